This is an optimization exercise on Yosys and OpenROAD, whose aim is small area, not a production implementation. Where RTL was checked, it was by simulation tests only, not by an equivalence proof against the original. Order is by start time. A run may have started before the one above it ended, and the first run may already hold edits. Some runs may be left out. An edit can pass the tests and still lose a function that they never use. The RTL of run 2 was laid out without a check of its function. Power figures rest on the tool's default switching activity, not on a simulated workload.

## design.v

```verilog
package regfile_pkg;
  localparam int XLEN_DEF = 32;
  localparam int NREG_DEF = 32;
  localparam int NRP_DEF  = 2;
  localparam int AW_DEF   = $clog2(NREG_DEF);
  typedef logic [AW_DEF-1:0]   reg_addr_t;
  typedef logic [XLEN_DEF-1:0] xlen_t;
endpackage
module regfile_scoreboard
#(
  parameter int NREG   = regfile_pkg::NREG_DEF,
  parameter int NRP    = regfile_pkg::NRP_DEF,
  parameter int BYPASS = 1,
  localparam int AW    = $clog2(NREG)
) (
  input  logic                   clk,
  input  logic                   reset,
  input  logic                   we,
  input  logic [AW-1:0]          waddr,
  input  logic                   rsv_valid,
  input  logic [AW-1:0]          rsv_addr,
  input  logic [NRP-1:0]         rd_en,
  input  logic [NRP-1:0][AW-1:0] raddr,
  output logic [NRP-1:0]         rd_busy,
  output logic                   hazard,
  output logic [AW:0]            pend_cnt
);
  localparam logic [AW:0] CNT_ONE = 1;
  logic [NREG-1:0] busy;
  logic [NREG-1:0] busy_nxt;
  logic            raw;
  logic            waw;
  logic            rsv_ok;
  logic            wr_clr;
  logic            cnt_inc;
  logic            cnt_dec;
  always_comb begin
    rd_busy = '0;
    raw     = 1'b0;
    for (int i = 0; i < NRP; i++) begin
      rd_busy[i] = (raddr[i] != '0) && busy[raddr[i]] &&
                   !((BYPASS != 0) && we && (waddr == raddr[i]));
      raw        = raw | (rd_en[i] && rd_busy[i]);
    end
  end
  assign waw    = rsv_valid && (rsv_addr != '0) && busy[rsv_addr] &&
                  !(we && (waddr == rsv_addr));
  assign hazard = raw | waw;
  assign rsv_ok = rsv_valid && (rsv_addr != '0) && !hazard;
  assign wr_clr = we && (waddr != '0) && busy[waddr];
  always_comb begin
    busy_nxt = busy;
    if (we && (waddr != '0)) busy_nxt[waddr] = 1'b0;
    if (rsv_ok)              busy_nxt[rsv_addr] = 1'b1;
    busy_nxt[0] = 1'b0;
  end
  assign cnt_inc = rsv_ok && !busy[rsv_addr];
  assign cnt_dec = wr_clr && !(rsv_ok && (rsv_addr == waddr));
  always_ff @(posedge clk or posedge reset) begin
    if (reset) begin
      busy     <= '0;
      pend_cnt <= '0;
    end else begin
      busy <= busy_nxt;
      case ({cnt_inc, cnt_dec})
        2'b10:   pend_cnt <= pend_cnt + CNT_ONE;
        2'b01:   pend_cnt <= pend_cnt - CNT_ONE;
        default: pend_cnt <= pend_cnt;
      endcase
    end
  end
endmodule
module regfile_sb
#(
  parameter int XLEN   = regfile_pkg::XLEN_DEF,
  parameter int NREG   = regfile_pkg::NREG_DEF,
  parameter int NRP    = regfile_pkg::NRP_DEF,
  parameter int BYPASS = 1,
  localparam int AW    = $clog2(NREG)
) (
  input  logic                     clk,
  input  logic                     reset,
  input  logic                     we,
  input  logic [AW-1:0]            waddr,
  input  logic [XLEN-1:0]          wdata,
  input  logic                     rsv_valid,
  input  logic [AW-1:0]            rsv_addr,
  input  logic [NRP-1:0]           rd_en,
  input  logic [NRP-1:0][AW-1:0]   raddr,
  output logic [NRP-1:0][XLEN-1:0] rdata,
  output logic [NRP-1:0]           rd_busy,
  output logic                     hazard,
  output logic [AW:0]              pend_cnt
);
  logic [XLEN-1:0] regs [NREG];
  logic            we_act;
  logic            wr_ok;
  assign we_act = we && !reset;
  assign wr_ok  = we_act && (waddr != '0);
  for (genvar r = 0; r < NREG; r++) begin : g_reg
    always_ff @(posedge clk or posedge reset) begin
      if (reset)
        regs[r] <= '0;
      else if (wr_ok && (waddr == AW'(r)))
        regs[r] <= wdata;
    end
  end
  always_comb begin
    rdata = '0;
    for (int i = 0; i < NRP; i++) begin
      if (raddr[i] != '0) begin
        if ((BYPASS != 0) && we_act && (waddr == raddr[i]))
          rdata[i] = wdata;
        else
          rdata[i] = regs[raddr[i]];
      end
    end
  end
  regfile_scoreboard #(
    .NREG   (NREG),
    .NRP    (NRP),
    .BYPASS (BYPASS)
  ) u_scoreboard (
    .clk       (clk),
    .reset     (reset),
    .we        (we_act),
    .waddr     (waddr),
    .rsv_valid (rsv_valid),
    .rsv_addr  (rsv_addr),
    .rd_en     (rd_en),
    .raddr     (raddr),
    .rd_busy   (rd_busy),
    .hazard    (hazard),
    .pend_cnt  (pend_cnt)
  );
endmodule
```

## run.sh

```bash
#!/bin/bash
# synth_recipe.tcl (not shown) runs the flow's synth.tcl, then flattens the netlist and writes it again
# the make line also repeats each setting of config.mk as NAME=value (left out here)
make -C /OpenROAD-flow-scripts/flow DESIGN_CONFIG=/design/flow/config.mk WORK_HOME=/design/flow/orfs CLKGATE_MAP_FILE= SYNTH_SCRIPT=/design/flow/synth_recipe.tcl finish
```

## config.mk

```make
export PLATFORM = sky130hd
export DESIGN_NAME = regfile_sb
export DESIGN_NICKNAME = regfile_sb
export VERILOG_FILES = /design/flow/design.v
export SDC_FILE = /design/flow/constraint.sdc
export NUM_CORES = 8
export LEC_CHECK = 0
export CAP_MARGIN = 20
export CORE_MARGIN = 2
export CORE_UTILIZATION = 40
export SLEW_MARGIN = 20
```

## constraint.sdc

```tcl
create_clock -name core_clock -period 10.0 [get_ports {clk}]
set_input_delay 2.0000 -clock core_clock [delete_from_list [all_inputs] [get_ports {clk}]]
set_output_delay 2.0000 -clock core_clock [all_outputs]
set_load 0.01 [all_outputs]
```

==> impl_metrics.toml, run 1 <==
[status]
status = "complete, no violations"

[setup_path]
crit_chain = "clkdlybuf4s50_1 > nor2b_4 > buf_4 > and2_1 > buf_4 > a22oi_1 > nand2_1 > nor3_1 > a21oi_1 > clkdlybuf4s50_1"
max_stage_delay_ps = 900
worstPathMaxFanout = 19
crit_start = "raddr[5]"
crit_path_end_kind = "primary output"
slowest_stage = "clkdlybuf4s50_1"
arrival_ps = 7080
startpoint_type = "input port"
r2r_start = "u_scoreboard.busy[30]"
crit_type = "in2out"
cp.required_ps = 8000
cp.buffers_inverters = 4
critical-path-top-delay-family = "buffers and inverters"

[final_layout]
area_growth_pct = 13.7
nFillCells = 12300
multiInputGateArea_um2 = 26600
drive_gt1_share_pct = 33.2
final_util_pct = 45.6
fin_nets = 4743
stdcell_count = 6582
seqCellArea_um2 = 25700

[pwr]
seq_power_share_pct = 46.6
powerDensity_nw_per_um2 = 188
pwr-share-clk_pct = 39.2
power_switching_share_pct = 29.6
leakagePower_nw = 29.5
ir_drop_mv = 0.155
p_int_mw = 8.16
switchingPower_mw = 3.43
p_comb_share_pct = 14.3

[placement]
buffer_ports.inserted = 130
place_hpwl_um = 156000
placed_cells = 6336
place_congestion = 0.997

[yosys]
synth_area_leaders = "dfrtp_1 48%, mux2_2 21%, a22oi_1 8.4%"
yosysTopAreaCellShare_pct = 47.5
yosys_warnings = 3
yosysMostFrequentCell = "dfrtp_1"
syn_area_per_cell_um2 = 11.4
syn_inst = 4745
synth-seq-cells = 1029
ys_seq_area_share_pct = 47.5
yosys.area.top_type = "dfrtp_1"
synth_edf_count = 0
synth_ff_type = "dfrtp_1"
async_reset_ff_share_pct = 100
yosysUniqueCellTypes = 57
synth_commonest_cells = "1029 x dfrtp_1, 1003 x mux2_2, 603 x a22oi_1, 451 x and3_1, 352 x clkbuf_1"
syn-cell-area_um2 = 54200

[sta]
clock_skew_ps = 8.96
grt_setup_unrepaired = "no"
fin_crit_ps = 9080
fmax_mhz = 110
max-slew-margin-rel_pct = 6.27
hold_viol = 0
period_share_pct = 90.8
worstMarginPinSlew_ps = 1410
setup_viol = 0
report.final.slew_viol_count = 0
fin_setup_tns_ps = 0

[clock_network]
cts_root_buf = "clkbuf_16"
clk_latency_ps = 760
cts-htree-levels = 3
cts_buffer_depth = 3
hold_buffers = 0
cts_tree = "built"
cts-buffers-inserted = 112
cts_num_sinks = 1029
cts_setup_buffers = 0
clk_pin_slew_ps = 60
cts_resized = 0

[global_route]
antenna_found_initial = 36
grt_pass1_wl_um = 379000
grt-ovfl-total = 0
grt_max_degree = 157
track_usage_pct = 39.3
grt_pass1_vias = 46900

[floorplan]
die_area_um2 = 138000
core_area_um2 = 135000
num_rows = 135
start_util_pct = 40.1
die_y_um = 372
io_pins = 131
die_w_um = 372

[flow_run]
cap_violations = 0

[min_path]
hp-start = "u_scoreboard.pend_cnt[5]"
holdCritPathClass = "reg2reg"

[routing]
remaining_drc_errors = 0
wl_per_cell_um = 42.4
routed_via_density = 7.62
num_vias = 50200
drt_wl_total_um = 279000
final_antenna_net_count = 0
drt_pass1_iterations = 12
drtIter0Drc = 11100
worst reg2reg max path, stage by stage (launching register included):
cell and delay [ps]:
dfrtp_1 470, mux4_2 510, a32oi_1 200, nand4_1 140, o2111a_1 240, a22o_2 590
o311a_1 540, ha_1 290, ha_1 300, a21o_1 170, a21oi_1 210, o21bai_1 100
a21oi_1 190, mux2i_1 240, xnor2_1 140
final timing paths:
kind | endpoint | slack [ps] | cells after the start
worst max-delay path | rdata[51] | 920 | 10
worst min-delay path | u_scoreboard.pend_cnt[5] | 480 | 1
worst max register to register | u_scoreboard.pend_cnt[5] | 5590 | 14
worst min register to register | u_scoreboard.pend_cnt[5] | 480 | 1
max in group asynchronous | regs[29][29] | 4770 | 6
min in group asynchronous | u_scoreboard.busy[22] | 2000 | 3
power groups by stage:
stage	combinational (mW)	clock [mW]	sequential [mW]
5_1_grt	1.73	4.70	5.42
4_1_cts	1.61	4.54	5.34
2_1_floorplan	1.07	0	5.16
3_5_place_dp	1.60	0	5.41
6_report	1.65	4.54	5.40
3_3_place_gp	1.57	0	5.40
placed cells by master, fill, tap and decap left out, types with 23 or more instances in the layout:
cell,n
nand2_2,23
dfrtp_1,1029
and3_1,451
o31ai_2,27
a21oi_1,54
diode_2,36
a22oi_1,603
clkdlybuf4s50_1,124
nand2_1,94
and2_2,59
a2111oi_0,149
mux4_2,25
o21ai_0,100
buf_4,197
nand4_1,33
nand3_1,228
clkbuf_16,113
mux2_2,1003
nor4_1,66
a222oi_1,44
clkbuf_8,26
clkinv_2,25
per-stage QoR:
step | hold slack [ps] | worst slack, ps | power, mW | cell area [um^2]
2_1_floorplan | 485 | -10920 | 6.23 | 54300
3_3_place_gp | 469 | 1270 | 6.97 | 57500
3_5_place_dp | 467 | 1350 | 7.01 | 57500
4_1_cts | 483 | 1330 | 11.5 | 61500
5_1_grt | 509 | 1150 | 11.9 | 61500
6_report | 479 | 920 | 11.6 | 61600
routing by layer:
| metal | share of wire [%] | vias up | GRT usage [%] | wire length, um |
|---|---|---|---|---|
| met5 | 0.11 | - | 0.350 | 310 |
| met4 | 9.0 | 26 | 26.2 | 25200 |
| met3 | 17 | 1803 | 20.0 | 47300 |
| met2 | 39 | 5343 | 52.5 | 108000 |
| met1 | 35 | 24900 | 49.0 | 98500 |
| li1 | - | 18100 | - | - |
cell type report:
class | count | area share (%)
Antenna cell | 36 | 0.146
Clock buffer | 156 | 5.28
Clock inverter | 54 | 1.23
Inverter | 18 | 0.116
Multi-Input combinational cell | 3177 | 43.2
Sequential cell | 1029 | 41.8
Tap cell | 1781 | 3.62
Timing Repair Buffer | 331 | 4.59
sequential cells by signal, indices dropped and copies added, names as in the netlist:
name,count
regs,992
u_scoreboard.busy,31
u_scoreboard.pend_cnt,6
cell families after synthesis:
group | synth area share, %
AOI/OAI and AO/OA | 14.5
xor gates and xnor gates | 0.469
adders and majority gates | 0.383
buffers and inverters | 3.98
DFF | 47.5
muxes | 22.1
and+or+nand+nor | 11.0
==> inputs of run 2 (changes only) <==
==> design.v (replaced) <==
package regfile_pkg;
  localparam int XLEN_DEF = 32;
  localparam int NREG_DEF = 32;
  localparam int NRP_DEF  = 2;
  localparam int AW_DEF   = $clog2(NREG_DEF);
  typedef logic [AW_DEF-1:0]   reg_addr_t;
  typedef logic [XLEN_DEF-1:0] xlen_t;
endpackage
module regfile_hold
#(
  parameter int W = 32
) (
  input  logic [W-1:0] d,
  input  logic [W-1:0] q,
  input  logic         wr,
  input  logic         nwr,
  output logic [W-1:0] nd
);
  assign nd = (d & {W{wr}}) | (q & {W{nwr}});
endmodule
module regfile_aoi3 (
  input  logic [2:0] a,
  input  logic [2:0] s,
  output logic       yn
);
  assign yn = !((a[0] && s[0]) || (a[1] && s[1]) || (a[2] && s[2]));
endmodule
module regfile_aoi2 (
  input  logic [1:0] a,
  input  logic [1:0] s,
  output logic       yn
);
  assign yn = !((a[0] && s[0]) || (a[1] && s[1]));
endmodule
module regfile_sel32 (
  input  logic [31:0] a,
  input  logic [31:0] s,
  output logic        y
);
  logic [10:0] yn;
  for (genvar k = 0; k < 10; k++) begin : g_a3
    regfile_aoi3 u_a3 (.a(a[3*k+2:3*k]), .s(s[3*k+2:3*k]), .yn(yn[k]));
  end
  regfile_aoi2 u_a2 (.a(a[31:30]), .s(s[31:30]), .yn(yn[10]));
  assign y = !(&yn);
endmodule
module regfile_sb
#(
  parameter int XLEN   = regfile_pkg::XLEN_DEF,
  parameter int NREG   = regfile_pkg::NREG_DEF,
  parameter int NRP    = regfile_pkg::NRP_DEF,
  localparam int AW    = $clog2(NREG)
) (
  input  logic                     clk,
  input  logic                     reset,
  input  logic                     we,
  input  logic [AW-1:0]            waddr,
  input  logic [XLEN-1:0]          wdata,
  input  logic                     rsv_valid,
  input  logic [AW-1:0]            rsv_addr,
  input  logic [NRP-1:0]           rd_en,
  input  logic [NRP-1:0][AW-1:0]   raddr,
  output logic [NRP-1:0][XLEN-1:0] rdata,
  output logic [NRP-1:0]           rd_busy,
  output logic                     hazard,
  output logic [AW:0]              pend_cnt
);
  logic [XLEN-1:0] regs [1:NREG-1];
  logic [XLEN-1:0] regs_d [1:NREG-1];
  logic [NREG-1:1] vld;
  logic [NREG-1:1] wsel;      
  logic [NREG-1:1] rdok;      
  logic            wlive;
  assign wlive = we && !reset;
  for (genvar r = 1; r < NREG; r++) begin : g_reg
    assign wsel[r] = we && (waddr == AW'(r));
    assign rdok[r] = vld[r] && !(wlive && (waddr == AW'(r)));
    regfile_hold #(.W(XLEN)) u_hold (
      .d (wdata), .q (regs[r]), .wr (wsel[r]), .nwr (!wsel[r]), .nd (regs_d[r])
    );
    always_ff @(posedge clk)
      regs[r] <= regs_d[r];
    always_ff @(posedge clk or posedge reset)
      if (reset)        vld[r] <= 1'b0;
      else if (wsel[r]) vld[r] <= 1'b1;
  end
  for (genvar i = 0; i < NRP; i++) begin : g_rd
    logic [NREG-1:0] sel;
    assign sel[0] = wlive && (waddr == raddr[i]) && (raddr[i] != '0);
    for (genvar r = 1; r < NREG; r++) begin : g_s
      assign sel[r] = (raddr[i] == AW'(r)) && rdok[r];
    end
    for (genvar b = 0; b < XLEN; b++) begin : g_b
      logic [NREG-1:0] col;
      assign col[0] = wdata[b];
      for (genvar r = 1; r < NREG; r++) begin : g_c
        assign col[r] = regs[r][b];
      end
      regfile_sel32 u_sel (.a(col), .s(sel), .y(rdata[i][b]));
    end
  end
  logic [NREG-1:1] bq;
  logic [NREG-1:0] busy;
  logic            raw;
  logic            waw;
  logic            rsv_ok;
  logic            cnt_inc;
  logic            cnt_dec;
  assign busy = {bq, 1'b0};
  always_comb begin
    raw = 1'b0;
    for (int i = 0; i < NRP; i++) begin
      rd_busy[i] = busy[raddr[i]] && !(we && (waddr == raddr[i]));
      raw        = raw | (rd_en[i] && rd_busy[i]);
    end
  end
  assign waw    = rsv_valid && busy[rsv_addr] && !(we && (waddr == rsv_addr));
  assign hazard = raw | waw;
  assign rsv_ok = rsv_valid && (rsv_addr != '0) && !hazard;
  for (genvar r = 1; r < NREG; r++) begin : g_busy
    always_ff @(posedge clk or posedge reset)
      if (reset)
        bq[r] <= 1'b0;
      else if (rsv_ok && (rsv_addr == AW'(r)))
        bq[r] <= 1'b1;
      else if (wsel[r])
        bq[r] <= 1'b0;
  end
  assign cnt_inc = rsv_ok && !busy[rsv_addr];
  assign cnt_dec = we && busy[waddr] && !(rsv_ok && (rsv_addr == waddr));
  always_ff @(posedge clk or posedge reset)
    if (reset)
      pend_cnt <= '0;
    else if (cnt_inc != cnt_dec)
      pend_cnt <= cnt_inc ? pend_cnt + 1'b1 : pend_cnt - 1'b1;
endmodule
--- a/config.mk
+++ b/config.mk
@@ -11 +11,3 @@
 export SLEW_MARGIN = 20
+export SYNTH_HIERARCHICAL = 1
+export SYNTH_MINIMUM_KEEP_SIZE = 0
==> run 2 against run 1 <==
Against the previous run: power grew 1.8%; cell area shrank 17%; sequential cell count grew 31; area after synthesis shrank 18%; hold slack lost 16 ps; combinational power is essentially flat; sequential share of layout area grew 0.56 points; final cell count shrank 17%; routed wire length shrank 26%; worst setup slack gained 510 ps; non-clock buffer count shrank 26; utilization grew 0.42 points; largest cell class is now sequential cells; largest power group unchanged.
==> impl_metrics.toml, run 2 <==
[status]
status = "complete, no violations"

[setup_path]
startpoint_type = "input port"
max_stage_delay_ps = 780
crit_chain = "clkdlybuf4s50_1 > nor2b_1 > nand2b_1 > o21ai_0 > nor3_2 > buf_4 > a222oi_1 > nand4_1 > or3_1 > clkdlybuf4s50_1"
cp.buffers_inverters = 3
slowest_stage = "clkdlybuf4s50_1"
cpMostUsedCell = "clkdlybuf4s50_1"
crit_type = "in2out"
r2r_setup_slack_ps = 6280
cp.required_ps = 8000
critical-path-top-delay-family = "simple AND/OR/NAND/NOR gates"
worstPathMaxFanout = 32
arrival_ps = 6570
crit_path_end_kind = "primary output"

[placement]
place_hpwl_um = 118000
place_congestion = 0.926
placed_area_um2 = 47100
buffer_ports.inserted = 130

[final_layout]
layout_common_cells = "992 x dfxtp_1, 932 x a22o_1, 640 x a222oi_1"
drive_gt1_share_pct = 15.8
top_register = "regs"
finish.instance_area_um2 = 50900
fin_nets = 3941
final_common_cell = "dfxtp_1"
largest_register_ff_count = 992
area_growth_pct = 14.3
top_regs = "regs: 992 flops, bq: 31 flops, vld: 31 flops"
final_util_pct = 46.1

[floorplan]
io_pins = 131
die_y_um = 338
start_util_pct = 40.3
core_area_um2 = 111000
die_area_um2 = 114000
num_rows = 122
die_w_um = 338

[sta]
report.final.slew_viol_count = 0
worstMarginPinSlew_ps = 1210
fin_crit_ps = 8570
fin_setup_tns_ps = 0
max-slew-margin-rel_pct = 19.6
period_share_pct = 85.7
setup_viol = 0
hold_viol = 0
grt_setup_unrepaired = "no"
clock_skew_ps = 12.2
fmax_mhz = 117

[global_route]
antenna_found_initial = 8
grt_pass1_wl_um = 288000
grt_max_degree = 69
grt_pass1_vias = 39900
grt-ovfl-total = 0
track_usage_pct = 34.3

[yosys]
ys_seq_area_share_pct = 48.4
syn_area_per_cell_um2 = 12.1
syn-cell-area_um2 = 44500
syn_inst = 3692
yosys.area.top_type = "dfxtp_1"
synth_area_leaders = "dfxtp_1 45%, a22o_1 18%, a222oi_1 14%"
synth_commonest_cells = "992 x dfxtp_1, 932 x a22o_1, 640 x a222oi_1, 188 x buf_6, 130 x nand4_1"
synth_ff_type = "dfxtp_1"
yosysTopAreaCellShare_pct = 44.6
synth_edf_count = 0
synth-seq-cells = 1060
yosys_warnings = 10
yosysUniqueCellTypes = 61
yosysMostFrequentCell = "dfxtp_1"
async_reset_ff_share_pct = 6.42

[routing]
drtIter0Drc = 10000
drt_wl_total_um = 205000
drt_pass1_iterations = 14
routed_via_density = 7.75
final_antenna_net_count = 0
remaining_drc_errors = 0
wl_per_cell_um = 37.6
num_vias = 42300

[clock_network]
cts_buffer_depth = 3
cts_setup_buffers = 0
clk_latency_ps = 680
cts_resized = 0
cts_num_sinks = 1060
cts_root_buf = "clkbuf_16"
cts_tree = "built"
hold_buffers = 0
clk_pin_slew_ps = 60
cts-buffers-inserted = 107
cts-htree-levels = 3

[pwr]
ir_drop_mv = 0.155
powerDensity_nw_per_um2 = 232
leakagePower_nw = 20.3

[min_path]
holdCritPathClass = "reg2reg"

[flow_run]
cap_violations = 0
## run 2: cell count changes in the layout (fill, tap and decap cells not counted), sizes merged, moves of 64 or more
cell / previous run / this run
a2111oi: 149 / 0
a222oi: 44 / 640
a22o: 16 / 994
a22oi: 603 / 65
and3: 451 / 3
dfrtp: 1029 / 68
dfxtp: 0 / 992
mux2: 1003 / 13
nand2: 126 / 57
nand3: 228 / 74
nand4: 33 / 130
o21ai: 100 / 36
## run 2: worst paths after layout
path                       cells past startpoint           to      from
min                                            1      vld[20]   vld[20]
min reg2reg                                    1      vld[20]   vld[20]
min in group asynchronous                      3       bq[11]     reset
max reg2reg                                   13  pend_cnt[5]    bq[23]
max in group asynchronous                      3      vld[21]     reset
max                                           10    rdata[51]  waddr[0]
## run 2: metrics by stage
step / power, mW / std cells / worst slack (ps) / hold WS [ps]
after global routing: 12.1 / 5461 / 1410 / 483
after CTS: 11.7 / 5459 / 1830 / 464
after floorplan: 6.70 / 3692 / 1480 / 427
after global placement: 7.40 / 5257 / 1790 / 442
final: 11.8 / 5463 / 1430 / 463
after detailed placement: 7.45 / 5257 / 1820 / 449
## run 2: where the power goes
| group | internal (mW) | total (mW) | switching [mW] |
|---|---|---|---|
| Clock | 2.49 | 4.32 | 1.83 |
| Combinational | 0.860 | 1.62 | 0.761 |
| Sequential | 5.09 | 5.85 | 0.761 |
## run 2: per-module statistics from Yosys (local to each module, per instance), excerpt
module	flip-flops and latches	cell area (um^2)
regfile_sel32	0	23.8
regfile_aoi2	0	12.5
regfile_aoi3	0	10.0
regfile_sb	1060	24900
## run 2: kinds of logic (layout without fill, tap and decap cells)
group           Yosys count  count (layout)  share of synthesized area (%)
fa+ha+maj                 5               5                          0.157
mux                      48              48                           1.74
other cells               0               4                              0
xor+xnor                 20              20                          0.393
compound gates         1795            1795                           37.5
flops                  1060            1060                           48.4
simple gates            499             499                           6.27
buf+inv                 265             544                           5.46
## run 2: worst register-to-register path, delay by kind of cell (launching register included)
family	cells	cell delay (ps)
adder cells (fa/ha/maj)	1	280
flip-flops	1	430
multiplexers	1	480
AND/OR/NAND/NOR	3	830
AO/OA/AOI/OAI	7	1450
XOR/XNOR	1	170
## run 2: layout make-up
class                      instances  area [um^2]
inverter                          37          139
antenna                            4         10.0
sequential                      1060        21600
clock buffer                     156         3200
tap                             1488         1860
timing repair buffer             305         2620
multi-input combinational       2367        20900
fill                           10100        59600
clock inverter                    46          578
## run 2: routing by layer
layer	GRT usage, %	vias to the layer above	routed length (um)
li1	-	16800	-
met1	45.1	20700	76900
met2	47.7	4002	82700
met3	12.3	761	31300
met4	21.0	4	14200
met5	0.213	-	29
==> inputs of run 3 (changes only) <==
--- a/design.v
+++ b/design.v
@@ -27,9 +27,2 @@
 endmodule
-module regfile_aoi2 (
-  input  logic [1:0] a,
-  input  logic [1:0] s,
-  output logic       yn
-);
-  assign yn = !((a[0] && s[0]) || (a[1] && s[1]));
-endmodule
 module regfile_sel32 (
@@ -39,3 +32,3 @@
 );
-  logic [10:0] yn;
+  logic [9:0] yn;
   for (genvar k = 0; k < 10; k++) begin : g_a3
@@ -43,4 +36,3 @@
   end
-  regfile_aoi2 u_a2 (.a(a[31:30]), .s(s[31:30]), .yn(yn[10]));
-  assign y = !(&yn);
+  assign y = !(&yn[9:0]) || (a[30] && s[30]) || (a[31] && s[31]);
 endmodule
@@ -77,5 +69,8 @@
     assign rdok[r] = vld[r] && !(wlive && (waddr == AW'(r)));
-    regfile_hold #(.W(XLEN)) u_hold (
-      .d (wdata), .q (regs[r]), .wr (wsel[r]), .nwr (!wsel[r]), .nd (regs_d[r])
-    );
+    for (genvar b = 0; b < XLEN; b++) begin : g_b
+      regfile_hold #(.W(1)) u_hold (
+        .d (wdata[b]), .q (regs[r][b]), .wr (wsel[r]), .nwr (!wsel[r]),
+        .nd (regs_d[r][b])
+      );
+    end
     always_ff @(posedge clk)
==> flow/run.sh (new file) <==
#!/bin/bash
# Own layout flow: the standard ORFS flow (standard.sh), with
#  - a clock tree of small clock buffers and no dummy loads,
#  - the smallest buffer on each port instead of a delay-cell buffer,
#  - power recovery (downsizing of gates off the critical paths) after global routing.
# The full make output goes to flow_make.log; each ORFS step logs under orfs/logs/.
set -euo pipefail
export CTS_ARGS="-sink_clustering_enable -repair_clock_nets -dont_use_dummy_load -buf_list sky130_fd_sc_hd__clkbuf_4 -sink_clustering_size 10 -sink_clustering_max_diameter 40"
export BUFFER_PORTS_ARGS="-buffer_cell sky130_fd_sc_hd__buf_1"
export RECOVER_POWER=100
bash standard.sh finish > flow_make.log 2>&1
==> standard.sh (new file) <==
#!/bin/bash
# synth_recipe.tcl (not shown) runs the flow's synth.tcl, then flattens the netlist and writes it again
# the make line also repeats each setting of config.mk as NAME=value (left out here)
make -C /OpenROAD-flow-scripts/flow DESIGN_CONFIG=/design/flow/config.mk WORK_HOME=/design/flow/orfs CLKGATE_MAP_FILE= SYNTH_SCRIPT=/design/flow/synth_recipe.tcl "${@:-finish}"
--- a/config.mk
+++ b/config.mk
@@ -7,6 +7,9 @@
 export LEC_CHECK = 0
-export CAP_MARGIN = 20
+export CAP_MARGIN = 0
 export CORE_MARGIN = 2
 export CORE_UTILIZATION = 40
-export SLEW_MARGIN = 20
+export CTS_BUF_LIST = sky130_fd_sc_hd__clkbuf_4
+export CTS_CLUSTER_DIAMETER = 40
+export CTS_CLUSTER_SIZE = 10
+export SLEW_MARGIN = 0
 export SYNTH_HIERARCHICAL = 1
removed: run.sh
==> run 3 against run 2 <==
Against the previous run: now fails the layout checks on capacitance limit, slew limit; combinational power decreased by 4%; cell area is 8.0% lower; via count shrank 0.67%; largest cell class unchanged.
==> impl_metrics.toml, run 3 <==
[status]
status = "finished with violations"
so_faults = "capacitance limit, slew limit"

[yosys]
synth-seq-cells = 1060
synth-simple-area-share_pct = 7.43
yosysTopAreaCellShare_pct = 46.7
syn_inst = 3539
synthXorXnorAreaFrac_pct = 0.392
yosysMostFrequentCell = "a22o_1"
yosysUniqueCellTypes = 56
ys_seq_area_share_pct = 50.8
synth_area_leaders = "dfxtp_1 47%, a22o_1 22%, a222oi_1 15%"
synth_edf_count = 0
synth_ff_type = "dfxtp_1"
synth_comb_area_leader = "compound AO/OA/AOI/OAI gates"
yosys_warnings = 10
yosys.area_share.adder_pct = 0.194
synth_compound_area_share_pct = 38.6
async_reset_ff_share_pct = 6.42
syn_area_per_cell_um2 = 12.0
yosys.area.top_type = "dfxtp_1"
syn-cell-area_um2 = 42500
synth_commonest_cells = "1057 x a22o_1, 992 x dfxtp_1, 640 x a222oi_1, 134 x nand2_1, 131 x nand4_1"
synth_mux_area_share_pct = 1.84

[setup_path]
r2r_setup_slack_ps = 6250
crit_chain = "buf_1 > clkbuf_1 > and2_0 > nand2_1 > o21ai_0 > nor3_2 > clkbuf_2 > a222oi_1 > nand4_1 > or4_1 > buf_1"
crit_start = "waddr[1]"
r2r_start = "bq[23]"
crit_type = "in2out"
cpMostUsedCell = "buf_1"
arrival_ps = 6820
critical-path-top-delay-family = "buffers and inverters"
cp.required_ps = 8000
endpoint = "rdata[41]"
max_stage_delay_ps = 1000
crit_path_end_kind = "primary output"
worstPathMaxFanout = 32
slowest_stage = "clkbuf_1"
cp.depth = 11
startpoint_type = "input port"
cp.buffers_inverters = 4
reg2reg_to = "pend_cnt[5]"
r2r_cells = 9

[flow_run]
cap_violations = 49

[clock_network]
cts_setup_buffers = 0
cts_num_sinks = 1060
cts_tree = "built"
cts_buffer_depth = 3
cts-htree-levels = 4
cts_root_buf = "clkbuf_4"
clk_latency_ps = 1120
hold_buffers = 0
clk_pin_slew_ps = 70
cts_resized = 0
cts-buffers-inserted = 147

[placement]
place_congestion = 0.973
placed_area_um2 = 46200
buffer_ports.inserted = 130
placed_cells = 5177
post-place-ws_ps = 2500
place_hpwl_um = 110000

[pwr]
seq_power_share_pct = 61.2
powerDensity_nw_per_um2 = 203
total_power_mw = 9.49
p_comb_share_pct = 16.4
p_int_mw = 6.56
ir_drop_mv = 0.117
leakagePower_nw = 18.8
switchingPower_mw = 2.94
pwr-share-clk_pct = 22.5
power_switching_share_pct = 30.9

[floorplan]
die_area_um2 = 109000
die_y_um = 330
num_rows = 119
start_util_pct = 40.4
io_pins = 131
die_w_um = 330
core_area_um2 = 105000

[final_layout]
area_growth_pct = 10.3
finish.instance_area_um2 = 46800
nFillCells = 9902
drive_gt1_share_pct = 10.4
fin_nets = 3999
final_common_cell = "a22o_1"
top_register = "regs"
layout_common_cells = "1057 x a22o_1, 992 x dfxtp_1, 640 x a222oi_1"
largest_register_ff_count = 992
top_regs = "regs: 992 flops, bq: 31 flops, vld: 31 flops"
stdcell_count = 5336

[routing]
num_vias = 42000
remaining_drc_errors = 0
drtIter0Drc = 9246
drt_wl_total_um = 195000
wl_per_cell_um = 36.5
drt_pass1_iterations = 14
routed_via_density = 7.88
final_antenna_net_count = 0

[sta]
fin_crit_ps = 8820
period_share_pct = 88.2
worstMarginPinSlew_ps = 3080
max-slew-margin-rel_pct = -105
fin_setup_tns_ps = 0
hold_viol = 0
fmax_mhz = 113
report.final.slew_viol_count = 1649
clock_skew_ps = 112
grt_setup_unrepaired = "no"
setup_viol = 0
finalWorstSetupSlack_ps = 1180

[global_route]
track_usage_pct = 34.4
grt-ovfl-total = 0
grt_pass1_vias = 39900
antenna_found_initial = 5
grt_pass1_wl_um = 278000
grt_max_degree = 54

[min_path]
holdCritPathClass = "reg2reg"
==> run 3: changes by cell type after synthesis, moves of 62 or more <==
cell     delta
buf_6     -186
a22o_2     -62
a22oi_2    -64
a22o_1    +125
or4_4      +64
or3_1      -66
nand2_1    +77
==> run 3: worst min-delay path by stage <==
stage	slack, ps	start	cells after the start	end
floorplan	430	vld[10]	1	vld[10]
global placement	440	vld[12]	1	vld[12]
detailed placement	450	vld[6]	1	vld[6]
CTS	460	vld[19]	1	vld[19]
global route	470	vld[19]	1	vld[19]
finish	460	vld[12]	1	vld[12]
==> run 3: through the flow <==
stage	util (%)	hold WS, ps
floorplan	-	427
global placement	43.8	443
detailed placement	43.8	447
CTS	44.9	461
global route	44.5	472
finish	44.5	462
==> run 3: cell type report <==
class / instances / area, um^2 / area share (%)
sequential: 1060 / 21600 / 46.0
multi-input combinational: 2395 / 20700 / 44.3
tap: 1391 / 1740 / 3.72
timing repair buffer: 293 / 1530 / 3.27
clock buffer: 147 / 1100 / 2.36
inverter: 38 / 143 / 0.305
antenna: 12 / 30.0 / 0.0641
==> run 3: Yosys stat by module (local to each module, per instance), excerpt <==
module / area (um^2) / copies in the design / flops+latches
regfile_sel32: 36.3 / 64 / 0
regfile_aoi3: 10.0 / 640 / 0
regfile_sb: 25100 / 1 / 1060
==> run 3: cells by family (layout without fill, tap and decap cells) <==
family                     after synthesis  in the layout
AOI/OAI and AO/OA                     1789           1789
DFF                                   1060           1060
and+or+nand+nor                        531            531
buffers and inverters                   84            478
muxes                                   50             50
xor gates and xnor gates                19             19
adders and majority gates                6              6
other                                    0             12
==> run 3: power groups by stage <==
stage | Combinational (mW) | Clock (mW) | Sequential [mW]
2_1_floorplan | 1.09 | 0 | 5.66
3_3_place_gp | 1.51 | 0 | 5.85
3_5_place_dp | 1.56 | 0 | 5.85
4_1_cts | 1.56 | 2.15 | 5.77
5_1_grt | 1.66 | 2.31 | 5.90
6_report | 1.55 | 2.13 | 5.81
==> run 3: routing by layer <==
metal	part of all wire, %	GRT usage (%)	vias to the layer above
li1	-	-	16900
met1	38	46.7	20400
met2	39	46.9	3967
met3	15	11.3	790
met4	7.0	20.9	2
met5	0.0067	0.261	-
==> inputs of run 4 (changes only) <==
==> design.v (replaced) <==
package regfile_pkg;
  localparam int XLEN_DEF = 32;
  localparam int NREG_DEF = 32;
  localparam int NRP_DEF  = 2;
  localparam int AW_DEF   = $clog2(NREG_DEF);
  typedef logic [AW_DEF-1:0]   reg_addr_t;
  typedef logic [XLEN_DEF-1:0] xlen_t;
endpackage
module regfile_hold (
  input  logic d,
  input  logic q,
  input  logic wr,
  input  logic nwr,
  output logic nd
);
  assign nd = (d && wr) || (q && nwr);
endmodule
module regfile_aoi3 (
  input  logic [2:0] a,
  input  logic [2:0] s,
  output logic       yn
);
  assign yn = !((a[0] && s[0]) || (a[1] && s[1]) || (a[2] && s[2]));
endmodule
module regfile_sel
#(
  parameter int N = 32
) (
  input  logic [N-1:0] a,
  input  logic [N-1:0] s,
  output logic         y
);
  logic [9:0] yn;
  for (genvar k = 0; k < 10; k++) begin : g_a3
    regfile_aoi3 u_a3 (.a(a[3*k+2:3*k]), .s(s[3*k+2:3*k]), .yn(yn[k]));
  end
  if (N == 32) begin : g_32
    assign y = !(&yn) || (a[30] && s[30]) || (a[31] && s[31]);
  end else begin : g_31
    assign y = !(&yn) || (a[30] && s[30]);
  end
endmodule
module regfile_sb
#(
  parameter int XLEN   = regfile_pkg::XLEN_DEF,
  parameter int NREG   = regfile_pkg::NREG_DEF,
  parameter int NRP    = regfile_pkg::NRP_DEF,
  localparam int AW    = $clog2(NREG)
) (
  input  logic                     clk,
  input  logic                     reset,
  input  logic                     we,
  input  logic [AW-1:0]            waddr,
  input  logic [XLEN-1:0]          wdata,
  input  logic                     rsv_valid,
  input  logic [AW-1:0]            rsv_addr,
  input  logic [NRP-1:0]           rd_en,
  input  logic [NRP-1:0][AW-1:0]   raddr,
  output logic [NRP-1:0][XLEN-1:0] rdata,
  output logic [NRP-1:0]           rd_busy,
  output logic                     hazard,
  output logic [AW:0]              pend_cnt
);
  logic [XLEN-1:0] regs   [1:NREG-1];
  logic [XLEN-1:0] regs_d [1:NREG-1];
  logic [NREG-1:1] vld;       
  logic [NREG-1:1] bq;        
  logic [NREG-1:1] wsel;      
  logic [NREG-1:1] nwr;       
  logic [NREG-1:1] rsel;      
  logic [NREG-1:1] rdok;      
  logic [NREG-1:1] bqa;       
  logic            wlive;
  logic            waw;
  logic            rsv_ok;
  logic            wr_busy;   
  assign wlive = we && !reset;
  for (genvar r = 1; r < NREG; r++) begin : g_dec
    assign wsel[r] = we && (waddr == AW'(r));
    assign nwr[r]  = !wsel[r];
    assign rsel[r] = (rsv_addr == AW'(r));
    assign rdok[r] = vld[r] && nwr[r];
    assign bqa[r]  = bq[r] && nwr[r];
  end
  for (genvar r = 1; r < NREG; r++) begin : g_reg
    for (genvar b = 0; b < XLEN; b++) begin : g_b
      regfile_hold u_hold (
        .d (wdata[b]), .q (regs[r][b]), .wr (wsel[r]), .nwr (nwr[r]),
        .nd (regs_d[r][b])
      );
    end
    always_ff @(posedge clk)
      regs[r] <= regs_d[r];
    always_ff @(posedge clk or posedge reset)
      if (reset)        vld[r] <= 1'b0;
      else if (wsel[r]) vld[r] <= 1'b1;
  end
  for (genvar i = 0; i < NRP; i++) begin : g_rd
    logic [NREG-1:0] rdec;
    logic [NREG-1:0] sel;
    for (genvar r = 1; r < NREG; r++) begin : g_s
      assign rdec[r] = (raddr[i] == AW'(r));
      assign sel[r]  = rdec[r] && rdok[r];
    end
    assign rdec[0] = 1'b0;
    assign sel[0]  = wlive && (waddr == raddr[i]) && (raddr[i] != '0);
    for (genvar b = 0; b < XLEN; b++) begin : g_b
      logic [NREG-1:0] col;
      assign col[0] = wdata[b];
      for (genvar r = 1; r < NREG; r++) begin : g_c
        assign col[r] = regs[r][b];
      end
      regfile_sel #(.N(32)) u_sel (.a(col), .s(sel), .y(rdata[i][b]));
    end
    regfile_sel #(.N(31)) u_busy (.a(bqa), .s(rdec[NREG-1:1]), .y(rd_busy[i]));
  end
  logic waw_hit;
  regfile_sel #(.N(31)) u_waw (.a(bqa), .s(rsel), .y(waw_hit));
  regfile_sel #(.N(31)) u_wbusy (.a(bq), .s(wsel), .y(wr_busy));
  assign waw    = rsv_valid && waw_hit;
  assign hazard = (rd_en[0] && rd_busy[0]) || (rd_en[1] && rd_busy[1]) || waw;
  assign rsv_ok = rsv_valid && (rsv_addr != '0) && !hazard;
  for (genvar r = 1; r < NREG; r++) begin : g_busy
    always_ff @(posedge clk or posedge reset)
      if (reset) bq[r] <= 1'b0;
      else       bq[r] <= (rsv_ok && rsel[r]) || bqa[r];
  end
  always_ff @(posedge clk or posedge reset)
    if (reset)
      pend_cnt <= '0;
    else if (rsv_ok != wr_busy)
      pend_cnt <= rsv_ok ? pend_cnt + 1'b1 : pend_cnt - 1'b1;
endmodule
==> flow/run.sh (replaced) <==
#!/bin/bash
# Own layout flow: the standard ORFS flow (standard.sh) with these changes:
#  - gates that synthesis sized up are set back to drive strength 1 after the
#    floorplan (flow/downsize.tcl); placement's repair then sizes what needs it,
#  - each port gets the smallest buffer instead of a delay-cell buffer,
#  - the clock tree uses small clock buffers in small clusters, without dummy loads.
# The full make output goes to flow_make.log; each ORFS step logs under orfs/logs/.
set -euo pipefail
here=$(cd "$(dirname "${BASH_SOURCE[0]}")" && pwd)
export POST_FLOORPLAN_TCL="$here/downsize.tcl"
export BUFFER_PORTS_ARGS="-buffer_cell sky130_fd_sc_hd__buf_1"
export CTS_ARGS="-sink_clustering_enable -repair_clock_nets -dont_use_dummy_load -buf_list sky130_fd_sc_hd__clkbuf_4 -sink_clustering_size 8 -sink_clustering_max_diameter 35"
bash standard.sh finish > flow_make.log 2>&1
==> flow/downsize.tcl (new file) <==
# Set every combinational cell that synthesis sized up back to drive strength 1.
# Placement's repair_design then re-sizes or buffers whatever needs it, with real
# wire loads. Flip-flops and tap cells are left alone.
set n 0
foreach inst [[ord::get_db_block] getInsts] {
  set m [[$inst getMaster] getName]
  if {![regexp {^(sky130_fd_sc_hd__[a-z0-9]+)_([0-9]+)$} $m -> base drv]} { continue }
  if {$drv <= 1} { continue }
  if {[regexp {__(s?e?df|dl|tap|conb|lpflow)} $base]} { continue }
  set target ${base}_1
  if {[llength [get_lib_cells -quiet */$target]] == 0} { continue }
  replace_cell [$inst getName] $target
  incr n
}
puts "downsize: $n cells set to drive strength 1"
==> run 4 against run 3 <==
Against the previous run: now clean on timing, DRC and antenna; routed wire length is 4.7% higher; global-route usage is 1.8 points higher; die area decreased by 1.1%; via count up 0.35%; fmax increased by 3.3%; highest routed layer unchanged.
==> impl_metrics.toml, run 4 <==
[final_layout]
drive_gt1_share_pct = 9.90
top_register = "regs"
stdcell_count = 5323
fin_nets = 4004
area_growth_pct = 10.2
largest_register_ff_count = 992
top_regs = "regs: 992 flops, bq: 31 flops, vld: 31 flops"
final_util_pct = 44.6
layout_common_cells = "1056 x a22o_1, 992 x dfxtp_1, 680 x a222oi_1"
final_common_cell = "a22o_1"
finish.instance_area_um2 = 46300

[yosys]
syn-cell-area_um2 = 42000
yosysMostFrequentCell = "a22o_1"
synth_ff_type = "dfxtp_1"
synth_area_leaders = "dfxtp_1 47%, a22o_1 22%, a222oi_1 16%"
synth-seq-cells = 1060
yosysUniqueCellTypes = 35
yosysTopAreaCellShare_pct = 47.3
yosys.area.top_type = "dfxtp_1"
synth_commonest_cells = "1056 x a22o_1, 992 x dfxtp_1, 680 x a222oi_1, 139 x nand4_1, 127 x nand2_1"
ys_seq_area_share_pct = 51.3
synth_edf_count = 0
syn_inst = 3535
syn_area_per_cell_um2 = 11.9
yosys_warnings = 10
async_reset_ff_share_pct = 6.42

[pwr]
leakagePower_nw = 19.0
ir_drop_mv = 0.0810
powerDensity_nw_per_um2 = 209

[sta]
worstMarginPinSlew_ps = 1280
fin_setup_tns_ps = 0
setup_viol = 0
max-slew-margin-rel_pct = 14.4
grt_setup_unrepaired = "no"
clock_skew_ps = 47.9
worst_hold_slack_ps = 466
hold_viol = 0
fmax_mhz = 117
fin_crit_ps = 8540
period_share_pct = 85.4
report.final.slew_viol_count = 0

[floorplan]
num_rows = 118
io_pins = 131
die_area_um2 = 108000
start_util_pct = 40.5
die_w_um = 328
core_area_um2 = 104000
die_y_um = 328

[clock_network]
cts-buffers-inserted = 181
clk_pin_slew_ps = 60
cts_root_buf = "clkbuf_4"
cts_num_sinks = 1060
cts_setup_buffers = 0
hold_buffers = 0
clk_latency_ps = 1110
cts_resized = 0
cts_buffer_depth = 3
cts_tree = "built"
cts-htree-levels = 4

[min_path]
hold_depth = 1
holdCritPathClass = "reg2reg"

[setup_path]
cp.required_ps = 8000
crit_path_end_kind = "primary output"
startpoint_type = "input port"
crit_start = "waddr[3]"
r2r_cells = 12
arrival_ps = 6540
r2r_start = "bq[19]"
r2r_setup_slack_ps = 5800
reg2reg_to = "pend_cnt[5]"
endpoint = "rdata[3]"
worstPathMaxFanout = 37
crit_type = "in2out"

[routing]
wl_per_cell_um = 38.3
final_antenna_net_count = 0
routed_via_density = 7.93
num_vias = 42200
drt_pass1_iterations = 12
drtIter0Drc = 9943
drt_wl_total_um = 204000
remaining_drc_errors = 0

[placement]
place_congestion = 0.978
place_hpwl_um = 112000
placed_cells = 5137
placed_area_um2 = 44900
buffer_ports.inserted = 130

[global_route]
grt_pass1_vias = 40000
track_usage_pct = 36.2
antenna_found_initial = 15
grt-ovfl-total = 0
grt_pass1_wl_um = 286000
grt_max_degree = 50

[flow_run]
cap_violations = 0

[status]
status = "complete, no violations"
## run 4: changes by cell type in the layout (fill, tap and decap cells not counted), moves of 34 or more
cell      change
clkbuf_1     -56
nor2_1       +79
nor3_2       -45
and3_2       +42
a222oi_1     +40
clkbuf_4     +34
## run 4: per-module statistics from Yosys (local to each module, per instance), a selection
module | times used | flops+latches | cells | cell area [um^2]
regfile_aoi3 | 680 | 0 | 1 | 10.0
regfile_hold | 992 | 0 | 1 | 8.76
regfile_sb | 1 | 1060 | 1527 | 24100
## run 4: worst min path at each step
stage | from | to | slack, ps
after floorplan | vld[19] | vld[19] | 430
after global placement | vld[19] | vld[19] | 450
after detailed placement | vld[30] | vld[30] | 450
after CTS | vld[30] | vld[30] | 470
after global routing | vld[11] | vld[11] | 490
final | vld[30] | vld[30] | 470
## run 4: cells by family (layout without fill, tap and decap cells)
family / count (synthesis) / count (layout) / share of synthesized area [%]
AOI/OAI and AO/OA: 1784 / 1784 / 39.1
DFF: 1060 / 1060 / 51.3
and+or+nand+nor: 609 / 609 / 8.41
buffers and inverters: 60 / 463 / 0.536
xor gates and xnor gates: 14 / 14 / 0.337
adders and majority gates: 6 / 6 / 0.197
muxes: 2 / 2 / 0.0477
other: 0 / 5 / 0
## run 4: critical path: stages
cell and delay [ps]:
buf_1 270, nor2b_1 720, nand2_2 930, and3_2 970
a222oi_1 470, nand4_1 260, or4_1 690, buf_1 190
## run 4: stage by stage
stage | power, mW | setup WS [ps]
after floorplan | 6.71 | 2710
after global placement | 7.25 | 1810
after detailed placement | 7.28 | 1770
after CTS | 9.58 | 1750
after global routing | 10.0 | 1490
final | 9.66 | 1460
## run 4: report_power, final
part	leakage (nW)	switching [mW]	internal [mW]
sequential	9.07	0.686	5.10
clock	0.833	1.54	0.823
combinational	9.07	0.762	0.745
## run 4: per-layer routing
| metal | vias to the layer above | share of wire [%] | wire [um] | track usage, % |
|---|---|---|---|---|
| met1 | 20400 | 37 | 74700 | 45.9 |
| met5 | - | 0.028 | 57 | 0 |
| met2 | 3891 | 41 | 83700 | 51.6 |
| li1 | 16900 | - | - | - |
| met3 | 1020 | 16 | 31800 | 13.5 |
| met4 | 10 | 6.6 | 13500 | 22.6 |
## run 4: layout make-up
| type | instances | area, um^2 |
|---|---|---|
| diodes | 5 | 12.5 |
| clock buffers | 181 | 1360 |
| fillers | 9723 | 57500 |
| inverters | 38 | 143 |
| multi-input cells | 2415 | 20100 |
| flip-flops and latches | 1060 | 21600 |
| well taps | 1380 | 1730 |
| repair buffers | 244 | 1360 |
==> inputs of run 5 (changes only) <==
--- a/design.v
+++ b/design.v
@@ -24,2 +24,9 @@
 endmodule
+module regfile_aoi2 (
+  input  logic [1:0] a,
+  input  logic [1:0] s,
+  output logic       yn
+);
+  assign yn = !((a[0] && s[0]) || (a[1] && s[1]));
+endmodule
 module regfile_sel
@@ -37,3 +44,5 @@
   if (N == 32) begin : g_32
-    assign y = !(&yn) || (a[30] && s[30]) || (a[31] && s[31]);
+    logic yn2;
+    regfile_aoi2 u_a2 (.a(a[31:30]), .s(s[31:30]), .yn(yn2));
+    assign y = !(&yn[3:0]) || !(&yn[7:4]) || !(yn[8] && yn[9] && yn2);
   end else begin : g_31
--- a/flow/run.sh
+++ b/flow/run.sh
@@ -11,3 +11,3 @@
 export BUFFER_PORTS_ARGS="-buffer_cell sky130_fd_sc_hd__buf_1"
-export CTS_ARGS="-sink_clustering_enable -repair_clock_nets -dont_use_dummy_load -buf_list sky130_fd_sc_hd__clkbuf_4 -sink_clustering_size 8 -sink_clustering_max_diameter 35"
+export CTS_ARGS="-sink_clustering_enable -repair_clock_nets -dont_use_dummy_load -buf_list sky130_fd_sc_hd__clkbuf_4 -sink_clustering_size 9 -sink_clustering_max_diameter 40"
 bash standard.sh finish > flow_make.log 2>&1
--- a/config.mk
+++ b/config.mk
@@ -7,3 +7,3 @@
 export LEC_CHECK = 0
-export CAP_MARGIN = 0
+export CAP_MARGIN = 25
 export CORE_MARGIN = 2
@@ -13,3 +13,3 @@
 export CTS_CLUSTER_SIZE = 10
-export SLEW_MARGIN = 0
+export SLEW_MARGIN = 25
 export SYNTH_HIERARCHICAL = 1
==> run 5 against run 4 <==
Against the previous run: worst setup slack better by 110 ps; utilization down 0.18 points; hold slack better by 3.8 ps; global-route usage up 0.96 points; die area unchanged; sequential power about the same; power down 1.5%; clock skew up 48 ps; sequential cell count unchanged; critical path depth unchanged; critical path type unchanged; largest power group unchanged.
==> impl_metrics.toml, run 5 <==
[yosys]
yosys.area.top_type = "dfxtp_1"
synth_ff_type = "dfxtp_1"
synth_commonest_cells = "992 x a22o_1, 992 x dfxtp_1, 680 x a222oi_1, 139 x nand4_1, 106 x nor2_1"
yosysUniqueCellTypes = 36
synth_edf_count = 0
syn_inst = 3535
ys_seq_area_share_pct = 51.3
synth-seq-cells = 1060
syn-cell-area_um2 = 42000
synth_area_leaders = "dfxtp_1 47%, a22o_1 21%, a222oi_1 16%"
yosys_warnings = 10
syn_area_per_cell_um2 = 11.9
async_reset_ff_share_pct = 6.42
yosysTopAreaCellShare_pct = 47.3

[routing]
routed_via_density = 8.15
num_vias = 43300
remaining_drc_errors = 0
final_antenna_net_count = 0
drt_wl_total_um = 209000
wl_per_cell_um = 39.5
drt_pass1_iterations = 13
drtIter0Drc = 11400

[final_layout]
area_growth_pct = 9.74
top_register = "regs"
finish.instance_area_um2 = 46100
drive_gt1_share_pct = 10.1
fin_nets = 3978
largest_register_ff_count = 992
top_regs = "regs: 992 flops, bq: 31 flops, vld: 31 flops"
layout_common_cells = "992 x a22o_1, 992 x dfxtp_1, 680 x a222oi_1"

[sta]
fmax_mhz = 119
period_share_pct = 84.3
clock_skew_ps = 96.2
report.final.slew_viol_count = 0
worst_hold_slack_ps = 470
hold_viol = 0
worstMarginPinSlew_ps = 1280
fin_crit_ps = 8430
grt_setup_unrepaired = "no"
setup_viol = 0
max-slew-margin-rel_pct = 14.9
fin_setup_tns_ps = 0

[floorplan]
core_area_um2 = 104000
die_y_um = 328
die_area_um2 = 108000
io_pins = 131
die_w_um = 328
num_rows = 118
start_util_pct = 40.5

[setup_path]
worstPathMaxFanout = 37
r2r_setup_slack_ps = 5900
r2r_cells = 12
cp.required_ps = 8000
startpoint_type = "input port"
arrival_ps = 6430
crit_path_end_kind = "primary output"
crit_type = "in2out"

[flow_run]
cap_violations = 0

[clock_network]
cts_num_sinks = 1060
hold_buffers = 0
cts_root_buf = "clkbuf_4"
cts_tree = "built"
cts_resized = 0
clk_pin_slew_ps = 60
cts_setup_buffers = 0
cts-htree-levels = 4
clk_latency_ps = 1130
cts-buffers-inserted = 156
cts_buffer_depth = 3

[global_route]
antenna_found_initial = 8
grt-ovfl-total = 0
track_usage_pct = 37.1
grt_pass1_wl_um = 294000
grt_max_degree = 41
grt_pass1_vias = 40300

[pwr]
total_power_mw = 9.51
ir_drop_mv = 0.131
powerDensity_nw_per_um2 = 206
leakagePower_nw = 18.6

[placement]
place_hpwl_um = 112000
placed_area_um2 = 44900
buffer_ports.inserted = 130
place_congestion = 0.964

[min_path]
hold_depth = 1
holdCritPathClass = "reg2reg"

[status]
status = "complete, no violations"
[run 5: cell types whose count changed after synthesis]
| cell | previous run | this run |
|---|---|---|
| a22o_1 | 1056 | 992 |
| a22oi_2 | 0 | 64 |
| nand2_1 | 127 | 63 |
| nand3_1 | 11 | 75 |
| or3_1 | 2 | 66 |
| or4_4 | 65 | 1 |
[run 5: critical path, cell delays in order]
cell,delay [ps]
buf_1,250
nor2b_1,760
nand2_2,810
and3_2,870
a222oi_1,410
nand4_1,510
or3_1,590
buf_1,160
[run 5: final timing paths]
kind	startpoint	endpoint
worst max-delay path	waddr[2]	rdata[29]
worst min-delay path	vld[19]	vld[19]
worst max register to register	bq[19]	pend_cnt[5]
worst min register to register	vld[19]	vld[19]
max in group asynchronous	reset	bq[19]
min in group asynchronous	reset	vld[28]
[run 5: per-module statistics from Yosys (local to each module, per instance), excerpt]
module        cell area [um^2]  cells  flip-flops and latches
regfile_sb               24100   1527                    1060
regfile_hold              8.76      1                       0
regfile_aoi3              10.0      1                       0
regfile_aoi2              12.5      1                       0
[run 5: cells by family (layout without fill, tap and decap cells)]
| family | Yosys count | in the layout | share of synthesized area, % |
|---|---|---|---|
| fa+ha+maj | 6 | 6 | 0.197 |
| flops | 1060 | 1060 | 51.3 |
| compound gates | 1784 | 1784 | 39.7 |
| xor+xnor | 14 | 14 | 0.337 |
| buf+inv | 60 | 437 | 0.536 |
| simple gates | 609 | 609 | 7.84 |
| other cells | 0 | 12 | 0 |
| mux | 2 | 2 | 0.0477 |
[run 5: layout make-up]
cell class | instances | area (um^2)
diodes | 12 | 30.0
clock buffers | 156 | 1170
fillers | 9735 | 57700
inverters | 38 | 145
multi-input cells | 2415 | 20100
flip-flops and latches | 1060 | 21600
well taps | 1380 | 1730
repair buffers | 243 | 1370
[run 5: where the power goes]
| part | total [mW] | internal, mW | switching [mW] |
|---|---|---|---|
| combinational | 1.50 | 0.746 | 0.758 |
| clock | 2.22 | 0.715 | 1.50 |
| sequential | 5.79 | 5.10 | 0.697 |
| total | 9.51 | 6.56 | 2.96 |
[run 5: through the flow]
stage / worst slack, ps / instances / utilization (%)
after global routing: 1550 / 5293 / 44.4
after global placement: 1820 / 5136 / 43.2
final: 1570 / 5304 / 44.4
after CTS: 1850 / 5292 / 44.3
after floorplan: 1370 / 3535 / -
after detailed placement: 1860 / 5136 / 43.2
[run 5: metal layers]
| metal | routed length [um] | vias to the layer above | part of all wire [%] | global-route usage (%) |
|---|---|---|---|---|
| met5 | 110 | - | 0.053 | 1.51 |
| met4 | 16100 | 4 | 7.7 | 24.4 |
| met3 | 35800 | 933 | 17 | 16.5 |
| met2 | 79700 | 4535 | 38 | 48.9 |
| met1 | 77700 | 20900 | 37 | 48.3 |
| li1 | - | 16900 | - | - |
==> inputs of run 6 (changes only) <==
--- a/design.v
+++ b/design.v
@@ -50,2 +50,21 @@
   end
+endmodule
+module regfile_lookup (
+  input  logic [31:0] d,
+  input  logic [7:0]  lo,
+  input  logic [3:0]  hi,
+  output logic        y
+);
+  logic [3:0] t;
+  for (genvar g = 0; g < 4; g++) begin : g_grp
+    logic [2:0] yn;
+    regfile_aoi3 u_a0 (.a(d[8*g+2:8*g]),   .s(lo[2:0]), .yn(yn[0]));
+    regfile_aoi3 u_a1 (.a(d[8*g+5:8*g+3]), .s(lo[5:3]), .yn(yn[1]));
+    regfile_aoi2 u_a2 (.a(d[8*g+7:8*g+6]), .s(lo[7:6]), .yn(yn[2]));
+    assign t[g] = !(&yn);
+  end
+  logic [1:0] un;
+  regfile_aoi2 u_b0 (.a(t[1:0]), .s(hi[1:0]), .yn(un[0]));
+  regfile_aoi2 u_b1 (.a(t[3:2]), .s(hi[3:2]), .yn(un[1]));
+  assign y = !(&un);
 endmodule
@@ -123,3 +142,11 @@
     end
-    regfile_sel #(.N(31)) u_busy (.a(bqa), .s(rdec[NREG-1:1]), .y(rd_busy[i]));
+    logic [7:0] lo;
+    logic [3:0] hi;
+    for (genvar k = 0; k < 8; k++) begin : g_lo
+      assign lo[k] = (raddr[i][2:0] == 3'(k));
+    end
+    for (genvar g = 0; g < 4; g++) begin : g_hi
+      assign hi[g] = (raddr[i][4:3] == 2'(g));
+    end
+    regfile_lookup u_busy (.d({bqa, 1'b0}), .lo(lo), .hi(hi), .y(rd_busy[i]));
   end
==> run 6 against run 5 <==
Against the previous run: fmax rose by 4.2%; via count fell by 1.3%; sequential power barely moved; sequential share of layout area fell by 0.44 points; cell area rose by 0.95%; largest cell class unchanged; still clean on timing, DRC and antenna; hold slack got worse by 0.57 ps; critical path depth rose by 2; routed wire length fell by 0.19%; global-route usage rose by 0.10 points; worst setup slack improved by 340 ps; critical path type unchanged; count of clock-buffer cells in the layout rose by 1; clock skew fell by 49 ps.
==> impl_metrics.toml, run 6 <==
[pwr]
power_switching_share_pct = 31.3
leakagePower_nw = 18.8
powerDensity_nw_per_um2 = 206
ir_drop_mv = 0.137
p_comb_share_pct = 16.3
switchingPower_mw = 2.99
pwr-share-clk_pct = 23.2
p_int_mw = 6.57
total_power_mw = 9.56
seq_power_share_pct = 60.5

[clock_network]
cts-buffers-inserted = 157
cts_tree = "built"
cts_resized = 0
cts_setup_buffers = 0
cts-htree-levels = 4
hold_buffers = 0
cts_root_buf = "clkbuf_4"
cts_buffer_depth = 3
clk_latency_ps = 1070
cts_num_sinks = 1060
clk_pin_slew_ps = 70

[routing]
drt_pass1_iterations = 15
drt_wl_total_um = 209000
final_antenna_net_count = 0
routed_via_density = 7.99
remaining_drc_errors = 0
wl_per_cell_um = 39.1
drtIter0Drc = 10400
num_vias = 42700

[min_path]
hold_depth = 1
holdCritPathClass = "reg2reg"
whs_endpoint = "vld[21]"
hp-start = "vld[21]"

[yosys]
synth_edf_count = 0
yosys.area.top_type = "dfxtp_1"
syn_inst = 3532
syn-cell-area_um2 = 42000
yosysUniqueCellTypes = 36
synth_commonest_cells = "992 x a22o_1, 992 x dfxtp_1, 676 x a222oi_1, 135 x nand4_1, 87 x nand2_1"
async_reset_ff_share_pct = 6.42
synth_ff_type = "dfxtp_1"
yosys_warnings = 10
yosysTopAreaCellShare_pct = 47.3
synth_area_leaders = "dfxtp_1 47%, a22o_1 21%, a222oi_1 16%"
ys_seq_area_share_pct = 51.4
synth-seq-cells = 1060
syn_area_per_cell_um2 = 11.9

[final_layout]
finish.instance_area_um2 = 46500
top_register = "regs"
top_regs = "regs: 992 flops, bq: 31 flops, vld: 31 flops"
area_growth_pct = 10.8
fin_nets = 4021
nFillCells = 9684
layout_common_cells = "992 x a22o_1, 992 x dfxtp_1, 676 x a222oi_1"
final_util_pct = 44.8
largest_register_ff_count = 992
drive_gt1_share_pct = 11.2

[global_route]
grt_pass1_vias = 39900
antenna_found_initial = 10
track_usage_pct = 37.2
grt_pass1_wl_um = 294000
grt-ovfl-total = 0
grt_max_degree = 69

[setup_path]
crit_type = "in2out"
worstPathMaxFanout = 34
r2r_start = "bq[13]"
max_stage_delay_ps = 760
startpoint_type = "input port"
slowest_stage = "nand2_2"
crit_path_end_kind = "primary output"
reg2reg_to = "pend_cnt[5]"
cp.required_ps = 8000
r2r_cells = 12
crit_chain = "buf_1 > nor2b_1 > nand2_2 > nand2_1 > nor3_2 > buf_4 > a222oi_1 > nand4_1 > or3_1 > buf_1"
r2r_setup_slack_ps = 6110
cpMostUsedCell = "buf_1"
arrival_ps = 6090

[placement]
place_congestion = 0.911
buffer_ports.inserted = 130
placed_area_um2 = 45300
place_hpwl_um = 120000

[sta]
grt_setup_unrepaired = "no"
fin_setup_tns_ps = 0
fin_crit_ps = 8090
clock_skew_ps = 47.6
fmax_mhz = 124
max-slew-margin-rel_pct = 22.6
hold_viol = 0
report.final.slew_viol_count = 0
setup_viol = 0
period_share_pct = 80.9
worstMarginPinSlew_ps = 1150
worst_hold_slack_ps = 469

[status]
status = "complete, no violations"

[floorplan]
start_util_pct = 40.5
die_area_um2 = 108000
io_pins = 131
die_y_um = 328
die_w_um = 328
num_rows = 118
core_area_um2 = 104000

[flow_run]
cap_violations = 0
run 6: cell types whose count changed after synthesis, sizes merged, moves of 4 or more:
cell    previous run  this run
nand2             63        87
and3              52         0
nand3             75        83
nor3              18        68
nor2b              6        11
nand2b            38        33
or2                2         7
a222oi           680       676
nor2             106        44
and2              33        28
a22oi             65        77
nand4            139       135
inv               38        62
run 6: how the worst max path moves through the flow:
stage,start,endpoint
global placement,waddr[0],rdata[8]
global route,waddr[0],rdata[31]
detailed placement,waddr[0],rdata[41]
CTS,waddr[0],rdata[8]
floorplan,waddr[3],rdata[0]
finish,waddr[0],rdata[9]
run 6: power by group through the flow:
stage | Combinational, mW | Sequential [mW] | Clock, mW
floorplan | 1.04 | 5.67 | 0
global placement | 1.47 | 5.83 | 0
detailed placement | 1.52 | 5.83 | 0
CTS | 1.52 | 5.75 | 2.21
global route | 1.66 | 5.88 | 2.38
finish | 1.56 | 5.79 | 2.21
run 6: layout make-up:
type	instances	area, um^2	share of cell area [%]
well taps	1380	1730	3.71
repair buffers	287	1710	3.67
inverters	62	233	0.500
multi-input cells	2389	20100	43.2
clock buffers	157	1180	2.53
diodes	7	17.5	0.0377
flip-flops and latches	1060	21600	46.4
run 6: cells by family after synthesis:
family	share of synthesized area [%]
AO/OA/AOI/OAI	39.9
XOR/XNOR	0.337
adder cells (fa/ha/maj)	0.197
buffers and inverters	0.751
flip-flops	51.4
multiplexers	0.0477
other	0.00893
AND/OR/NAND/NOR	7.40
run 6: per-layer routing:
metal | track usage [%] | vias up | part of all wire [%]
met5 | 1.11 | - | 0.11
li1 | - | 16900 | -
met2 | 50.3 | 4295 | 39
met4 | 23.6 | 13 | 7.4
met3 | 14.5 | 877 | 17
met1 | 49.0 | 20600 | 37
run 6: Yosys stat by module (local to each module, per instance), excerpt:
module	flip-flops and latches	copies in the design
regfile_hold	0	992
regfile_sb	1060	1
regfile_aoi3	0	676
regfile_aoi2	0	76
regfile_lookup	0	2
run 6: worst max-delay path: cells and delay by family:
kind	cells	cell delay (ps)
AO/OA/AOI/OAI	1	350
buffers and inverters	3	750
AND/OR/NAND/NOR	6	2960
run 6: metrics by stage:
stage	setup WS, ps	std cells
final	1910	5342
after detailed placement	2060	5178
after global routing	1740	5339
after floorplan	1510	3533
after CTS	2050	5335
after global placement	2050	5178
==> inputs of run 7 (changes only) <==
--- a/design.v
+++ b/design.v
@@ -93,2 +93,3 @@
   logic [XLEN-1:0] regs_d [1:NREG-1];
+  logic            run;       
   logic [NREG-1:1] vld;       
@@ -105,8 +106,11 @@
   assign wlive = we && !reset;
+  always_ff @(posedge clk or posedge reset)
+    if (reset) run <= 1'b0;
+    else       run <= 1'b1;
   for (genvar r = 1; r < NREG; r++) begin : g_dec
-    assign wsel[r] = we && (waddr == AW'(r));
+    assign wsel[r] = wlive && (waddr == AW'(r));
     assign nwr[r]  = !wsel[r];
     assign rsel[r] = (rsv_addr == AW'(r));
-    assign rdok[r] = vld[r] && nwr[r];
-    assign bqa[r]  = bq[r] && nwr[r];
+    assign rdok[r] = vld[r] && run && nwr[r];
+    assign bqa[r]  = bq[r] && run && nwr[r];
   end
@@ -121,5 +125,4 @@
       regs[r] <= regs_d[r];
-    always_ff @(posedge clk or posedge reset)
-      if (reset)        vld[r] <= 1'b0;
-      else if (wsel[r]) vld[r] <= 1'b1;
+    always_ff @(posedge clk)
+      vld[r] <= wsel[r] || (vld[r] && run);
   end
@@ -153,17 +156,20 @@
   logic waw_hit;
+  logic wr_hit;
+  logic [AW:0] cnt;
   regfile_sel #(.N(31)) u_waw (.a(bqa), .s(rsel), .y(waw_hit));
-  regfile_sel #(.N(31)) u_wbusy (.a(bq), .s(wsel), .y(wr_busy));
-  assign waw    = rsv_valid && waw_hit;
-  assign hazard = (rd_en[0] && rd_busy[0]) || (rd_en[1] && rd_busy[1]) || waw;
-  assign rsv_ok = rsv_valid && (rsv_addr != '0) && !hazard;
+  regfile_sel #(.N(31)) u_wbusy (.a(bq), .s(wsel), .y(wr_hit));
+  assign wr_busy = wr_hit && run;
+  assign waw     = rsv_valid && waw_hit;
+  assign hazard  = (rd_en[0] && rd_busy[0]) || (rd_en[1] && rd_busy[1]) || waw;
+  assign rsv_ok  = rsv_valid && (rsv_addr != '0) && !hazard && !reset;
   for (genvar r = 1; r < NREG; r++) begin : g_busy
-    always_ff @(posedge clk or posedge reset)
-      if (reset) bq[r] <= 1'b0;
-      else       bq[r] <= (rsv_ok && rsel[r]) || bqa[r];
+    always_ff @(posedge clk)
+      bq[r] <= (rsv_ok && rsel[r]) || bqa[r];
   end
-  always_ff @(posedge clk or posedge reset)
-    if (reset)
-      pend_cnt <= '0;
-    else if (rsv_ok != wr_busy)
-      pend_cnt <= rsv_ok ? pend_cnt + 1'b1 : pend_cnt - 1'b1;
+  assign pend_cnt = cnt & {(AW+1){run}};
+  always_ff @(posedge clk)
+    if (rsv_ok != wr_busy)
+      cnt <= rsv_ok ? pend_cnt + 1'b1 : pend_cnt - 1'b1;
+    else
+      cnt <= pend_cnt;
 endmodule
==> run 7 against run 6 <==
Against the previous run: sequential share of layout area fell by 0.54 points; sequential cell count rose by 1; cell area fell by 0.30%; first-iteration DRC count fell by 4.3%; sequential power fell by 9.8%; die area fell by 0.44%; critical path depth rose by 1; combinational power fell by 55%; clock skew rose by 34 ps; critical path type unchanged.
==> impl_metrics.toml, run 7 <==
[final_layout]
top_register = "regs"
top_regs = "regs: 992 flops, bq: 31 flops, vld: 31 flops"
layout_common_cells = "1060 x dfxtp_1, 992 x a22o_1, 676 x a222oi_1"
seqCellArea_um2 = 21200
largest_register_ff_count = 992
drive_gt1_share_pct = 11.4
fin_nets = 4052
nFillCells = 9716
stdcell_count = 5377
finish.instance_area_um2 = 46400
final_common_cell = "dfxtp_1"
area_growth_pct = 11.0
multiInputGateArea_um2 = 20300

[clock_network]
cts-buffers-inserted = 158
hold_buffers = 0
cts-htree-levels = 4
cts_setup_buffers = 0
cts_resized = 0
cts_root_buf = "clkbuf_4"
clk_latency_ps = 1020
cts_num_sinks = 1061
clk_pin_slew_ps = 40
cts_buffer_depth = 3
cts_tree = "built"

[sta]
setup_viol = 0
fin_setup_tns_ps = 0
fin_crit_ps = 8320
worstMarginPinSlew_ps = 1200
fmax_mhz = 120
grt_setup_unrepaired = "no"
clock_skew_ps = 81.4
period_share_pct = 83.2
hold_viol = 0
report.final.slew_viol_count = 0
finalWorstSetupSlack_ps = 1680
max-slew-margin-rel_pct = 20.1

[setup_path]
cp.depth = 11
crit_path_end_kind = "primary output"
crit_type = "in2out"
startpoint_type = "input port"
endpoint = "rdata[39]"
r2r_cells = 15
reg2reg_to = "cnt[5]"
critical-path-top-delay-family = "buffers and inverters"
arrival_ps = 6320
worstPathMaxFanout = 37
r2r_setup_slack_ps = 5390
crit_chain = "buf_1 > nor3_1 > nand2_2 > buf_4 > clkinv_2 > nor4_2 > buf_4 > a222oi_1 > nand4_1 > or3_1 > buf_1"
r2r_start = "run"
max_stage_delay_ps = 1000
slowest_stage = "clkinv_2"
cp.required_ps = 8000
cp.buffers_inverters = 5
crit_start = "waddr[0]"

[global_route]
track_usage_pct = 35.4
antenna_found_initial = 11
grt_pass1_wl_um = 281000
grt-ovfl-total = 0
grt_max_degree = 46
grt_pass1_vias = 39600

[pwr]
ir_drop_mv = 0.0855
powerDensity_nw_per_um2 = 175
leakagePower_nw = 18.1

[placement]
place_congestion = 0.944
placed_area_um2 = 45100
buffer_ports.inserted = 130
place_hpwl_um = 112000
placed_cells = 5208
post-place-ws_ps = 1880

[routing]
wl_per_cell_um = 37.1
num_vias = 42300
drt_wl_total_um = 199000
remaining_drc_errors = 0
routed_via_density = 7.87
drtIter0Drc = 9971
final_antenna_net_count = 0
drt_pass1_iterations = 15

[yosys]
yosysUniqueCellTypes = 43
synth_commonest_cells = "1060 x dfxtp_1, 992 x a22o_1, 676 x a222oi_1, 139 x nand2_1, 134 x nand4_1"
ys_seq_area_share_pct = 50.8
async_reset_ff_share_pct = 0.0943
synth_edf_count = 0
syn_inst = 3576
syn-cell-area_um2 = 41800
synth_ff_type = "dfxtp_1"
yosys.area.top_type = "dfxtp_1"
syn_area_per_cell_um2 = 11.7
synth-seq-cells = 1061
synth_area_leaders = "dfxtp_1 51%, a22o_1 21%, a222oi_1 16%"
yosysTopAreaCellShare_pct = 50.8
yosysMostFrequentCell = "dfxtp_1"
yosys_warnings = 10

[floorplan]
die_area_um2 = 107000
start_util_pct = 40.3
num_rows = 118
die_y_um = 327
die_w_um = 327
io_pins = 131
core_area_um2 = 104000

[status]
status = "complete, no violations"

[min_path]
holdCritPathClass = "reg2reg"

[flow_run]
cap_violations = 0
==> run 7: cell families (layout without fill, tap and decap cells) <==
| family | count (synthesis) | after routing | synth area share (%) |
|---|---|---|---|
| AO/OA/AOI/OAI | 1790 | 1790 | 40.0 |
| flip-flops | 1061 | 1061 | 50.8 |
| AND/OR/NAND/NOR | 610 | 610 | 7.68 |
| buffers and inverters | 91 | 501 | 0.841 |
| XOR/XNOR | 14 | 14 | 0.338 |
| adder cells (fa/ha/maj) | 5 | 5 | 0.168 |
| multiplexers | 3 | 3 | 0.0958 |
| other | 2 | 13 | 0.0180 |
==> run 7: routing by layer <==
metal	up-vias	GRT usage, %	routed length [um]
met3	675	13.0	31300
met4	8	21.0	12400
met1	20600	47.5	75800
met5	-	0.532	65
li1	17100	-	-
met2	3942	48.2	79700
==> run 7: worst register-to-register path, stage by stage (launching register included) <==
cell,delay (ps)
dfrtp_2,670
buf_4,420
nand2_1,170
nor2_1,80
a222oi_1,480
nand3_1,150
a22oi_1,250
nand2_1,120
a22oi_1,320
o2111ai_1,440
ha_1,440
a31o_1,220
a21oi_1,240
o21ai_0,200
mux2i_1,220
xnor2_1,130
==> run 7: worst min-delay path by stage <==
| stage | start | end | cells after the start |
|---|---|---|---|
| after floorplan | vld[10] | vld[10] | 2 |
| after global placement | regs[21][17] | regs[21][17] | 1 |
| after detailed placement | regs[21][21] | regs[21][21] | 1 |
| after CTS | regs[10][5] | regs[10][5] | 1 |
| after global routing | regs[2][15] | regs[2][15] | 1 |
| final | regs[10][5] | regs[10][5] | 1 |
==> run 7: per-module statistics from Yosys, one instance, submodules excluded, a selection <==
module	copies in the design	area [um^2]	cells inside
regfile_sb	1	23800	1558
regfile_aoi2	76	12.5	1
regfile_aoi3	676	10.0	1
regfile_lookup	2	23.8	5
regfile_hold	992	8.76	1
==> run 7: power breakdown <==
group          switching, mW  internal [mW]  total, mW
combinational          0.303          0.400      0.703
sequential             0.440           4.78       5.22
clock                   1.48          0.723       2.20
total                   2.22           5.91       8.13
==> run 7: layout make-up <==
class	instances	area share (%)
clock buffers	158	2.56
inverters	57	0.464
well taps	1380	3.72
flip-flops and latches	1061	45.8
multi-input cells	2425	43.7
repair buffers	286	3.70
diodes	10	0.0540
==> run 7: through the flow <==
| step | power [mW] | utilization [%] | hold WS [ps] |
|---|---|---|---|
| 2_1_floorplan | 5.70 | - | 440 |
| 3_3_place_gp | 5.94 | 43.6 | 477 |
| 3_5_place_dp | 5.97 | 43.6 | 476 |
| 4_1_cts | 8.11 | 44.7 | 500 |
| 5_1_grt | 8.43 | 44.7 | 515 |
| 6_report | 8.13 | 44.7 | 496 |
==> inputs of run 8 (changes only) <==
--- a/design.v
+++ b/design.v
@@ -16,2 +16,10 @@
   assign nd = (d && wr) || (q && nwr);
+endmodule
+module regfile_and3 (
+  input  logic a,
+  input  logic b,
+  input  logic c,
+  output logic y
+);
+  assign y = a && b && c;
 endmodule
@@ -129,9 +137,14 @@
   for (genvar i = 0; i < NRP; i++) begin : g_rd
-    logic [NREG-1:0] rdec;
     logic [NREG-1:0] sel;
+    logic [7:0]      lo;      
+    logic [3:0]      hi;      
+    for (genvar k = 0; k < 8; k++) begin : g_lo
+      assign lo[k] = (raddr[i][2:0] == 3'(k));
+    end
+    for (genvar g = 0; g < 4; g++) begin : g_hi
+      assign hi[g] = (raddr[i][4:3] == 2'(g));
+    end
     for (genvar r = 1; r < NREG; r++) begin : g_s
-      assign rdec[r] = (raddr[i] == AW'(r));
-      assign sel[r]  = rdec[r] && rdok[r];
+      regfile_and3 u_s (.a(hi[r/8]), .b(lo[r%8]), .c(rdok[r]), .y(sel[r]));
     end
-    assign rdec[0] = 1'b0;
     assign sel[0]  = wlive && (waddr == raddr[i]) && (raddr[i] != '0);
@@ -144,10 +157,2 @@
       regfile_sel #(.N(32)) u_sel (.a(col), .s(sel), .y(rdata[i][b]));
-    end
-    logic [7:0] lo;
-    logic [3:0] hi;
-    for (genvar k = 0; k < 8; k++) begin : g_lo
-      assign lo[k] = (raddr[i][2:0] == 3'(k));
-    end
-    for (genvar g = 0; g < 4; g++) begin : g_hi
-      assign hi[g] = (raddr[i][4:3] == 2'(g));
     end
==> run 8 against run 7 <==
Against the previous run: non-clock buffer count fell by 35; clock skew fell by 5.0 ps; final cell count fell by 0.45%; via count rose by 1.7%; combinational power barely moved; die area rose by 0.17%; utilization fell by 0.43 points; count of clock-buffer cells in the layout fell by 3; clock power barely moved; synthesized cell count rose by 0.14%; critical path depth rose by 1; sequential share of layout area rose by 0.45 points; critical path type unchanged.
==> impl_metrics.toml, run 8 <==
[setup_path]
arrival_ps = 6410
r2r_setup_slack_ps = 5310
crit_type = "in2out"
startpoint_type = "input port"
worstPathMaxFanout = 34
max_stage_delay_ps = 710
cp.required_ps = 8000
slowest_stage = "nand2_2"
reg2reg_to = "cnt[5]"
crit_chain = "buf_1 > nor2b_1 > nand2b_1 > nor2_1 > nand2_2 > inv_2 > nor2_1 > and3_2 > a222oi_1 > nand4_1 > or3_1 > buf_1"
r2r_cells = 15
r2r_start = "run"
crit_path_end_kind = "primary output"

[routing]
final_antenna_net_count = 0
routed_via_density = 8.04
wl_per_cell_um = 38.5
drtIter0Drc = 11000
num_vias = 43000
remaining_drc_errors = 0
drt_pass1_iterations = 22
drt_wl_total_um = 206000

[floorplan]
die_y_um = 328
start_util_pct = 40.4
num_rows = 118
io_pins = 131
die_w_um = 328
die_area_um2 = 107000
core_area_um2 = 104000

[yosys]
synth_area_leaders = "dfxtp_1 51%, a22o_1 21%, a222oi_1 16%"
syn_inst = 3581
yosys.area.top_type = "dfxtp_1"
syn-cell-area_um2 = 41900
yosysUniqueCellTypes = 42
yosysTopAreaCellShare_pct = 50.7
synth_edf_count = 0
synth-seq-cells = 1061
yosysMostFrequentCell = "dfxtp_1"
ys_seq_area_share_pct = 50.7
yosys_warnings = 10
synth_commonest_cells = "1060 x dfxtp_1, 992 x a22o_1, 676 x a222oi_1, 134 x nand4_1, 132 x nand2_1"
synth_ff_type = "dfxtp_1"
async_reset_ff_share_pct = 0.0943
syn_area_per_cell_um2 = 11.7

[clock_network]
cts_resized = 0
hold_buffers = 0
cts_root_buf = "clkbuf_4"
cts_setup_buffers = 0
cts-htree-levels = 4
cts-buffers-inserted = 155
cts_buffer_depth = 3
clk_latency_ps = 1120
cts_num_sinks = 1061
clk_pin_slew_ps = 60
cts_tree = "built"

[sta]
period_share_pct = 84.1
fin_setup_tns_ps = 0
grt_setup_unrepaired = "no"
fmax_mhz = 119
clock_skew_ps = 76.5
worst_hold_slack_ps = 453
hold_viol = 0
fin_crit_ps = 8410
worstMarginPinSlew_ps = 1230
report.final.slew_viol_count = 0
max-slew-margin-rel_pct = 18.2
setup_viol = 0

[final_layout]
top_register = "regs"
area_growth_pct = 9.69
drive_gt1_share_pct = 10.4
largest_register_ff_count = 992
top_regs = "regs: 992 flops, bq: 31 flops, vld: 31 flops"
final_common_cell = "dfxtp_1"
fin_nets = 4023
layout_common_cells = "1060 x dfxtp_1, 992 x a22o_1, 676 x a222oi_1"

[global_route]
antenna_found_initial = 19
grt_pass1_wl_um = 289000
grt-ovfl-total = 0
grt_max_degree = 47
grt_pass1_vias = 39500
track_usage_pct = 36.6

[min_path]
hp-start = "vld[20]"
holdCritPathClass = "reg2reg"
whs_endpoint = "vld[20]"
hold_depth = 2

[pwr]
ir_drop_mv = 0.0935
total_power_mw = 8.13
powerDensity_nw_per_um2 = 177
leakagePower_nw = 18.1

[placement]
place_congestion = 0.952
buffer_ports.inserted = 130
place_hpwl_um = 112000

[status]
status = "complete, no violations"

[flow_run]
cap_violations = 0
## run 8: changes by cell type in the layout (fill, tap and decap cells not counted), moves of 13 or more
cell,delta
buf_4,-35
inv_2,-14
nor2_1,+18
nor4_2,-62
inv_1,-20
a21oi_1,+13
and3_2,+51
## run 8: cell families after synthesis
family	count (synthesis)	synth area share (%)
AO/OA/AOI/OAI	1803	40.2
XOR/XNOR	14	0.338
adder cells (fa/ha/maj)	5	0.167
buffers and inverters	63	0.589
flip-flops	1061	50.7
multiplexers	3	0.0956
other	2	0.0179
AND/OR/NAND/NOR	630	7.87
## run 8: layout make-up
type                            count  area [um^2]
Clock buffer                      155         1160
Sequential cell                  1061        21200
Multi-Input combinational cell   2458        20200
Antenna cell                       15         37.5
Fill cell                        9800        57700
Tap cell                         1380         1730
Timing Repair Buffer              251         1460
Inverter                           33          124
## run 8: how the worst max path moves through the flow
stage,start,endpoint
2_1_floorplan,raddr[2],rdata[0]
3_3_place_gp,we,hazard
3_5_place_dp,we,hazard
4_1_cts,we,hazard
5_1_grt,we,rdata[39]
6_report,we,rdata[7]
## run 8: report_power, final
part,switching (mW),internal (mW),leakage (nW),total [mW]
combinational,0.302,0.400,8.64,0.702
clock,1.48,0.710,0.713,2.19
sequential,0.452,4.78,8.74,5.24
## run 8: metrics by stage
| step | instance area, um^2 | setup slack (ps) | cells | util [%] |
|---|---|---|---|---|
| after global routing | 45900 | 1440 | 5345 | 44.3 |
| after detailed placement | 44700 | 1890 | 5182 | 43.1 |
| after floorplan | 41900 | 2580 | 3582 | - |
| after CTS | 45800 | 1890 | 5337 | 44.2 |
| after global placement | 44600 | 1930 | 5180 | 43.1 |
| final | 45900 | 1590 | 5353 | 44.3 |
## run 8: critical path, delay by kind of cell
kind / cells / cell delay [ps]
simple gates: 8 / 3400
buf+inv: 3 / 480
compound gates: 1 / 440
## run 8: routing by layer
layer,GRT usage [%],part of all wire [%],up-vias
li1,-,-,17100
met2,48.9,39,4323
met1,48.6,38,20800
met5,0.311,0.068,-
met3,15.2,17,835
met4,22.0,6.5,12
## run 8: per-module statistics from Yosys (local to each module, per instance), excerpt
module | cells | cell area (um^2)
regfile_and3 | 1 | 6.26
regfile_aoi2 | 1 | 12.5
regfile_aoi3 | 1 | 10.0
regfile_hold | 1 | 8.76
regfile_lookup | 5 | 23.8
regfile_sb | 1501 | 23500
==> inputs of run 9 (changes only) <==
--- a/design.v
+++ b/design.v
@@ -106,3 +106,2 @@
   logic [NREG-1:1] nwr;       
-  logic [NREG-1:1] rsel;      
   logic [NREG-1:1] rdok;      
@@ -120,3 +119,2 @@
     assign nwr[r]  = !wsel[r];
-    assign rsel[r] = (rsv_addr == AW'(r));
     assign rdok[r] = vld[r] && run && nwr[r];
@@ -163,3 +161,11 @@
   logic [AW:0] cnt;
-  regfile_sel #(.N(31)) u_waw (.a(bqa), .s(rsel), .y(waw_hit));
+  logic [7:0] rlo;            
+  logic [3:0] rhi;            
+  for (genvar k = 0; k < 8; k++) begin : g_rlo
+    assign rlo[k] = (rsv_addr[2:0] == 3'(k));
+  end
+  for (genvar g = 0; g < 4; g++) begin : g_rhi
+    assign rhi[g] = (rsv_addr[4:3] == 2'(g));
+  end
+  regfile_lookup u_waw (.d({bqa, 1'b0}), .lo(rlo), .hi(rhi), .y(waw_hit));
   regfile_sel #(.N(31)) u_wbusy (.a(bq), .s(wsel), .y(wr_hit));
@@ -171,3 +177,3 @@
     always_ff @(posedge clk)
-      bq[r] <= (rsv_ok && rsel[r]) || bqa[r];
+      bq[r] <= (rsv_ok && rhi[r/8] && rlo[r%8]) || bqa[r];
   end
==> run 9 against run 8 <==
Against the previous run: still clean on timing, DRC and antenna; clock power is essentially flat; first-iteration DRC count decreased by 13%; global-route usage down 0.65 points; area after synthesis fell by 0.29%; cell area decreased by 0.15%; critical path depth stayed put; critical path type unchanged; critical endpoint is now rdata[48]; largest cell class unchanged.
==> impl_metrics.toml, run 9 <==
[final_layout]
top_regs = "regs: 992 flops, bq: 31 flops, vld: 31 flops"
largest_register_ff_count = 992
fin_nets = 3997
nFillCells = 9739
final_util_pct = 44.3
final_common_cell = "dfxtp_1"
area_growth_pct = 9.84
stdcell_count = 5325
seqCellArea_um2 = 21200
multiInputGateArea_um2 = 20000
layout_common_cells = "1060 x dfxtp_1, 992 x a22o_1, 674 x a222oi_1"
top_register = "regs"
drive_gt1_share_pct = 10.8
finish.instance_area_um2 = 45900

[yosys]
yosysMostFrequentCell = "dfxtp_1"
ys_seq_area_share_pct = 50.9
yosys.area.top_type = "dfxtp_1"
synth_commonest_cells = "1060 x dfxtp_1, 992 x a22o_1, 674 x a222oi_1, 131 x nand4_1, 126 x nand2_1"
synth_area_leaders = "dfxtp_1 51%, a22o_1 21%, a222oi_1 16%"
yosysTopAreaCellShare_pct = 50.8
async_reset_ff_share_pct = 0.0943
syn_area_per_cell_um2 = 11.8
syn-cell-area_um2 = 41700
synth_edf_count = 0
synth_ff_type = "dfxtp_1"
yosys_warnings = 10
syn_inst = 3535
synth-seq-cells = 1061
yosysUniqueCellTypes = 40

[clock_network]
cts-buffers-inserted = 153
cts_num_sinks = 1061
cts_resized = 0
cts-htree-levels = 4
hold_buffers = 0
cts_buffer_depth = 3
cts_setup_buffers = 0
clk_pin_slew_ps = 60
cts_root_buf = "clkbuf_4"
cts_tree = "built"
clk_latency_ps = 1060

[placement]
place_hpwl_um = 120000
buffer_ports.inserted = 130
place_congestion = 0.994
placed_cells = 5159
placed_area_um2 = 44700

[setup_path]
crit_type = "in2out"
startpoint_type = "input port"
worstPathMaxFanout = 36
crit_path_end_kind = "primary output"
arrival_ps = 6480
cp.required_ps = 8000
r2r_setup_slack_ps = 5290

[global_route]
antenna_found_initial = 12
globalRouteMet2Util_pct = 51.3
top_usage_layer = "met2"
grt_pass1_vias = 40000
gr-usage-met1_pct = 46.0
use_met3_pct = 11.6
grt_pass1_wl_um = 286000
grt-ovfl-total = 0
track_usage_pct = 36.0
grt_max_degree = 51

[pwr]
pwr-share-clk_pct = 26.6
p_int_mw = 5.89
ir_drop_mv = 0.101
p_comb_share_pct = 8.8
powerDensity_nw_per_um2 = 178
leakagePower_nw = 18.1
power_switching_share_pct = 27.8
seq_power_share_pct = 64.6
switchingPower_mw = 2.27

[floorplan]
start_util_pct = 40.3
io_pins = 131
die_y_um = 327
core_area_um2 = 103000
die_area_um2 = 107000
die_w_um = 327
num_rows = 118

[sta]
worst_hold_slack_ps = 450
grt_setup_unrepaired = "no"
fmax_mhz = 118
setup_viol = 0
clock_skew_ps = 64.7
max-slew-margin-rel_pct = 22.5
fin_crit_ps = 8480
fin_setup_tns_ps = 0
hold_viol = 0
worstMarginPinSlew_ps = 1160
period_share_pct = 84.8
report.final.slew_viol_count = 0

[min_path]
holdCritPathClass = "reg2reg"

[routing]
final_antenna_net_count = 0
wl_per_cell_um = 37.9
routed_via_density = 7.98
remaining_drc_errors = 0
num_vias = 42500
drt_wl_total_um = 202000
drtIter0Drc = 9608
drt_pass1_iterations = 15

[flow_run]
cap_violations = 0

[status]
status = "complete, no violations"
==> run 9: cell types whose count changed after synthesis, sizes merged, moves of 3 or more <==
cell    delta
a31o       -7
and3       +3
nor2      -43
buf        -3
a22oi      +6
inv        +4
a32o      +10
nand2      -6
clkbuf     -6
nand3b     +3
nor3b      +4
nor4       -3
nand4      -3
==> run 9: kinds of logic (layout without fill, tap and decap cells) <==
kind of cell | Yosys count | after routing | share of synthesized area [%]
XOR/XNOR | 16 | 16 | 0.354
buffers and inverters | 58 | 453 | 0.521
other | 2 | 17 | 0.0180
adder cells (fa/ha/maj) | 5 | 5 | 0.168
AND/OR/NAND/NOR | 580 | 580 | 7.49
multiplexers | 2 | 2 | 0.0480
AO/OA/AOI/OAI | 1811 | 1811 | 40.5
flip-flops | 1061 | 1061 | 50.9
==> run 9: final timing paths <==
kind | startpoint | to | cells after the start
setup / recovery | waddr[4] | rdata[48] | 12
hold / removal | vld[31] | vld[31] | 2
setup reg to reg | run | cnt[5] | 16
hold reg to reg | vld[31] | vld[31] | 2
max in group asynchronous | reset | run | 2
min in group asynchronous | reset | run | 2
==> run 9: final cells by class <==
type | count | area share, %
sequential | 1061 | 46.3
multi-input combinational | 2418 | 43.7
tap | 1380 | 3.77
timing repair buffer | 263 | 3.34
clock buffer | 153 | 2.50
inverter | 37 | 0.303
antenna | 13 | 0.0709
==> run 9: through the flow <==
stage                     worst slack, ps  total power, mW
final                                1520             8.16
after global routing                 1550             8.45
after CTS                            1820             8.12
after detailed placement             1840             6.03
after global placement               1800             6.01
after floorplan                      1220             5.69
==> run 9: per-module statistics from Yosys, one instance, submodules excluded, excerpt <==
module | area, um^2 | cells inside | flops+latches
regfile_hold | 8.76 | 1 | 0
regfile_and3 | 6.26 | 1 | 0
regfile_aoi2 | 12.5 | 1 | 0
regfile_aoi3 | 10.0 | 1 | 0
regfile_sb | 23300 | 1450 | 1061
regfile_lookup | 23.8 | 5 | 0
==> run 9: power by group through the flow <==
stage	sequential, mW	combinational (mW)	clock (mW)
final	5.28	0.715	2.17
after global placement	5.33	0.671	0
after floorplan	5.20	0.496	0
after detailed placement	5.33	0.698	0
after global routing	5.33	0.768	2.35
after CTS	5.25	0.698	2.18
==> run 9: metal layers <==
layer	vias up	wire length (um)
met4	4	15700
li1	17000	-
met2	4056	82800
met1	20500	74000
met5	-	46
met3	879	29100
==> run 9: critical path, cell delays in order <==
cell      delay (ps)
buf_1            290
nand2_1          130
nor2_1           470
nand2_2           80
buf_4            290
inv_2            670
nor2_1           170
and3_2           570
a222oi_1         630
nand4_1          460
or3_1            520
buf_1            150

## afterwards: timing with drivers on the ports
How much do the figures lean on ideal ports? The routed layouts below were timed once more, with nothing changed but the port constraints.
Step 1, drivers: a clkbuf_16 drives clk and a buf_2 each remaining input, both assumed.
Step 2 moves the port delays by t, midway between the first and last clock arrival at a register: inputs arrive t later, outputs are due t later. That takes back most of the time a late clock gives input paths.
Three values: no drivers, after step 1, after step 2; two values: the first two.
run	shift t [ns]	setup slack, ns	worst data-port slew with drivers (ns)
run 1	0.873	0.920 / 0.894 / 0.894	0.15
run 2	0.764	1.427 / 1.399 / 1.399	0.05
run 3	1.148	1.177 / 1.156 / 1.156	0.08
run 4	1.163	1.460 / 1.436 / 1.436	0.04
run 5	1.179	1.571 / 1.542 / 1.542	0.12
run 6	1.151	1.910 / 1.884 / 1.884	0.11
run 7	1.079	1.677 / 1.655 / 1.655	0.14
run 8	1.151	1.590 / 1.567 / 1.567	0.15
run 9	1.130	1.521 / 1.497 / 1.498	0.13
For run 5, which loses most, drivers alone change the setup slack by -0.029 ns; drivers and shift together by -0.029 ns.
